This is an optimization exercise on Yosys and OpenROAD, whose aim is small area, not a production implementation. Where RTL was checked, it was by simulation tests only, not by an equivalence proof against the original. The runs stand in the order in which they began. Some may have run side by side, so a run need not build on the results above it, and the first need not be the original design. Some runs may be left out. An edit can pass the tests and still lose a function that they never use. For runs 12 to 14, only the layout was checked, not whether the RTL still works. Power is estimated from default activity; no workload was simulated.

==> design/flow/design.v <==
package range_gen_pkg;
  localparam int W      = 16;         
  localparam int RAD_W  = 2 * W + 2;  
  localparam int ROOT_W = W + 1;      
  localparam logic [W-1:0] SAT_MAX = '1;
  localparam int CYC_PER_ANCHOR = 18;  
  localparam int TOTAL_LAT      = 72;  
  typedef enum logic [1:0] {
    IDLE = 2'd0,
    SQR  = 2'd1,
    ROOT = 2'd2
  } state_e;
endpackage
import range_gen_pkg::*;
module isqrt_seq (
  input  logic              clk,
  input  logic              reset,
  input  logic              load,
  input  logic [RAD_W-1:0]  rad,
  output logic [ROOT_W-1:0] root,
  output logic              rdy
);
  localparam int REM_W = ROOT_W + 1;        
  localparam logic [4:0] LAST = ROOT_W - 1;
  logic [RAD_W-1:0]  rad_q, rad_d;
  logic [REM_W-1:0]  rem_q, rem_d;
  logic [ROOT_W-1:0] root_q, root_d;
  logic [4:0]        cnt_q, cnt_d;
  logic              act_q, act_d;
  logic [REM_W+1:0]  rem_sh;   
  logic [REM_W+1:0]  trial;    
  logic [REM_W+1:0]  diff;     
  always_comb begin
    rad_d  = rad_q;
    rem_d  = rem_q;
    root_d = root_q;
    cnt_d  = cnt_q;
    act_d  = act_q;
    rem_sh = {rem_q, rad_q[RAD_W-1 -: 2]};
    trial  = {1'b0, root_q, 2'b01};
    diff   = rem_sh - trial;
    if (load) begin
      rad_d  = rad;
      rem_d  = '0;
      root_d = '0;
      cnt_d  = '0;
      act_d  = 1'b1;
    end else if (act_q) begin
      rad_d = {rad_q[RAD_W-3:0], 2'b00};
      if (rem_sh >= trial) begin
        rem_d  = diff[REM_W-1:0];
        root_d = {root_q[ROOT_W-2:0], 1'b1};
      end else begin
        rem_d  = rem_sh[REM_W-1:0];
        root_d = {root_q[ROOT_W-2:0], 1'b0};
      end
      cnt_d = cnt_q + 5'd1;
      if (cnt_q == LAST) begin
        act_d = 1'b0;
      end
    end
  end
  always_ff @(posedge clk or negedge reset) begin
    if (!reset) begin
      rad_q  <= '0;
      rem_q  <= '0;
      root_q <= '0;
      cnt_q  <= '0;
      act_q  <= 1'b0;
    end else begin
      rad_q  <= rad_d;
      rem_q  <= rem_d;
      root_q <= root_d;
      cnt_q  <= cnt_d;
      act_q  <= act_d;
    end
  end
  assign root = root_d;
  assign rdy  = act_q && (cnt_q == LAST);
endmodule
import range_gen_pkg::*;
module range_gen_2d (
  input  logic         clk,
  input  logic         reset,
  input  logic         start,
  input  logic [W-1:0] x_tag,
  input  logic [W-1:0] y_tag,
  input  logic [W-1:0] x0,
  input  logic [W-1:0] x1,
  input  logic [W-1:0] x2,
  input  logic [W-1:0] x3,
  input  logic [W-1:0] y0,
  input  logic [W-1:0] y1,
  input  logic [W-1:0] y2,
  input  logic [W-1:0] y3,
  output logic         busy,
  output logic         done,
  output logic [W-1:0] r0,
  output logic [W-1:0] r1,
  output logic [W-1:0] r2,
  output logic [W-1:0] r3,
  output logic [3:0]   ovf
);
  range_gen_pkg::state_e state_q, state_d;
  logic [1:0]   k_q, k_d;
  logic [W-1:0] tx_q, tx_d, ty_q, ty_d;
  logic [3:0][W-1:0] ax_q;
  logic [3:0][W-1:0] ax_d;
  logic [3:0][W-1:0] ay_q;
  logic [3:0][W-1:0] ay_d;
  logic [3:0][W-1:0] sh_q;
  logic [3:0][W-1:0] sh_d;
  logic [3:0]   sovf_q, sovf_d;
  logic [3:0][W-1:0] r_q;
  logic [3:0][W-1:0] r_d;
  logic [3:0]   ovf_q, ovf_d;
  logic         busy_q, busy_d;
  logic         done_q, done_d;
  logic [3:0][W-1:0] ax_in;
  logic [3:0][W-1:0] ay_in;
  logic signed [W:0] ddx, ddy;
  logic signed [W:0] ndx, ndy;
  logic [W-1:0]      dx, dy;
  logic [RAD_W-1:0]  dx_w, dy_w;
  logic [RAD_W-1:0]  rad;
  logic              load;
  logic              rdy;
  logic [ROOT_W-1:0] root;
  assign ax_in[0] = x0;
  assign ax_in[1] = x1;
  assign ax_in[2] = x2;
  assign ax_in[3] = x3;
  assign ay_in[0] = y0;
  assign ay_in[1] = y1;
  assign ay_in[2] = y2;
  assign ay_in[3] = y3;
  always_comb begin
    ddx = $signed({1'b0, tx_q}) - $signed({1'b0, ax_q[k_q]});
    ddy = $signed({1'b0, ty_q}) - $signed({1'b0, ay_q[k_q]});
    ndx = -ddx;
    ndy = -ddy;
    dx  = ddx[W] ? ndx[W-1:0] : ddx[W-1:0];
    dy  = ddy[W] ? ndy[W-1:0] : ddy[W-1:0];
    dx_w = dx;
    dy_w = dy;
    rad = dx_w * dx_w + dy_w * dy_w;
  end
  assign load = (state_q == SQR);
  isqrt_seq u_isqrt (
    .clk   (clk),
    .reset (reset),
    .load  (load),
    .rad   (rad),
    .root  (root),
    .rdy   (rdy)
  );
  always_comb begin
    state_d = state_q;
    k_d     = k_q;
    tx_d    = tx_q;
    ty_d    = ty_q;
    ax_d    = ax_q;
    ay_d    = ay_q;
    sh_d    = sh_q;
    sovf_d  = sovf_q;
    r_d     = r_q;
    ovf_d   = ovf_q;
    busy_d  = busy_q;
    done_d  = 1'b0;
    unique case (state_q)
      IDLE: begin
        if (start) begin
          tx_d    = x_tag;
          ty_d    = y_tag;
          ax_d    = ax_in;
          ay_d    = ay_in;
          k_d     = 2'd0;
          busy_d  = 1'b1;
          state_d = SQR;
        end
      end
      SQR: begin
        state_d = ROOT;
      end
      ROOT: begin
        if (rdy) begin
          sh_d[k_q]   = root[ROOT_W-1] ? SAT_MAX : root[W-1:0];
          sovf_d[k_q] = root[ROOT_W-1];
          if (k_q == 2'd3) begin
            r_d     = sh_d;
            ovf_d   = sovf_d;
            busy_d  = 1'b0;
            done_d  = 1'b1;
            state_d = IDLE;
          end else begin
            k_d     = k_q + 2'd1;
            state_d = SQR;
          end
        end
      end
      default: state_d = IDLE;
    endcase
  end
  always_ff @(posedge clk or negedge reset) begin
    if (!reset) begin
      state_q <= IDLE;
      k_q     <= '0;
      tx_q    <= '0;
      ty_q    <= '0;
      ax_q    <= '0;
      ay_q    <= '0;
      sh_q    <= '0;
      sovf_q  <= '0;
      r_q     <= '0;
      ovf_q   <= '0;
      busy_q  <= 1'b0;
      done_q  <= 1'b0;
    end else begin
      state_q <= state_d;
      k_q     <= k_d;
      tx_q    <= tx_d;
      ty_q    <= ty_d;
      ax_q    <= ax_d;
      ay_q    <= ay_d;
      sh_q    <= sh_d;
      sovf_q  <= sovf_d;
      r_q     <= r_d;
      ovf_q   <= ovf_d;
      busy_q  <= busy_d;
      done_q  <= done_d;
    end
  end
  assign busy = busy_q;
  assign done = done_q;
  assign r0   = r_q[0];
  assign r1   = r_q[1];
  assign r2   = r_q[2];
  assign r3   = r_q[3];
  assign ovf  = ovf_q;
endmodule
==> design/flow/run.sh <==
#!/bin/bash
# synth_recipe.tcl (not shown) runs the flow's synth.tcl, then flattens the netlist and writes it again
# the make line also repeats each setting of config.mk as NAME=value (left out here)
make -C /OpenROAD-flow-scripts/flow DESIGN_CONFIG=/design/flow/config.mk WORK_HOME=/design/flow/orfs CLKGATE_MAP_FILE= SYNTH_SCRIPT=/design/flow/synth_recipe.tcl finish
==> design/flow/config.mk <==
export PLATFORM = sky130hd
export DESIGN_NAME = range_gen_2d
export DESIGN_NICKNAME = range_gen_2d
export VERILOG_FILES = /design/flow/design.v
export SDC_FILE = /design/flow/constraint.sdc
export NUM_CORES = 4
export LEC_CHECK = 0
export CAP_MARGIN = 20
export CORE_MARGIN = 2
export CORE_UTILIZATION = 40
export SLEW_MARGIN = 20
==> design/flow/constraint.sdc <==
create_clock -name core_clock -period 13.0 [get_ports {clk}]
set_input_delay 2.6000 -clock core_clock [delete_from_list [all_inputs] [get_ports {clk}]]
set_output_delay 2.6000 -clock core_clock [all_outputs]
set_load 0.01 [all_outputs]
==> results.toml, run 1 <==
[placement]
place_inst = 4555
hpwl_mm = 65.84
io_buffers = 232
place_area_um2 = 36900
gp_congestion = 0.8954

[sta]
tightestPinTransition_ns = 1.021
max_clock_freq_mhz = 82.29
rsz0062_at_grt = "false"
skew_ns = 0.03390
fin_setup_tns_ns = 0
finalSetupViolCount = 0
slew_headroom_pct = 31.94
slew_viol_final = 0
layout_min_cycle_time_ns = 12.15
hold_viol = 0
finalCritPeriodShare_pct = 93.47

[yosys]
synth_area_per_cell_um2 = 9.971
synthCells = 3349
synth_adder_area_share_pct = 32.77
synth_comb_area_leader = "adder cells"
syn_area_um2 = 33390
synth-xor-area-share_pct = 2.379
yosysMostFrequentCell = "inv_1"
yosys_warnings = 2
synth_mux_area_share_pct = 9.179
synth_edf_count = 0
yosysUniqueCellTypes = 81
syn_nets = 4155
synth-seq-cells = 360
synth_compound_area_share_pct = 10.24
synth_largest_area_cell = "dfrtp_1"
ys_seq_area_share_pct = 26.98
synth_top_cell_area_share_pct = 26.98
synth_area_leaders = "dfrtp_1, fa_1, ha_1"
synth_flop_cell = "dfrtp_1"
synthArstFlopShare_pct = 100.0
yosys.area_share.simple_pct = 10.15
yosys-top-cells-count = "inv_1, fa_1, dfrtp_1"

[floorplanning]
die_w_um = 292.9
core_um2 = 82370
fp.dieH_um = 292.9
start_util_pct = 40.54
placementRows = 105
dieArea_um2 = 85810
num_io_pins = 233

[setup_path]
r2r_start = "k_q[0]$_DFFE_PN0P_"
slowest_stage = "xor2_1"
path_class = "reg -> reg"
required_ns = 13.44
regToRegSetupSlack_ns = 0.85
worstPathArrival_ns = 12.59
cp-endpoint = "u_isqrt.rad_q[32]$_DFFE_PN0P_"
critPathLaunchType = "register"
startpoint = "k_q[0]$_DFFE_PN0P_"
crit_fanout = 16
crit_top_cell = "fa_1"
critPathCaptureType = "register"
rr_endpoint = "u_isqrt.rad_q[32]$_DFFE_PN0P_"
r2r_cells = 37
slowest_delay_ns = 0.66

[clocking]
numCtsBuffers = 43
clock-root-buffer = "clkbuf_16"
postCtsSetupBuffers = 0
clock-sinks = 360
htree_levels = 2
clock_latency_ns = 0.59
cts_max_path_buffers = 3
holdBufCountCts = 0
cts_tree = "done"
clk_pin_slew_ns = 0.06

[layout]
seqCellArea_um2 = 9015
multi_input_area_um2 = 21670
drive_above_1_share_pct = 10.04
fillers = 7802
finalNetCount = 4336
area_delta_synth_final_pct = 15.23
finalInstanceArea_um2 = 38480
final_cells = 4638

[routing]
drc = 0
wl_per_cell_um = 17.96
routed_wl_mm = 83.28
drtPass1Iterations = 5
avgViaCountPerCell = 5.181
ant_nets = 0
dr_total_vias = 24030
drtIter0Drc = 1400

[global_route]
grt_pass1_wl_mm = 135.8
grt_usage_pct = 19.84
grt-ovfl-total = 0
grt_pass1_vias = 24960
antenna_found_initial = 5
grt_max_degree = 165

[flow_run]
maxCapViolCount = 0

[worst_hold_path]
hp-class = "reg -> reg"

[run_status]
status = "complete, no violations"
[layer usage]
layer  vias up  track usage, %  share of wire (%)
li1      11280               -                  -
met1     12090           27.90                 45
met2       568           31.64                 46
met3        97           3.616                6.0
met4         2           5.103                2.4
met5         -               0              0.013
[flip-flops by register name, summed over array words and instances (netlist names)]
| register | flops |
|---|---|
| u_isqrt.rad_q | 34 |
| r_q | 64 |
| done_q | 1 |
| k_q | 2 |
| u_isqrt.rem_q | 18 |
| busy_q | 1 |
| u_isqrt.cnt_q | 5 |
| ay_q | 64 |
| tx_q | 16 |
| state_q | 2 |
| u_isqrt.root_q | 17 |
| ovf_q | 4 |
| ax_q | 64 |
| sh_q | 48 |
| ty_q | 16 |
| sovf_q | 3 |
| u_isqrt.act_q | 1 |
[cell families (layout without fill, tap and decap cells)]
family                   after synthesis  count (layout)
other                                  0               4
flip-flops                           360             360
AND/OR/NAND/NOR                      757             757
AO/OA/AOI/OAI                        517             517
multiplexers                         246             246
XOR/XNOR                              89              89
buffers and inverters                737             952
adder cells (fa/ha/maj)              643             643
[how the worst min path moves through the flow]
stage | startpoint | endpoint | slack, ns | cells after the start
after floorplan | sh_q[16]$_DFFE_PN0P_ | sh_q[16]$_DFFE_PN0P_ | 0.44 | 2
after global placement | sh_q[32]$_DFFE_PN0P_ | sh_q[32]$_DFFE_PN0P_ | 0.46 | 2
after detailed placement | sh_q[16]$_DFFE_PN0P_ | sh_q[16]$_DFFE_PN0P_ | 0.47 | 2
after CTS | sh_q[0]$_DFFE_PN0P_ | sh_q[0]$_DFFE_PN0P_ | 0.48 | 2
after global routing | sovf_q[2]$_DFFE_PN0P_ | sovf_q[2]$_DFFE_PN0P_ | 0.50 | 1
final | sh_q[16]$_DFFE_PN0P_ | sh_q[16]$_DFFE_PN0P_ | 0.48 | 2
[stage by stage]
step | hold WS, ns | worst slack, ns | utilization (%)
final | 0.4790 | 0.8485 | 46.72
after floorplan | 0.4404 | 1.744 | -
after global placement | 0.4573 | 0.8964 | 44.79
after CTS | 0.4813 | 0.7649 | 46.67
after global routing | 0.4988 | 0.008424 | 46.71
after detailed placement | 0.4657 | 0.7654 | 44.80
[critical path: cells and delay by family (launching register included)]
family | cells | cell delay, ns
xor+xnor | 1 | 0.66
mux | 1 | 0.29
simple gates | 1 | 0.24
fa+ha+maj | 11 | 5.08
flops | 1 | 0.50
buf+inv | 6 | 1.14
compound gates | 17 | 4.07
[cell type report]
cell class,count,share of cell area [%]
antenna,4,0.02601
clock buffer,53,3.076
clock inverter,26,0.9332
inverter,599,5.843
multi-input combinational,2252,56.32
sequential,360,23.43
tap,1070,3.479
timing repair buffer,274,6.899
[what timing repair did]
item	4_1_cts	5_1_grt
endpoints found under the hold margin	0	0
resized for setup	0	1
setup endpoints to repair	0	1
[cells in the final DEF (no fill, tap or decap), types with 31 or more instances in the layout]
cell type and n:
inv_1 586, fa_1 386, dfrtp_1 357, nor2_1 286, ha_1 257, nand2_1 245, clkdlybuf4s50_1 231, mux2_2 162
a21oi_1 124, o21ai_0 122, mux2i_1 52, xnor2_1 50, a22o_1 49, a21o_1 47, nor2b_1 46, clkbuf_16 43
buf_4 41, xor2_1 34, mux4_2 32, nand2b_1 31
Power of run 1 is left out: the tool's default activity adds up to more than one toggle a clock period on the data nets, which glitch-free logic cannot reach.
==> run 2, diff against run 1 <==
==> design/flow/design.v (replaced) <==
package range_gen_pkg;
  localparam int W      = 16;         
  localparam int RAD_W  = 2 * W;      
  localparam int REM_W  = W + 1;      
  localparam int TOTAL_LAT = 80;      
endpackage
import range_gen_pkg::*;
module isqrt_seq (
  input  logic          clk,
  input  logic          clr,
  input  logic [1:0]    pair,
  input  logic [W-1:0]  q,
  output logic          bit_o
);
  logic [REM_W-1:0] rem_q;
  logic [REM_W+1:0] rem_sh;
  logic [REM_W+2:0] diff;
  logic [REM_W-1:0] rem_d;
  always_comb begin
    rem_sh = {rem_q, pair};
    diff   = {1'b0, rem_sh} - {2'b00, q, 2'b01};
    bit_o  = ~diff[REM_W+2];
    rem_d  = bit_o ? diff[REM_W-1:0] : rem_sh[REM_W-1:0];
  end
  always_ff @(posedge clk) begin
    rem_q <= clr ? '0 : rem_d;
  end
endmodule
import range_gen_pkg::*;
module range_gen_2d (
  input  logic         clk,
  input  logic         reset,
  input  logic         start,
  input  logic [W-1:0] x_tag,
  input  logic [W-1:0] y_tag,
  input  logic [W-1:0] x0,
  input  logic [W-1:0] x1,
  input  logic [W-1:0] x2,
  input  logic [W-1:0] x3,
  input  logic [W-1:0] y0,
  input  logic [W-1:0] y1,
  input  logic [W-1:0] y2,
  input  logic [W-1:0] y3,
  output logic         busy,
  output logic         done,
  output logic [W-1:0] r0,
  output logic [W-1:0] r1,
  output logic [W-1:0] r2,
  output logic [W-1:0] r3,
  output logic [3:0]   ovf
);
  logic       busy_q, done_q;
  logic [6:0] cnt_q;             
  logic [3:0] step;
  logic [2:0] win;
  logic       accept, first, last, fin;
  logic [63:0] xr_q, yr_q;       
  logic [15:0] tx_q, ty_q;       
  logic [32:0] q_q;              
  logic        sx_q, sy_q;       
  logic        cx_q, cy_q;       
  logic        bx_q, by_q;       
  logic [3:0]  ovf_sh;           
  logic [3:0][W-1:0] r_q;
  logic [3:0]  ovf_q;
  assign step   = cnt_q[3:0];
  assign win    = cnt_q[6:4];
  assign accept = start & ~busy_q;
  assign first  = (step == 4'd0);
  assign last   = (step == 4'd15);
  assign fin    = busy_q & (cnt_q == 7'd79);    
  logic [15:0] mask;
  always_comb begin
    for (int k = 0; k < 16; k++) mask[k] = ({28'b0, step} + k) >= 16;
  end
  function automatic logic maj(input logic a, input logic b, input logic c);
    maj = (a & b) | (a & c) | (b & c);
  endfunction
  logic bx, by, cx, cy, dxb, dyb, bx_n, by_n, cx_n, cy_n;
  assign bx   = first ? 1'b0 : bx_q;
  assign by   = first ? 1'b0 : by_q;
  assign cx   = first ? 1'b0 : cx_q;
  assign cy   = first ? 1'b0 : cy_q;
  assign dxb  = tx_q[0] ^ xr_q[0] ^ bx;
  assign dyb  = ty_q[0] ^ yr_q[0] ^ by;
  assign bx_n = maj(~(tx_q[0] ^ sx_q), xr_q[0] ^ sx_q, bx);
  assign by_n = maj(~(ty_q[0] ^ sy_q), yr_q[0] ^ sy_q, by);
  assign cx_n = maj(~tx_q[0], xr_q[16], cx);
  assign cy_n = maj(~ty_q[0], yr_q[16], cy);
  logic sx0, sy0, dxb0, dyb0;
  assign sx0  = x_tag < x0;
  assign sy0  = y_tag < y0;
  assign dxb0 = x_tag[0] ^ x0[0];
  assign dyb0 = y_tag[0] ^ y0[0];
  logic [15:0] px, py;
  logic [32:0] ax, ay, qs, sum;
  assign px  = xr_q[63:48] & mask;
  assign py  = yr_q[63:48] & mask;
  assign ax  = dxb ? ({17'b0, px, 15'b0} + 33'h040000000) : 33'b0;
  assign ay  = dyb ? ({17'b0, py, 15'b0} + 33'h040000000) : 33'b0;
  assign qs  = {2'b00, q_q[32:2]};
  assign sum = qs + ax + ay;
  logic [32:0] q_d;
  always_comb begin
    if (last) begin
      q_d[32] = 1'b0;
      for (int p = 0; p < 16; p++) q_d[2*p +: 2] = sum[30 - 2*p +: 2];
    end else begin
      q_d = sum;
    end
    if (accept) q_d = {1'b0, dxb0 & dyb0, dxb0 ^ dyb0, 30'b0};
  end
  logic [15:0] qroot;
  logic        rbit, rb;
  always_comb begin
    for (int m = 0; m < 16; m++) qroot[m] = xr_q[47 - m] & mask[15 - m];
  end
  isqrt_seq u_isqrt (
    .clk   (clk),
    .clr   (last),
    .pair  (q_q[1:0]),
    .q     (qroot),
    .bit_o (rbit)
  );
  assign rb = rbit | ovf_sh[0];
  logic [63:0] xr_n, yr_n;
  always_comb begin
    xr_n     = {dxb, xr_q[63:1]};
    if (win == 3'd4) xr_n[63] = xr_q[0];
    if (win != 3'd0) xr_n[47] = rb;
    yr_n     = {dyb, yr_q[63:1]};
  end
  always_ff @(posedge clk) begin
    if (accept) begin
      xr_q <= {dxb0, x3, x2, x1, x0[15:1]};
      yr_q <= {dyb0, y3, y2, y1, y0[15:1]};
      tx_q <= {x_tag[0], x_tag[15:1]};
      ty_q <= {y_tag[0], y_tag[15:1]};
      sx_q <= sx0;
      sy_q <= sy0;
      bx_q <= ~(x_tag[0] ^ sx0) & (x0[0] ^ sx0);
      by_q <= ~(y_tag[0] ^ sy0) & (y0[0] ^ sy0);
      cx_q <= ~x_tag[0] & x1[0];
      cy_q <= ~y_tag[0] & y1[0];
    end else begin
      xr_q <= xr_n;
      yr_q <= yr_n;
      tx_q <= {tx_q[0], tx_q[15:1]};
      ty_q <= {ty_q[0], ty_q[15:1]};
      bx_q <= bx_n;
      by_q <= by_n;
      cx_q <= cx_n;
      cy_q <= cy_n;
      if (last) begin
        sx_q <= cx_n;
        sy_q <= cy_n;
      end
    end
    q_q  <= q_d;
    if (last) ovf_sh <= {ovf_sh[2:0], sum[32]};
  end
  always_ff @(posedge clk or negedge reset) begin
    if (!reset) begin
      busy_q <= 1'b0;
      done_q <= 1'b0;
      cnt_q  <= '0;
      r_q    <= '0;
      ovf_q  <= '0;
    end else begin
      done_q <= fin;
      if (accept) begin
        busy_q <= 1'b1;
        cnt_q  <= 7'd1;
      end else if (busy_q) begin
        cnt_q  <= cnt_q + 7'd1;
        if (fin) busy_q <= 1'b0;
      end
      if (fin) begin
        for (int m = 0; m < 16; m++) begin
          r_q[0][m] <= xr_n[63 - m];
          r_q[1][m] <= xr_n[15 - m];
          r_q[2][m] <= xr_n[31 - m];
          r_q[3][m] <= xr_n[47 - m];
        end
        ovf_q <= {ovf_sh[0], ovf_sh[1], ovf_sh[2], ovf_sh[3]};
      end
    end
  end
  assign busy = busy_q;
  assign done = done_q;
  assign r0   = r_q[0];
  assign r1   = r_q[1];
  assign r2   = r_q[2];
  assign r3   = r_q[3];
  assign ovf  = ovf_q;
endmodule
==> run 2 against run 1 <==
Compared with the run above: sequential cell count down 63; sequential share of layout area up 14 points; critical endpoint is now q_q[1]$_SDFF_PP0_; critical path type unchanged; worst hold slack lost 0.060 ns; critical path depth decreased by 22; die area decreased by 60%; synthesized area fell by 61%; highest routed layer unchanged.
==> results.toml, run 2 <==
[layout]
final_cells = 2140
area_delta_synth_final_pct = 30.30
final_cell_mix = "nand2_1, clkdlybuf4s50_1, dfxtp_1"
drive_above_1_share_pct = 9.257
mostFrequentLayoutCell = "nand2_1"
reg_top3 = "r_q (64), xr_q (64), yr_q (64)"
finalNetCount = 1915

[floorplanning]
start_util_pct = 40.47
num_io_pins = 233
core_um2 = 32370
die_w_um = 185.0
placementRows = 66
fp.dieH_um = 185.0
dieArea_um2 = 34210

[clocking]
clock_latency_ns = 0.52
cts_max_path_buffers = 3
cts_tree = "done"
postCtsSetupBuffers = 0
clk_pin_slew_ns = 0.06
cts_resized = 0
numCtsBuffers = 35
holdBufCountCts = 0
htree_levels = 2
clock-root-buffer = "clkbuf_16"
clock-sinks = 297

[sta]
finalSetupViolCount = 0
slew_headroom_pct = 38.43
finalCritPeriodShare_pct = 40.01
slew_viol_final = 0
skew_ns = 0.01195
hold_viol = 0
rsz0062_at_grt = "false"
tightestPinTransition_ns = 0.9236
fin_setup_tns_ns = 0
fin_ws_ns = 7.799
layout_min_cycle_time_ns = 5.201
max_clock_freq_mhz = 192.3

[yosys]
yosys_warnings = 2
syn_area_um2 = 13100
synth_area_per_cell_um2 = 8.967
ys_seq_area_share_pct = 48.79
synth_edf_count = 6
synth_flop_cell = "dfxtp_1"
yosysUniqueCellTypes = 61
syn_nets = 1707
synth_top_cell_area_share_pct = 32.70
synthCells = 1461
synth-seq-cells = 297
synth_largest_area_cell = "dfxtp_1"
synthArstFlopShare_pct = 25.93
synth_area_leaders = "dfxtp_1, dfrtp_1, nand2_1"
yosysMostFrequentCell = "nand2_1"
yosys-top-cells-count = "nand2_1, dfxtp_1, dfrtp_1"

[global_route]
met3_usage_pct = 6.056
top_usage_layer = "met2"
met2_usage_pct = 33.54
grt_max_degree = 102
grt_usage_pct = 20.58
grt-ovfl-total = 0
antenna_found_initial = 5
grt_pass1_wl_mm = 55.62
grt_pass1_vias = 10500
gr-usage-met1_pct = 26.81

[setup_path]
regToRegSetupSlack_ns = 7.80
r2r_cells = 15
path_class = "reg -> reg"
critPathBufInv = 0
rr_endpoint = "q_q[1]$_SDFF_PP0_"
critPathLaunchType = "register"
required_ns = 13.42
path_depth = 15
critPathCaptureType = "register"
cp_top_family = "simple AND/OR/NAND/NOR gates"
crit_chain = "or2_2 -> or2_2 -> nand2_1 -> xnor2_1 -> and3_1 -> fa_1 -> ha_1 -> fa_1 -> a211oi_1 -> o21bai_1 -> a21oi_1 -> o2bb2ai_1 -> o21ai_0 -> and3_1 -> nor3_1"
crit_fanout = 21
slowest_delay_ns = 0.78
r2r_start = "cnt_q[3]$_DFFE_PN0P_"
slowest_stage = "dfrtp_1"
worstPathArrival_ns = 5.62

[routing]
routed_wl_mm = 34.68
drtPass1Iterations = 5
dr_total_vias = 10470
avgViaCountPerCell = 4.893
wl_per_cell_um = 16.21
drtIter0Drc = 548
ant_nets = 0
drc = 0

[placement]
io_buffers = 232
post-place-ws_ns = 7.180
place_inst = 2073
hpwl_mm = 24.44
gp_congestion = 0.8465

[worst_hold_path]
worst_hold_startpoint = "ty_q[8]$_DFF_P_"
hold_depth = 2
hp-class = "reg -> reg"
whs_endpoint = "ty_q[7]$_DFF_P_"

[power]
pwr-share-clk_pct = 21.7
seqPwrFrac_pct = 33.3
vdd_drop_max_uv = 127.0
powerDensity_nw_per_um2 = 286.1
power.internal_w = 0.003069
switchingPower_w = 0.001814
power_w = 0.004883
leakagePower_nw = 8.097
netSwitchingFraction_pct = 37.14
combPwrFrac_pct = 45.0

[flow_run]
maxCapViolCount = 0

[run_status]
status = "complete, no violations"
-- run 2: cell types whose count changed after synthesis, sizes merged, moves of 48 or more --
cell / before / now
a22o: 49 / 1
a21oi: 125 / 60
inv: 594 / 48
o21ai: 134 / 69
mux2: 162 / 68
nand2: 246 / 498
ha: 257 / 67
dfrtp: 360 / 77
fa: 386 / 16
clkbuf: 113 / 49
dfxtp: 0 / 214
nor2: 289 / 41
-- run 2: cell type report --
type                            count  area, um^2
Clock buffer                       45       994.7
Tap cell                          442       553.0
Inverter                           48       180.2
Antenna cell                        2       5.005
Clock inverter                     19       266.5
Fill cell                        3010       15300
Sequential cell                   297        6391
Multi-Input combinational cell   1045        6264
Timing Repair Buffer              242        2415
-- run 2: logic make-up after synthesis --
| logic type | count (synthesis) | share of synthesized area [%] |
|---|---|---|
| buffers and inverters | 119 | 3.582 |
| adders and majority gates | 83 | 8.844 |
| muxes | 74 | 6.304 |
| DFF | 297 | 48.79 |
| xor gates and xnor gates | 25 | 1.671 |
| AOI/OAI and AO/OA | 218 | 10.43 |
| and+or+nand+nor | 645 | 20.38 |
-- run 2: how the worst max path moves through the flow --
| stage | start | end |
|---|---|---|
| after floorplan | cnt_q[1]$_DFFE_PN0P_ | q_q[1]$_SDFF_PP0_ |
| after global placement | start | sy_q$_DFFE_PP_ |
| after CTS | start | sy_q$_DFFE_PP_ |
| after global routing | cnt_q[3]$_DFFE_PN0P_ | q_q[1]$_SDFF_PP0_ |
| after detailed placement | start | sy_q$_DFFE_PP_ |
| final | cnt_q[3]$_DFFE_PN0P_ | q_q[1]$_SDFF_PP0_ |
-- run 2: layer usage --
layer  part of all wire, %  vias up  wire, um
met3                   7.2       58      2480
met1                    45     4880     15600
li1                      -     5279         -
met5                  0.12        -        41
met4                   1.9        6       650
met2                    46      249     15920
-- run 2: power groups by stage --
stage / clock [W] / combinational, W / sequential, W
5_1_grt: 0.00112 / 0.00251 / 0.00168
3_3_place_gp: 0 / 0.00215 / 0.00164
3_5_place_dp: 0 / 0.00219 / 0.00164
4_1_cts: 0.00108 / 0.00221 / 0.00163
2_1_floorplan: 0 / 0.00162 / 0.00156
6_report: 0.00106 / 0.00220 / 0.00163
-- run 2: per-stage QoR --
stage                     area (um^2)  util [%]  hold slack [ns]
final                           17070     52.73           0.4185
after global routing            17060     52.71           0.4282
after CTS                       17040     52.63           0.4174
after detailed placement        15780     48.73           0.4047
after global placement          15770     48.72           0.4009
after floorplan                 13100         -           0.3988
-- run 2: worst reg2reg max path, cell delays in order, from the launching register on --
cell and delay [ns]:
dfrtp_1 0.78, or2_2 0.29, or2_2 0.33, nand2_1 0.14, xnor2_1 0.57, and3_1 0.29, fa_1 0.43, ha_1 0.24
fa_1 0.44, a211oi_1 0.36, o21bai_1 0.17, a21oi_1 0.24, o2bb2ai_1 0.19, o21ai_0 0.20, and3_1 0.23, nor3_1 0.21
==> run 3, diff against run 2 <==
--- a/design/flow/design.v
+++ b/design/flow/design.v
@@ -16,10 +16,18 @@
   logic [REM_W+1:0] rem_sh;
   logic [REM_W+2:0] diff;
   logic [REM_W-1:0] rem_d;
+  logic [REM_W+1:0] sub;
+  logic [REM_W+2:0] bw;
   always_comb begin
     rem_sh = {rem_q, pair};
-    diff   = {1'b0, rem_sh} - {2'b00, q, 2'b01};
-    bit_o  = ~diff[REM_W+2];
+    sub    = {1'b0, q, 2'b01};
+    bw[0]  = 1'b0;
+    for (int k = 0; k < REM_W + 2; k++) begin
+      diff[k]  = rem_sh[k] ^ sub[k] ^ bw[k];
+      bw[k+1]  = (~rem_sh[k] & sub[k]) | (~rem_sh[k] & bw[k]) | (sub[k] & bw[k]);
+    end
+    diff[REM_W+2] = bw[REM_W+2];
+    bit_o  = ~bw[REM_W+2];
     rem_d  = bit_o ? diff[REM_W-1:0] : rem_sh[REM_W-1:0];
   end
   always_ff @(posedge clk) begin
@@ -88,18 +96,45 @@
   assign cx_n = maj(~tx_q[0], xr_q[16], cx);
   assign cy_n = maj(~ty_q[0], yr_q[16], cy);
   logic sx0, sy0, dxb0, dyb0;
-  assign sx0  = x_tag < x0;
-  assign sy0  = y_tag < y0;
+  logic [16:0] ltx, lty;           
+  always_comb begin
+    ltx[0] = 1'b0;
+    lty[0] = 1'b0;
+    for (int k = 0; k < 16; k++) begin
+      ltx[k+1] = maj(~x_tag[k], x0[k], ltx[k]);
+      lty[k+1] = maj(~y_tag[k], y0[k], lty[k]);
+    end
+  end
+  assign sx0  = ltx[16];
+  assign sy0  = lty[16];
   assign dxb0 = x_tag[0] ^ x0[0];
   assign dyb0 = y_tag[0] ^ y0[0];
   logic [15:0] px, py;
-  logic [32:0] ax, ay, qs, sum;
-  assign px  = xr_q[63:48] & mask;
-  assign py  = yr_q[63:48] & mask;
-  assign ax  = dxb ? ({17'b0, px, 15'b0} + 33'h040000000) : 33'b0;
-  assign ay  = dyb ? ({17'b0, py, 15'b0} + 33'h040000000) : 33'b0;
-  assign qs  = {2'b00, q_q[32:2]};
-  assign sum = qs + ax + ay;
+  logic [31:16] ax, ay, cs_s, cs_c;
+  logic [32:0] sum;
+  assign px = xr_q[63:48] & mask;
+  assign py = yr_q[63:48] & mask;
+  assign ax = {px[15], ~px[15], px[14:1]} & {16{dxb}};
+  assign ay = {py[15], ~py[15], py[14:1]} & {16{dyb}};
+  logic [31:16] qa;
+  assign qa = {1'b0, q_q[32:18]};
+  always_comb begin
+    for (int k = 16; k < 32; k++) begin
+      cs_s[k] = qa[k] ^ ax[k] ^ ay[k];
+      cs_c[k] = maj(qa[k], ax[k], ay[k]);
+    end
+  end
+  logic [32:17] ca;
+  always_comb begin
+    sum[15:0] = q_q[17:2];
+    sum[16]   = cs_s[16];
+    ca[17]    = 1'b0;
+    for (int k = 17; k < 32; k++) begin
+      sum[k]  = cs_s[k] ^ cs_c[k-1] ^ ca[k];
+      ca[k+1] = maj(cs_s[k], cs_c[k-1], ca[k]);
+    end
+    sum[32] = cs_c[31] ^ ca[32];
+  end
   logic [32:0] q_d;
   always_comb begin
     if (last) begin
@@ -108,7 +143,7 @@
     end else begin
       q_d = sum;
     end
-    if (accept) q_d = {1'b0, dxb0 & dyb0, dxb0 ^ dyb0, 30'b0};
+    if (accept) q_d[32:30] = {1'b0, dxb0 & dyb0, dxb0 ^ dyb0};
   end
   logic [15:0] qroot;
   logic        rbit, rb;
==> run 3 against run 2 <==
Compared with the run above: worst hold slack better by 0.00081 ns; total power is 15% lower; highest routed layer unchanged; via count is 11% lower; wire length is 14% lower; synthesized area is 6.4% lower; synthesized cell count is 8.9% lower; critical path depth is 6 higher; critical path type unchanged; register-to-register slack worse by 3.4 ns; non-clock buffer count is 2 lower.
==> results.toml, run 3 <==
[yosys]
synth_edf_count = 8
synth_area_per_cell_um2 = 9.211
synth-seq-cells = 297
synth_flop_cell = "dfxtp_1"
syn_area_um2 = 12260
synth_area_leaders = "dfxtp_1, nand2_1, dfrtp_1"
yosysMostFrequentCell = "nand2_1"
synthCells = 1331
syn_nets = 1547
synthArstFlopShare_pct = 25.93
yosys_warnings = 2
synth_top_cell_area_share_pct = 34.62
ys_seq_area_share_pct = 52.30
synth_largest_area_cell = "dfxtp_1"
yosysUniqueCellTypes = 57
yosys-top-cells-count = "nand2_1, dfxtp_1, dfrtp_1"

[layout]
final_cell_mix = "nand2_1, clkdlybuf4s50_1, dfxtp_1"
multi_input_area_um2 = 5330
drive_above_1_share_pct = 9.347
reg_top3 = "r_q (64), xr_q (64), yr_q (64)"
finalInstanceArea_um2 = 16030
seqCellArea_um2 = 6411
finalNetCount = 1754
fillers = 2812
mostFrequentLayoutCell = "nand2_1"
area_delta_synth_final_pct = 30.74
antennaDiodeCount = 0

[setup_path]
worstPathArrival_ns = 9.10
slowest_delay_ns = 0.76
slowest_stage = "nand2_1"
path_class = "reg -> reg"
crit_top_cell = "fa_1"
crit_chain = "nor2_1 -> nand2_1 -> and2_1 -> fa_1 -> fa_1 -> fa_1 -> fa_1 -> fa_1 -> fa_1 -> fa_1 -> fa_1 -> fa_1 -> fa_1 -> fa_1 -> fa_1 -> fa_1 -> fa_1 -> fa_1 -> nand2_1 -> nor2_1 -> a211oi_1"
regToRegSetupSlack_ns = 4.36
critPathCaptureType = "register"
critPathLaunchType = "register"
critPathBufInv = 0
crit_fanout = 33
cp_top_family = "adder cells"
required_ns = 13.46

[clocking]
cts_tree = "done"
cts_max_path_buffers = 3
clock_latency_ns = 0.56
clock-root-buffer = "clkbuf_16"
postCtsSetupBuffers = 0
cts_resized = 0
clk_pin_slew_ns = 0.07
htree_levels = 1
clock-sinks = 297
numCtsBuffers = 31
holdBufCountCts = 0

[routing]
routed_wl_mm = 29.80
avgViaCountPerCell = 4.770
drtPass1Iterations = 5
drtIter0Drc = 474
wl_per_cell_um = 15.22
dr_total_vias = 9340
ant_nets = 0
drc = 0

[sta]
whs_ns = 0.4193
max_clock_freq_mhz = 115.7
rsz0062_at_grt = "false"
finalCritPeriodShare_pct = 66.46
slew_headroom_pct = 27.72
layout_min_cycle_time_ns = 8.640
slew_viol_final = 0
tightestPinTransition_ns = 1.084
fin_ws_ns = 4.360
finalSetupViolCount = 0
skew_ns = 0.01071
hold_viol = 0
fin_setup_tns_ns = 0

[power]
vdd_drop_max_uv = 153.7
powerDensity_nw_per_um2 = 259.3
leakagePower_nw = 7.567

[placement]
gp_congestion = 0.8409
io_buffers = 232
post-place-ws_ns = 4.437
hpwl_mm = 21.00
place_area_um2 = 14910

[global_route]
grt_max_degree = 104
grt_pass1_vias = 9343
grt_usage_pct = 18.85
grt-ovfl-total = 0
antenna_found_initial = 3
grt_pass1_wl_mm = 48.19

[floorplanning]
dieArea_um2 = 32060
fp.dieH_um = 179.1
start_util_pct = 40.39
die_w_um = 179.1
core_um2 = 30350
num_io_pins = 233
placementRows = 64

[worst_hold_path]
hp-class = "reg -> reg"

[run_status]
status = "complete, no violations"

[flow_run]
maxCapViolCount = 0
-- run 3: layout make-up --
| cell class | count | share of cell area, % |
|---|---|---|
| sequential | 297 | 40.00 |
| multi-input combinational | 891 | 33.26 |
| timing repair buffer | 240 | 14.85 |
| clock buffer | 40 | 5.425 |
| tap | 396 | 3.091 |
| inverter | 77 | 1.803 |
| clock inverter | 17 | 1.577 |
-- run 3: power by group --
group / switching [W] / internal, W / total, W
Combinational: 0.000790 / 0.000777 / 0.00157
Clock: 0.000373 / 0.000591 / 0.000963
Sequential: 0.000253 / 0.00137 / 0.00163
-- run 3: tightest hold or removal path, stage by stage (launching register included) --
cell,delay (ns)
dfxtp_1,0.30
nand2_1,0.04
nand2_1,0.05
-- run 3: path summary, 6_finish.rpt --
| check | start | cells past startpoint | endpoint |
|---|---|---|---|
| max reg2reg | cnt_q[3]$_DFFE_PN0P_ | 21 | u_isqrt.rem_q[11]$_SDFF_PP0_ |
| max | cnt_q[3]$_DFFE_PN0P_ | 21 | u_isqrt.rem_q[11]$_SDFF_PP0_ |
| max in group asynchronous | reset | 2 | r_q[27]$_DFFE_PN0P_ |
| min in group asynchronous | reset | 1 | r_q[11]$_DFFE_PN0P_ |
| min | tx_q[3]$_DFF_P_ | 2 | tx_q[2]$_DFF_P_ |
| min reg2reg | tx_q[3]$_DFF_P_ | 2 | tx_q[2]$_DFF_P_ |
-- run 3: through the flow --
stage | utilization, % | total power, W | std cells
final | 52.81 | 0.004157 | 1958
after global routing | 52.81 | 0.004531 | 1958
after CTS | 52.81 | 0.004206 | 1958
after detailed placement | 49.11 | 0.003222 | 1901
after global placement | 49.11 | 0.003174 | 1901
after floorplan | - | 0.002660 | 1331
-- run 3: logic make-up after synthesis --
group / Yosys count / share of synthesized area (%)
AO/OA/AOI/OAI: 109 / 6.001
XOR/XNOR: 6 / 0.4287
adder cells (fa/ha/maj): 62 / 8.869
buffers and inverters: 143 / 4.389
flip-flops: 297 / 52.30
multiplexers: 71 / 6.491
AND/OR/NAND/NOR: 643 / 21.52
-- run 3: routing by layer --
layer	vias up	share of wire [%]	global-route usage, %
met5	-	0.091	0
met4	4	1.7	4.167
met3	45	6.6	4.347
met2	216	47	31.47
met1	4397	45	24.92
li1	4678	-	-
==> run 4, diff against run 3 <==
==> design/flow/flow/run.sh (new file) <==
#!/bin/bash
# Standard layout, with small port buffers and a clock tree of small buffers.
set -euo pipefail
export BUFFER_PORTS_ARGS="-buffer_cell sky130_fd_sc_hd__buf_1"
export CTS_BUF_LIST="sky130_fd_sc_hd__clkbuf_8"
export CTS_CLUSTER_SIZE=16
export CTS_CLUSTER_DIAMETER=50
export RECOVER_POWER=100
bash standard.sh > standard.log 2>&1
==> design/flow/standard.sh (new file) <==
#!/bin/bash
# synth_recipe.tcl (not shown) runs the flow's synth.tcl, then flattens the netlist and writes it again
# the make line also repeats each setting of config.mk as NAME=value (left out here)
make -C /OpenROAD-flow-scripts/flow DESIGN_CONFIG=/design/flow/config.mk WORK_HOME=/design/flow/orfs CLKGATE_MAP_FILE= SYNTH_SCRIPT=/design/flow/synth_recipe.tcl "${@:-finish}"
removed: design/flow/run.sh
==> run 4 against run 3 <==
Compared with the run above: largest cell class unchanged; now fails the layout checks on max-capacitance violations, max-slew violations; final cell count is 0.41% higher; critical path type unchanged; clock skew increased by 0.017 ns; count of clock-buffer cells in the layout fell by 2.
==> results.toml, run 4 <==
[power]
vdd_drop_max_uv = 99.19
leakagePower_nw = 6.787
power_w = 0.003804
powerDensity_nw_per_um2 = 267.3

[yosys]
synth_flop_cell = "dfxtp_1"
synth_top_cell_area_share_pct = 34.62
synth-seq-cells = 297
yosys-top-cells-count = "nand2_1, dfxtp_1, dfrtp_1"
synth_area_per_cell_um2 = 9.211
yosysMostFrequentCell = "nand2_1"
synth_edf_count = 8
synthCells = 1331
yosysUniqueCellTypes = 57
synth_area_leaders = "dfxtp_1, nand2_1, dfrtp_1"
yosys_warnings = 2
syn_area_um2 = 12260
syn_nets = 1547
synthArstFlopShare_pct = 25.93
synth_largest_area_cell = "dfxtp_1"
ys_seq_area_share_pct = 52.30

[clocking]
clk_pin_slew_ns = 0.09
clock-root-buffer = "clkbuf_8"
htree_levels = 2
cts_max_path_buffers = 3
clock_latency_ns = 0.55
cts_tree = "done"
holdBufCountCts = 0
cts_resized = 0
numCtsBuffers = 35
clock-sinks = 297
postCtsSetupBuffers = 0

[setup_path]
critPathCaptureType = "register"
regToRegSetupSlack_ns = 4.36
r2r_cells = 21
rr_endpoint = "u_isqrt.rem_q[15]$_SDFF_PP0_"
path_class = "reg -> reg"
cp-endpoint = "u_isqrt.rem_q[15]$_SDFF_PP0_"
critPathLaunchType = "register"
required_ns = 13.42
startpoint = "cnt_q[3]$_DFFE_PN0P_"
worstPathArrival_ns = 9.06
crit_fanout = 33
r2r_start = "cnt_q[3]$_DFFE_PN0P_"

[floorplanning]
core_um2 = 30350
die_w_um = 179.1
start_util_pct = 40.39
dieArea_um2 = 32060
placementRows = 64
fp.dieH_um = 179.1
num_io_pins = 233

[sta]
slew_viol_final = 564
tightestPinTransition_ns = 4.115
finalCritPeriodShare_pct = 66.47
max_clock_freq_mhz = 115.7
fin_setup_tns_ns = 0
layout_min_cycle_time_ns = 8.642
hold_viol = 0
finalSetupViolCount = 0
skew_ns = 0.02743
slew_headroom_pct = -174.3
rsz0062_at_grt = "false"

[routing]
drc = 0
dr_total_vias = 9361
avgViaCountPerCell = 4.761
drtIter0Drc = 482
wl_per_cell_um = 14.86
ant_nets = 0
routed_wl_mm = 29.21
drtPass1Iterations = 6

[global_route]
grt_max_degree = 104
antenna_found_initial = 5
grt_usage_pct = 18.16
grt-ovfl-total = 0
grt_pass1_wl_mm = 46.13
grt_pass1_vias = 9113

[worst_hold_path]
hp-class = "reg -> reg"

[layout]
mostFrequentLayoutCell = "nand2_1"
seqCellArea_um2 = 6411
reg_top3 = "r_q (64), xr_q (64), yr_q (64)"
final_cell_mix = "nand2_1, buf_1, dfxtp_1"
multi_input_area_um2 = 5310
fillers = 3005
area_delta_synth_final_pct = 16.07
finalNetCount = 1758
drive_above_1_share_pct = 8.870

[placement]
hpwl_mm = 20.57
io_buffers = 232
gp_congestion = 0.8277

[run_status]
status = "finished with violations"
check-failures = "max-capacitance violations, max-slew violations"

[flow_run]
maxCapViolCount = 9
[run 4: cell counts after synthesis]
Identical to the previous run, type by type.
[run 4: critical path, cell delays in order, from the launching register on]
cell and delay (ns):
dfrtp_1 0.63, nor2_1 0.42, nand2_1 0.18, and2_0 0.21
fa_1 0.41, fa_1 0.41, fa_1 0.40, fa_1 0.40
fa_1 0.40, fa_1 0.40, fa_1 0.40, fa_1 0.39
fa_1 0.41, fa_1 0.40, fa_1 0.40, fa_1 0.39
fa_1 0.39, fa_1 0.38, fa_1 0.39, nand2_1 0.76
nor2_1 0.09, a211oi_1 0.25
[run 4: cell type report]
class                           count  area share (%)
Clock inverter                     24           2.005
Inverter                           77           2.031
Sequential cell                   297           45.05
Multi-Input combinational cell    891           37.32
Antenna cell                        3         0.05276
Clock buffer                       38           3.675
Timing Repair Buffer              240           6.384
Tap cell                          396           3.482
[run 4: cell families (layout without fill, tap and decap cells)]
kind of cell	after synthesis	after routing	share of synthesized area [%]
fa+ha+maj	62	62	8.869
simple gates	643	643	21.52
other cells	0	3	0
buf+inv	143	379	4.389
compound gates	109	109	6.001
xor+xnor	6	6	0.4287
mux	71	71	6.491
flops	297	297	52.30
[run 4: where the power goes]
| group | total (W) | internal (W) | switching [W] | leakage [nW] |
|---|---|---|---|---|
| combinational | 0.00144 | 0.000660 | 0.000780 | 3.49 |
| clock | 0.000742 | 0.000368 | 0.000373 | 0.413 |
| sequential | 0.00162 | 0.00137 | 0.000250 | 2.88 |
[run 4: how the worst min path moves through the flow]
stage                     slack (ns)          endpoint  depth (start not counted)        startpoint
after floorplan                 0.40   tx_q[0]$_DFF_P_                          2   tx_q[1]$_DFF_P_
after global placement          0.40   ty_q[4]$_DFF_P_                          2   ty_q[5]$_DFF_P_
after detailed placement        0.41  yr_q[18]$_DFF_P_                          2  yr_q[19]$_DFF_P_
after CTS                       0.41  yr_q[35]$_DFF_P_                          2  yr_q[36]$_DFF_P_
after global routing            0.43   tx_q[3]$_DFF_P_                          2   tx_q[4]$_DFF_P_
final                           0.41  yr_q[35]$_DFF_P_                          2  yr_q[36]$_DFF_P_
[run 4: metal layers]
layer	global-route usage [%]	routed length [um]	up-vias
met5	0	14	-
met4	5.928	712	2
met3	5.004	2172	53
met2	29.29	13370	219
met1	23.56	12940	4400
li1	-	-	4687
[run 4: per-stage QoR]
step	instances	hold WS [ns]	instance area [um^2]	utilization (%)	setup slack, ns
global route	1964	0.4270	14220	46.87	3.856
floorplan	1331	0.3988	12260	-	5.118
CTS	1963	0.4097	14280	47.06	4.418
detailed placement	1901	0.4057	13470	44.39	4.459
global placement	1900	0.4022	13450	44.33	4.704
finish	1966	0.4087	14230	46.89	4.358
==> run 5, diff against run 4 <==
==> design/flow/flow/run.sh (replaced) <==
#!/bin/bash
# Standard layout, with small port buffers and a clock tree of small buffers.
set -euo pipefail
export BUFFER_PORTS_ARGS="-buffer_cell sky130_fd_sc_hd__buf_1"
export CTS_BUF_LIST="sky130_fd_sc_hd__clkbuf_4"
export CTS_CLUSTER_SIZE=10
export CTS_CLUSTER_DIAMETER=40
export RECOVER_POWER=100
bash standard.sh > standard.log 2>&1
==> run 5 against run 4 <==
Compared with the run above: sequential power about the same; via count is 1.1% higher; design area decreased by 0.57%; register-to-register slack better by 0.03 ns; final cell count is 1.2% higher; critical path type unchanged; the layout still fails its checks (max-capacitance violations, max-slew violations); worst hold slack got worse by 0.0015 ns; clock power down 6.6%; global-route usage up 0.12 points; die area did not move; combinational power is essentially flat; synthesized area is the same; worst setup slack improved by 0.033 ns.
==> results.toml, run 5 <==
[yosys]
syn_area_um2 = 12260
synth_compound_area_share_pct = 6.001
synth_area_leaders = "dfxtp_1, nand2_1, dfrtp_1"
ys_seq_area_share_pct = 52.30
yosysUniqueCellTypes = 57
synth_mux_area_share_pct = 6.491
synth-seq-cells = 297
synth_largest_area_cell = "dfxtp_1"
synth_adder_area_share_pct = 8.869
yosys_warnings = 2
synth_edf_count = 8
synthArstFlopShare_pct = 25.93
syn_nets = 1547
synth_area_per_cell_um2 = 9.211
synth_comb_area_leader = "simple AND/OR/NAND/NOR gates"
synth_top_cell_area_share_pct = 34.62
synth_flop_cell = "dfxtp_1"
yosys-top-cells-count = "nand2_1, dfxtp_1, dfrtp_1"
synth-xor-area-share_pct = 0.4287
yosysMostFrequentCell = "nand2_1"
yosys.area_share.simple_pct = 21.52
synthCells = 1331

[routing]
drtIter0Drc = 438
drtPass1Iterations = 4
ant_nets = 0
drc = 0
avgViaCountPerCell = 4.757
wl_per_cell_um = 14.78
dr_total_vias = 9461
routed_wl_mm = 29.39

[global_route]
grt_pass1_wl_mm = 46.46
grt-ovfl-total = 0
antenna_found_initial = 6
grt_pass1_vias = 9148
grt_max_degree = 104
grt_usage_pct = 18.28

[layout]
finalInstanceArea_um2 = 14150
final_cells = 1989
final_cell_mix = "nand2_1, buf_1, dfxtp_1"
area_delta_synth_final_pct = 15.41
finalNetCount = 1768
reg_top3 = "r_q (64), xr_q (64), yr_q (64)"
drive_above_1_share_pct = 9.950
mostFrequentLayoutCell = "nand2_1"

[placement]
io_buffers = 232
hpwl_mm = 20.57
gp_congestion = 0.8277
place_inst = 1901
place_area_um2 = 13470

[setup_path]
critPathBufInv = 0
crit_top_cell = "fa_1"
critPathLaunchType = "register"
startpoint = "cnt_q[3]$_DFFE_PN0P_"
slowest_stage = "nand2_1"
r2r_start = "cnt_q[3]$_DFFE_PN0P_"
crit_fanout = 33
path_class = "reg -> reg"
slowest_delay_ns = 0.75
cp_top_family = "adder cells"
crit_chain = "nor2_1 -> nand2_1 -> and2_0 -> fa_1 -> fa_1 -> fa_1 -> fa_1 -> fa_1 -> fa_1 -> fa_1 -> fa_1 -> fa_1 -> fa_1 -> fa_1 -> fa_1 -> fa_1 -> fa_1 -> fa_1 -> nand2_1 -> nor2_1 -> a211oi_1"
required_ns = 13.56
critPathCaptureType = "register"
worstPathArrival_ns = 9.17

[clocking]
clk_pin_slew_ns = 0.11
cts_tree = "done"
clock_latency_ns = 0.69
holdBufCountCts = 0
numCtsBuffers = 45
cts_max_path_buffers = 3
cts_resized = 0
clock-root-buffer = "clkbuf_4"
htree_levels = 2
clock-sinks = 297
postCtsSetupBuffers = 0

[sta]
slew_headroom_pct = -171.2
max_clock_freq_mhz = 116.2
hold_viol = 0
finalSetupViolCount = 0
rsz0062_at_grt = "false"
tightestPinTransition_ns = 4.067
slew_viol_final = 564
skew_ns = 0.05015
layout_min_cycle_time_ns = 8.609
whs_ns = 0.4072
fin_setup_tns_ns = 0
finalCritPeriodShare_pct = 66.22

[floorplanning]
placementRows = 64
start_util_pct = 40.39
die_w_um = 179.1
core_um2 = 30350
fp.dieH_um = 179.1
num_io_pins = 233
dieArea_um2 = 32060

[run_status]
status = "finished with violations"
check-failures = "max-capacitance violations, max-slew violations"

[worst_hold_path]
hp-class = "reg -> reg"
worst_hold_startpoint = "ty_q[2]$_DFF_P_"

[flow_run]
maxCapViolCount = 9

[power]
powerDensity_nw_per_um2 = 265.3
vdd_drop_max_uv = 133.3
leakagePower_nw = 6.781
[run 5: cell counts after synthesis]
Identical to the previous run, type by type.
[run 5: logic make-up after synthesis]
| logic type | after synthesis |
|---|---|
| simple gates | 643 |
| flops | 297 |
| buf+inv | 143 |
| compound gates | 109 |
| mux | 71 |
| fa+ha+maj | 62 |
| xor+xnor | 6 |
[run 5: where the power goes]
group	total [W]	leakage, nW	switching (W)	internal (W)
sequential	0.00162	2.88	0.000251	0.00137
combinational	0.00144	3.49	0.000781	0.000660
clock	0.000693	0.407	0.000356	0.000337
[run 5: stage by stage]
step	utilization [%]	power, W	setup slack [ns]
floorplan	-	0.002660	5.118
global placement	44.33	0.003051	4.704
detailed placement	44.39	0.003099	4.459
CTS	46.77	0.003811	4.435
global route	46.59	0.004128	3.862
finish	46.62	0.003754	4.391
[run 5: layout make-up]
cell class	instances	area, um^2
antenna	5	12.51
clock buffer	57	427.9
clock inverter	26	294.0
fill	3028	16200
inverter	77	289.0
multi-input combinational	891	5310
sequential	297	6411
tap	396	495.5
timing repair buffer	240	908.4
[run 5: final timing paths]
kind	end	slack (ns)	depth (start not counted)
setup / recovery	u_isqrt.rem_q[15]$_SDFF_PP0_	4.39	21
hold / removal	ty_q[1]$_DFF_P_	0.41	2
setup reg to reg	u_isqrt.rem_q[15]$_SDFF_PP0_	4.39	21
hold reg to reg	ty_q[1]$_DFF_P_	0.41	2
max in group asynchronous	r_q[43]$_DFFE_PN0P_	6.75	2
min in group asynchronous	r_q[5]$_DFFE_PN0P_	1.93	1
[run 5: metal layers]
metal	part of all wire, %	vias to the layer above	track usage (%)
met1	44	4438	23.61
met3	7.9	60	5.450
met5	0.044	-	0
li1	-	4726	-
met4	2.6	2	5.928
met2	45	235	29.33
[run 5: worst register-to-register path, stage by stage, from the launching register on]
cell      delay, ns
dfrtp_1        0.64
nor2_1         0.42
nand2_1        0.18
and2_0         0.21
fa_1           0.41
fa_1           0.41
fa_1           0.39
fa_1           0.40
fa_1           0.40
fa_1           0.40
fa_1           0.40
fa_1           0.39
fa_1           0.41
fa_1           0.41
fa_1           0.40
fa_1           0.39
fa_1           0.39
fa_1           0.38
fa_1           0.39
nand2_1        0.75
nor2_1         0.09
a211oi_1       0.25
==> run 6, diff against run 5 <==
--- a/design/flow/design.v
+++ b/design/flow/design.v
@@ -61,7 +61,7 @@
   logic [6:0] cnt_q;             
   logic [3:0] step;
   logic [2:0] win;
-  logic       accept, first, last, fin;
+  logic       accept, idle, first, last, fin;
   logic [63:0] xr_q, yr_q;       
   logic [15:0] tx_q, ty_q;       
   logic [32:0] q_q;              
@@ -74,6 +74,7 @@
   assign step   = cnt_q[3:0];
   assign win    = cnt_q[6:4];
   assign accept = start & ~busy_q;
+  assign idle   = ~busy_q;           
   assign first  = (step == 4'd0);
   assign last   = (step == 4'd15);
   assign fin    = busy_q & (cnt_q == 7'd79);    
@@ -143,7 +144,7 @@
     end else begin
       q_d = sum;
     end
-    if (accept) q_d[32:30] = {1'b0, dxb0 & dyb0, dxb0 ^ dyb0};
+    if (idle) q_d[32:30] = {1'b0, dxb0 & dyb0, dxb0 ^ dyb0};
   end
   logic [15:0] qroot;
   logic        rbit, rb;
@@ -165,8 +166,14 @@
     if (win != 3'd0) xr_n[47] = rb;
     yr_n     = {dyb, yr_q[63:1]};
   end
+  logic [7:0] cinc;
+  always_comb begin
+    cinc[0] = 1'b1;
+    for (int k = 0; k < 7; k++) cinc[k+1] = cinc[k] & cnt_q[k];
+  end
   always_ff @(posedge clk) begin
-    if (accept) begin
+    cnt_q <= idle ? 7'd1 : (cnt_q ^ cinc[6:0]);
+    if (idle) begin
       xr_q <= {dxb0, x3, x2, x1, x0[15:1]};
       yr_q <= {dyb0, y3, y2, y1, y0[15:1]};
       tx_q <= {x_tag[0], x_tag[15:1]};
@@ -198,18 +205,12 @@
     if (!reset) begin
       busy_q <= 1'b0;
       done_q <= 1'b0;
-      cnt_q  <= '0;
       r_q    <= '0;
       ovf_q  <= '0;
     end else begin
       done_q <= fin;
-      if (accept) begin
-        busy_q <= 1'b1;
-        cnt_q  <= 7'd1;
-      end else if (busy_q) begin
-        cnt_q  <= cnt_q + 7'd1;
-        if (fin) busy_q <= 1'b0;
-      end
+      if (accept)   busy_q <= 1'b1;
+      else if (fin) busy_q <= 1'b0;
       if (fin) begin
         for (int m = 0; m < 16; m++) begin
           r_q[0][m] <= xr_n[63 - m];
==> design/flow/flow/run.sh (replaced) <==
#!/bin/bash
# Standard layout, with small port buffers and a clock tree of small
# buffers without dummy loads.
set -euo pipefail
export BUFFER_PORTS_ARGS="-buffer_cell sky130_fd_sc_hd__buf_1"
export CTS_ARGS="-sink_clustering_enable -repair_clock_nets -buf_list sky130_fd_sc_hd__clkbuf_8 -sink_clustering_size 20 -sink_clustering_max_diameter 60 -dont_use_dummy_load"
bash standard.sh > standard.log 2>&1
==> run 6 against run 5 <==
Compared with the run above: now clean on timing, DRC and antenna; register-to-register slack improved by 0.04 ns; highest routed layer unchanged; total power barely moved; global-route usage shrank 0.27 points; wire length is 1.7% lower; count of clock-buffer cells in the layout down 32; design area down 2.7%; final cell count decreased by 9.7%; synthesized cell count is 10% lower; first-iteration DRC count is 14% higher.
==> results.toml, run 6 <==
[floorplanning]
dieArea_um2 = 31870
start_util_pct = 40.89
die_w_um = 178.5
core_um2 = 29800
placementRows = 63
fp.dieH_um = 178.5
num_io_pins = 233

[layout]
mostFrequentLayoutCell = "nand2_1"
drive_above_1_share_pct = 12.17
area_delta_synth_final_pct = 12.99
postLayoutCoreUtil_pct = 46.20
reg_top3 = "r_q (64), xr_q (64), yr_q (64)"
seqCellArea_um2 = 6380
finalNetCount = 1627
multi_input_area_um2 = 5273
final_cell_mix = "nand2_1, buf_1, dfxtp_1"
fillers = 2885

[sta]
max_clock_freq_mhz = 116.7
finalSetupViolCount = 0
slew_headroom_pct = 30.53
tightestPinTransition_ns = 1.042
finalCritPeriodShare_pct = 65.89
skew_ns = 0.05957
rsz0062_at_grt = "false"
hold_viol = 0
slew_viol_final = 0
layout_min_cycle_time_ns = 8.566
fin_setup_tns_ns = 0
whs_ns = 0.3963

[clocking]
postCtsSetupBuffers = 0
holdBufCountCts = 0
cts_tree = "done"
clock-sinks = 297
clock_latency_ns = 0.57
cts_max_path_buffers = 3
clock-root-buffer = "clkbuf_8"
clk_pin_slew_ns = 0.10
cts_resized = 0
htree_levels = 1
numCtsBuffers = 25

[power]
powerDensity_nw_per_um2 = 272.9
seqPwrFrac_pct = 43.9
combPwrFrac_pct = 43.9
switchingPower_w = 0.001422
netSwitchingFraction_pct = 37.85
leakagePower_nw = 6.306
power.internal_w = 0.002335
pwr-share-clk_pct = 12.1
vdd_drop_max_uv = 122.2
power_w = 0.003757

[yosys]
synth_edf_count = 8
synth_area_per_cell_um2 = 10.20
yosys_warnings = 2
synthArstFlopShare_pct = 23.57
yosys-top-cells-count = "nand2_1, dfxtp_1, mux2_2"
synthCells = 1195
yosysUniqueCellTypes = 55
synth-seq-cells = 297
synth_adder_area_share_pct = 9.222
ys_seq_area_share_pct = 52.33
syn_nets = 1415
synth_mux_area_share_pct = 12.08
synth_compound_area_share_pct = 5.915
synth_area_leaders = "dfxtp_1, dfrtp_1, mux2_2"
synth_top_cell_area_share_pct = 35.98
yosys.area_share.simple_pct = 15.45
syn_area_um2 = 12180
synth_flop_cell = "dfxtp_1"
synth_comb_area_leader = "simple AND/OR/NAND/NOR gates"
yosysMostFrequentCell = "nand2_1"
synth_largest_area_cell = "dfxtp_1"
synth-xor-area-share_pct = 0.5032

[global_route]
grt_pass1_wl_mm = 45.17
grt-ovfl-total = 0
grt_max_degree = 91
antenna_found_initial = 3
grt_pass1_vias = 8422
grt_usage_pct = 18.01

[setup_path]
slowest_stage = "nand2_1"
critPathCaptureType = "register"
slowest_delay_ns = 0.75
r2r_cells = 21
crit_fanout = 33
regToRegSetupSlack_ns = 4.43
critPathLaunchType = "register"
path_class = "reg -> reg"
r2r_start = "cnt_q[3]$_SDFF_PN0_"
rr_endpoint = "u_isqrt.rem_q[14]$_SDFF_PP0_"
worstPathArrival_ns = 9.02
required_ns = 13.45
crit_top_cell = "fa_1"
crit_chain = "nor2_1 -> nand2_1 -> and2_1 -> fa_1 -> fa_1 -> fa_1 -> fa_1 -> fa_1 -> fa_1 -> fa_1 -> fa_1 -> fa_1 -> fa_1 -> fa_1 -> fa_1 -> fa_1 -> fa_1 -> fa_1 -> nand2_1 -> nor2_1 -> a211oi_1"

[routing]
dr_total_vias = 8654
drtPass1Iterations = 5
wl_per_cell_um = 16.09
drc = 0
ant_nets = 0
drtIter0Drc = 498
avgViaCountPerCell = 4.818
routed_wl_mm = 28.89

[worst_hold_path]
hold_depth = 2
whs_endpoint = "q_q[5]$_DFF_P_"
hp-class = "reg -> reg"
worst_hold_startpoint = "q_q[7]$_DFF_P_"

[placement]
gp_congestion = 0.8409
io_buffers = 232
hpwl_mm = 21.04

[flow_run]
maxCapViolCount = 0

[run_status]
status = "complete, no violations"
==> run 6: cell count changes after synthesis, moves of 11 or more <==
cell,previous run,this run
buf_1,15,1
nand2_1,520,329
inv_1,76,90
mux2_2,68,128
a21oi_1,16,5
==> run 6: cell families after synthesis <==
family / count (synthesis)
XOR/XNOR: 7
multiplexers: 131
adder cells (fa/ha/maj): 65
flip-flops: 297
AO/OA/AOI/OAI: 103
buffers and inverters: 146
AND/OR/NAND/NOR: 446
==> run 6: worst max path at each step <==
stage                                   start                            to  cells past startpoint
after floorplan           cnt_q[1]$_SDFF_PN0_            q_q[32]$_SDFF_PP0_                     30
after global placement    cnt_q[3]$_SDFF_PN0_   u_isqrt.rem_q[0]$_SDFF_PP0_                     21
after detailed placement  cnt_q[3]$_SDFF_PN0_   u_isqrt.rem_q[7]$_SDFF_PP0_                     21
after CTS                 cnt_q[3]$_SDFF_PN0_  u_isqrt.rem_q[15]$_SDFF_PP0_                     21
after global routing      cnt_q[3]$_SDFF_PN0_  u_isqrt.rem_q[14]$_SDFF_PP0_                     21
final                     cnt_q[3]$_SDFF_PN0_  u_isqrt.rem_q[14]$_SDFF_PP0_                     21
==> run 6: per-stage QoR <==
stage	cells	worst slack, ns	instance area (um^2)
6_report	1796	4.434	13770
5_1_grt	1795	3.888	13760
3_3_place_gp	1770	4.795	13420
2_1_floorplan	1195	5.136	12180
3_5_place_dp	1770	4.509	13420
4_1_cts	1795	4.441	13760
==> run 6: layer usage <==
layer / track usage [%] / vias to the layer above / routed length (um)
li1: - / 4289 / -
met1: 25.09 / 4087 / 13570
met2: 27.57 / 231 / 12450
met3: 4.902 / 43 / 2122
met4: 4.810 / 4 / 710
met5: 0 / - / 30
==> run 6: final cells by class <==
cell class                      count  share of cell area (%)
Timing Repair Buffer              240                   6.816
Clock buffer                       25                   2.499
Multi-Input combinational cell    752                   38.30
Inverter                           91                   2.481
Antenna cell                        1                 0.01818
Tap cell                          390                   3.544
Sequential cell                   297                   46.34
==> run 6: worst max-delay path, delay by kind of cell (launching register included) <==
family | cells | cell delay (ns)
AO/OA/AOI/OAI | 1 | 0.24
adder cells (fa/ha/maj) | 15 | 6.00
flip-flops | 1 | 0.53
AND/OR/NAND/NOR | 5 | 1.66
==> run 6: power groups by stage <==
stage	Clock, W	Sequential (W)	Combinational, W
2_1_floorplan	0	0.00159	0.00120
5_1_grt	0.000512	0.00170	0.00193
3_3_place_gp	0	0.00167	0.00163
4_1_cts	0.000476	0.00165	0.00168
3_5_place_dp	0	0.00167	0.00166
6_report	0.000456	0.00165	0.00165
==> run 7, diff against run 6 <==
==> design/flow/flow/run.sh (replaced) <==
#!/bin/bash
# Standard layout, with small port buffers and a clock tree of small
# buffers without dummy loads.
set -euo pipefail
export BUFFER_PORTS_ARGS="-buffer_cell sky130_fd_sc_hd__buf_1"
export CTS_ARGS="-sink_clustering_enable -repair_clock_nets -buf_list sky130_fd_sc_hd__clkbuf_4 -sink_clustering_size 10 -sink_clustering_max_diameter 40 -dont_use_dummy_load"
bash standard.sh > standard.log 2>&1
==> run 7 against run 6 <==
Compared with the run above: register-to-register slack hardly changed; count of clock-buffer cells in the layout rose by 20; utilization about the same; maximum frequency about the same; worst hold slack got worse by 0.0083 ns; sequential share of layout area hardly changed; critical endpoint is now u_isqrt.rem_q[10]$_SDFF_PP0_.
==> results.toml, run 7 <==
[clocking]
cts_tree = "done"
clk_pin_slew_ns = 0.09
clock-sinks = 297
numCtsBuffers = 45
clock_latency_ns = 0.70
postCtsSetupBuffers = 0
htree_levels = 2
cts_max_path_buffers = 3
clock-root-buffer = "clkbuf_4"
cts_resized = 0
holdBufCountCts = 0

[yosys]
synth_edf_count = 8
ys_seq_area_share_pct = 52.33
syn_nets = 1415
yosys_warnings = 2
synth-seq-cells = 297
yosysMostFrequentCell = "nand2_1"
synth_top_cell_area_share_pct = 35.98
yosysUniqueCellTypes = 55
synth_area_per_cell_um2 = 10.20
synthCells = 1195
syn_area_um2 = 12180
synth_largest_area_cell = "dfxtp_1"
synthArstFlopShare_pct = 23.57
yosys-top-cells-count = "nand2_1, dfxtp_1, mux2_2"
synth_area_leaders = "dfxtp_1, dfrtp_1, mux2_2"
synth_flop_cell = "dfxtp_1"

[floorplanning]
die_w_um = 178.5
core_um2 = 29800
fp.dieH_um = 178.5
placementRows = 63
dieArea_um2 = 31870
num_io_pins = 233
start_util_pct = 40.89

[layout]
finalNetCount = 1647
area_delta_synth_final_pct = 12.96
reg_top3 = "r_q (64), xr_q (64), yr_q (64)"
fillers = 2926
final_cell_mix = "nand2_1, buf_1, dfxtp_1"
drive_above_1_share_pct = 13.40
mostFrequentLayoutCell = "nand2_1"

[routing]
drtIter0Drc = 463
ant_nets = 0
wl_per_cell_um = 16.01
drtPass1Iterations = 4
dr_total_vias = 8772
routed_wl_mm = 29.08
drc = 0
avgViaCountPerCell = 4.828

[placement]
hpwl_mm = 21.04
gp_congestion = 0.8409
io_buffers = 232

[setup_path]
worstPathArrival_ns = 9.08
regToRegSetupSlack_ns = 4.44
required_ns = 13.52
slowest_delay_ns = 0.77
crit_fanout = 33
r2r_cells = 21
critPathBufInv = 0
rr_endpoint = "u_isqrt.rem_q[10]$_SDFF_PP0_"
crit_chain = "nor2_1 -> nand2_1 -> and2_1 -> fa_1 -> fa_1 -> fa_1 -> fa_1 -> fa_1 -> fa_1 -> fa_1 -> fa_1 -> fa_1 -> fa_1 -> fa_1 -> fa_1 -> fa_1 -> fa_1 -> fa_1 -> nand2_1 -> nor2_1 -> a211oi_1"
critPathLaunchType = "register"
slowest_stage = "nand2_1"
critPathCaptureType = "register"
crit_top_cell = "fa_1"
cp_top_family = "adder cells"
path_class = "reg -> reg"
r2r_start = "cnt_q[3]$_SDFF_PN0_"

[worst_hold_path]
hp-class = "reg -> reg"
whs_endpoint = "r_q[35]$_DFFE_PN0P_"
worst_hold_startpoint = "xr_q[29]$_DFF_P_"
hold_depth = 2

[global_route]
grt_pass1_vias = 8633
met3_usage_pct = 5.818
antenna_found_initial = 4
top_usage_layer = "met2"
grt_usage_pct = 18.38
grt_pass1_wl_mm = 45.80
grt_max_degree = 91
met2_usage_pct = 27.54
gr-usage-met1_pct = 24.90
grt-ovfl-total = 0

[flow_run]
maxCapViolCount = 0

[sta]
finalCritPeriodShare_pct = 65.87
finalSetupViolCount = 0
rsz0062_at_grt = "false"
max_clock_freq_mhz = 116.8
hold_viol = 0
tightestPinTransition_ns = 1.041
skew_ns = 0.09544
layout_min_cycle_time_ns = 8.563
fin_setup_tns_ns = 0
slew_headroom_pct = 30.62
slew_viol_final = 0

[power]
power_w = 0.003758
powerDensity_nw_per_um2 = 273.0
leakagePower_nw = 6.333
vdd_drop_max_uv = 113.1

[run_status]
status = "complete, no violations"
==> run 7: cell types whose count changed in the layout (fill, tap and decap cells not counted), sizes merged <==
| cell | change |
|---|---|
| diode | +1 |
| clkbuf | +20 |
==> run 7: how the worst max path moves through the flow <==
stage,startpoint,endpoint,cells past startpoint
floorplan,cnt_q[1]$_SDFF_PN0_,q_q[32]$_SDFF_PP0_,30
global placement,cnt_q[3]$_SDFF_PN0_,u_isqrt.rem_q[0]$_SDFF_PP0_,21
detailed placement,cnt_q[3]$_SDFF_PN0_,u_isqrt.rem_q[7]$_SDFF_PP0_,21
CTS,cnt_q[3]$_SDFF_PN0_,u_isqrt.rem_q[15]$_SDFF_PP0_,21
global route,cnt_q[3]$_SDFF_PN0_,u_isqrt.rem_q[12]$_SDFF_PP0_,21
finish,cnt_q[3]$_SDFF_PN0_,u_isqrt.rem_q[10]$_SDFF_PP0_,21
==> run 7: layout make-up <==
type	count	area, um^2	area share (%)
repair buffers	240	938.4	6.818
flip-flops and latches	297	6380	46.35
inverters	91	341.6	2.482
diodes	2	5.005	0.03636
multi-input cells	752	5273	38.31
clock buffers	45	337.8	2.455
well taps	390	488.0	3.545
==> run 7: kinds of logic after synthesis <==
logic type | count (synthesis) | share of synthesized area (%)
adders and majority gates | 65 | 9.222
buffers and inverters | 146 | 4.498
DFF | 297 | 52.33
and+or+nand+nor | 446 | 15.45
AOI/OAI and AO/OA | 103 | 5.915
muxes | 131 | 12.08
xor gates and xnor gates | 7 | 0.5032
==> run 7: power breakdown <==
| group | total [W] | switching, W | internal [W] |
|---|---|---|---|
| sequential | 0.00165 | 0.000257 | 0.00139 |
| clock | 0.000454 | 0.000295 | 0.000158 |
| combinational | 0.00165 | 0.000883 | 0.000771 |
| total | 0.00376 | 0.00144 | 0.00232 |
==> run 7: stage by stage <==
step / area, um^2 / hold slack, ns / instances / worst slack [ns] / utilization [%]
after floorplan: 12180 / 0.3831 / 1195 / 5.136 / -
after global placement: 13420 / 0.3968 / 1770 / 4.795 / 45.03
after detailed placement: 13420 / 0.4008 / 1770 / 4.509 / 45.03
after CTS: 13750 / 0.3936 / 1815 / 4.451 / 46.16
after global routing: 13760 / 0.4087 / 1816 / 3.948 / 46.18
final: 13760 / 0.3880 / 1817 / 4.437 / 46.19
==> run 7: worst min-delay path: stages (launching register included) <==
cell	delay [ns]
dfxtp_1	0.30
nand2_1	0.05
nand2_1	0.04
==> run 7: routing by layer <==
metal	wire length [um]	vias up	part of all wire, %
li1	-	4341	-
met1	13270	4084	46
met2	12450	263	43
met3	2395	80	8.2
met4	946	4	3.3
met5	29	-	0.10
==> run 8, diff against run 7 <==
==> design/flow/flow/run.sh (replaced) <==
#!/bin/bash
# Standard layout with three changes to how it is made:
#  - synthesis maps logic with an area-oriented ABC script (flow/abc_area.script)
#    in place of ORFS's speed script; everything else in synthesis is unchanged;
#  - ports are buffered with the smallest buffer (buf_1);
#  - the clock tree uses small buffers and no dummy loads.
set -euo pipefail
here=$(pwd)
rm -rf "$here/scripts_local"
cp -r "$FLOW_HOME/scripts" "$here/scripts_local"
cp "$here/flow/abc_area.script" "$here/scripts_local/abc_speed.script"
export SCRIPTS_DIR="$here/scripts_local"
export BUFFER_PORTS_ARGS="-buffer_cell sky130_fd_sc_hd__buf_1"
export CTS_ARGS="-sink_clustering_enable -repair_clock_nets -buf_list sky130_fd_sc_hd__clkbuf_4 -sink_clustering_size 10 -sink_clustering_max_diameter 40 -dont_use_dummy_load"
bash standard.sh > standard.log 2>&1
==> design/flow/flow/abc_area.script (new file) <==
strash
dc2
dch
amap
==> run 8 against run 7 <==
Compared with the run above: register-to-register slack worse by 0.25 ns; critical endpoint is now u_isqrt.rem_q[16]$_SDFF_PP0_; critical path type unchanged; still clean; global-route usage is 0.12 points lower; sequential share of layout area up 2.7 points; synthesized area decreased by 7.8%; via count decreased by 2.8%; combinational power decreased by 7%.
==> results.toml, run 8 <==
[setup_path]
r2r_start = "cnt_q[3]$_SDFF_PN0_"
worstPathArrival_ns = 9.33
required_ns = 13.52
regToRegSetupSlack_ns = 4.18
r2r_cells = 21
critPathCaptureType = "register"
startpoint = "cnt_q[3]$_SDFF_PN0_"
critPathLaunchType = "register"
cp-endpoint = "u_isqrt.rem_q[16]$_SDFF_PP0_"
path_class = "reg -> reg"
crit_fanout = 19
rr_endpoint = "u_isqrt.rem_q[16]$_SDFF_PP0_"

[power]
seqPwrFrac_pct = 45.4
switchingPower_w = 0.001295
leakagePower_nw = 4.996
vdd_drop_max_uv = 95.67
netSwitchingFraction_pct = 36.13
power_w = 0.003585
combPwrFrac_pct = 42.6
powerDensity_nw_per_um2 = 275.6
power.internal_w = 0.002290
pwr-share-clk_pct = 12.0

[sta]
slew_headroom_pct = 29.08
tightestPinTransition_ns = 1.064
hold_viol = 0
finalCritPeriodShare_pct = 67.82
rsz0062_at_grt = "false"
skew_ns = 0.06193
max_clock_freq_mhz = 113.4
layout_min_cycle_time_ns = 8.817
slew_viol_final = 0
fin_setup_tns_ns = 0
finalSetupViolCount = 0

[clocking]
cts_max_path_buffers = 3
cts_tree = "done"
clock_latency_ns = 0.66
clock-root-buffer = "clkbuf_4"
cts_resized = 0
clock-sinks = 297
holdBufCountCts = 0
clk_pin_slew_ns = 0.11
htree_levels = 2
numCtsBuffers = 40
postCtsSetupBuffers = 0

[global_route]
antenna_found_initial = 2
grt_pass1_vias = 8345
grt_pass1_wl_mm = 42.57
grt-ovfl-total = 0
grt_max_degree = 108
grt_usage_pct = 18.27

[layout]
fillers = 2698
area_delta_synth_final_pct = 15.77
final_cell_mix = "buf_1, dfxtp_1, o22a_1"
finalInstanceArea_um2 = 13010
finalNetCount = 1475
reg_top3 = "r_q (64), xr_q (64), yr_q (64)"
drive_above_1_share_pct = 4.469
mostFrequentLayoutCell = "buf_1"

[floorplanning]
die_w_um = 171.6
dieArea_um2 = 29450
core_um2 = 27710
start_util_pct = 40.56
fp.dieH_um = 171.6
num_io_pins = 233
placementRows = 61

[yosys]
yosys_warnings = 2
yosys-top-cells-count = "dfxtp_1, o22a_1, clkinv_1"
synth_area_leaders = "dfxtp_1, dfrtp_1, o22a_1"
synth_largest_area_cell = "dfxtp_1"
synth_flop_cell = "dfxtp_1"
yosysMostFrequentCell = "dfxtp_1"
yosysUniqueCellTypes = 32
ys_seq_area_share_pct = 56.74
syn_area_um2 = 11240
synth_top_cell_area_share_pct = 39.02
synth_area_per_cell_um2 = 11.58
synthArstFlopShare_pct = 23.57
syn_nets = 1190
synth-seq-cells = 297
synth_edf_count = 8
synthCells = 970

[routing]
routed_wl_mm = 27.11
drc = 0
dr_total_vias = 8523
wl_per_cell_um = 16.60
avgViaCountPerCell = 5.219
ant_nets = 0
drtIter0Drc = 369
drtPass1Iterations = 6

[flow_run]
maxCapViolCount = 0

[placement]
gp_congestion = 0.7968
io_buffers = 232
place_area_um2 = 12680
hpwl_mm = 18.31

[worst_hold_path]
hp-class = "reg -> reg"

[run_status]
status = "complete, no violations"
## run 8: cell count changes after synthesis, moves of 49 or more
cell,previous run,this run
o22a_1,1,200
mux2_2,128,0
nand2_1,329,22
clkbuf_1,54,0
inv_1,90,0
a21oi_1,5,61
nor2_1,31,80
clkinv_1,0,117
## run 8: layout make-up
type / instances / area, um^2 / share of cell area, %
antenna: 2 / 5.005 / 0.03847
clock buffer: 40 / 300.3 / 2.308
inverter: 117 / 444.2 / 3.414
multi-input combinational: 556 / 4429 / 34.05
sequential: 297 / 6380 / 49.04
tap: 378 / 473.0 / 3.636
timing repair buffer: 243 / 977.2 / 7.512
## run 8: worst max-delay path: stages, from the launching register on
cell      delay, ns
dfxtp_1        0.47
nor2_1         0.24
clkinv_1       0.26
o21a_1         0.26
fa_1           0.42
fa_1           0.40
fa_1           0.39
fa_1           0.41
fa_1           0.40
fa_1           0.40
fa_1           0.40
fa_1           0.40
fa_1           0.40
fa_1           0.41
fa_1           0.40
fa_1           0.39
fa_1           0.39
fa_1           0.38
fa_1           0.36
nand2_1        0.49
clkinv_1       0.61
a221oi_1       0.44
## run 8: cells by family (layout without fill, tap and decap cells)
kind of cell | count (synthesis) | count (layout) | synth area share, %
AO/OA/AOI/OAI | 343 | 343 | 23.67
flip-flops | 297 | 297 | 56.74
AND/OR/NAND/NOR | 156 | 156 | 6.391
buffers and inverters | 117 | 400 | 3.908
adder cells (fa/ha/maj) | 57 | 57 | 9.286
other | 0 | 2 | 0
## run 8: power by group through the flow
stage	clock network [W]	logic [W]	registers (W)
2_1_floorplan	0	0.00112	0.00162
3_3_place_gp	0	0.00150	0.00165
3_5_place_dp	0	0.00154	0.00165
4_1_cts	0.000453	0.00155	0.00163
5_1_grt	0.000487	0.00175	0.00168
6_report	0.000432	0.00153	0.00163
## run 8: worst min path at each step
stage	from	endpoint	slack (ns)	cells after the start
after CTS	xr_q[49]$_DFF_P_	r_q[15]$_DFFE_PN0P_	0.40	2
after global routing	xr_q[49]$_DFF_P_	r_q[15]$_DFFE_PN0P_	0.43	2
after global placement	cnt_q[0]$_SDFF_PN1_	cnt_q[0]$_SDFF_PN1_	0.40	1
after floorplan	cnt_q[0]$_SDFF_PN1_	cnt_q[0]$_SDFF_PN1_	0.39	1
final	xr_q[49]$_DFF_P_	r_q[15]$_DFFE_PN0P_	0.40	2
after detailed placement	cnt_q[0]$_SDFF_PN1_	cnt_q[0]$_SDFF_PN1_	0.41	1
## run 8: metal layers
metal  up-vias  wire length, um  share of wire (%)  global-route usage, %
li1       4107                -                  -                      -
met1      4153            11930                 44                  23.01
met2       220            12870                 47                  30.85
met4         0              559                2.1                  5.343
met5         -                0                  0                      0
met3        43             1753                6.5                  4.740
## run 8: per-stage QoR
stage	hold slack [ns]	setup slack, ns	cells	utilization (%)
floorplan	0.3872	4.064	970	-
global placement	0.3963	4.429	1590	45.75
detailed placement	0.4053	4.212	1590	45.75
CTS	0.4012	4.224	1630	46.84
global route	0.4342	3.708	1633	46.95
finish	0.3981	4.183	1633	46.95
==> run 9, diff against run 8 <==
--- a/design/flow/flow/run.sh
+++ b/design/flow/flow/run.sh
@@ -11,5 +11,5 @@
 cp "$here/flow/abc_area.script" "$here/scripts_local/abc_speed.script"
 export SCRIPTS_DIR="$here/scripts_local"
 export BUFFER_PORTS_ARGS="-buffer_cell sky130_fd_sc_hd__buf_1"
-export CTS_ARGS="-sink_clustering_enable -repair_clock_nets -buf_list sky130_fd_sc_hd__clkbuf_4 -sink_clustering_size 10 -sink_clustering_max_diameter 40 -dont_use_dummy_load"
+export CTS_ARGS="-sink_clustering_enable -repair_clock_nets -buf_list sky130_fd_sc_hd__clkbuf_8 -sink_clustering_size 16 -sink_clustering_max_diameter 50 -dont_use_dummy_load"
 bash standard.sh > standard.log 2>&1
==> run 9 against run 8 <==
Compared with the run above: combinational power barely moved; clock power rose by 23%; still clean; non-clock buffer count did not move; global-route usage about the same; synthesized cell count unchanged.
==> results.toml, run 9 <==
[routing]
wl_per_cell_um = 16.64
avgViaCountPerCell = 5.218
drtPass1Iterations = 5
drtIter0Drc = 438
drc = 0
dr_total_vias = 8480
routed_wl_mm = 27.05
ant_nets = 0

[sta]
layout_min_cycle_time_ns = 8.815
fin_setup_tns_ns = 0
slew_viol_final = 0
max_clock_freq_mhz = 113.4
hold_viol = 0
slew_headroom_pct = 29.03
finalCritPeriodShare_pct = 67.81
tightestPinTransition_ns = 1.064
finalSetupViolCount = 0
rsz0062_at_grt = "false"
skew_ns = 0.04070

[floorplanning]
start_util_pct = 40.56
die_w_um = 171.6
num_io_pins = 233
core_um2 = 27710
fp.dieH_um = 171.6
dieArea_um2 = 29450
placementRows = 61

[yosys]
yosysMostFrequentCell = "dfxtp_1"
syn_area_um2 = 11240
synth_mux_area_share_pct = 0
yosysUniqueCellTypes = 32
synth_adder_area_share_pct = 9.286
synth_largest_area_cell = "dfxtp_1"
synthArstFlopShare_pct = 23.57
synth_edf_count = 8
synth_area_leaders = "dfxtp_1, dfrtp_1, o22a_1"
synth-xor-area-share_pct = 0
synth_comb_area_leader = "compound AO/OA/AOI/OAI gates"
yosys_warnings = 2
ys_seq_area_share_pct = 56.74
synth_compound_area_share_pct = 23.67
synth_flop_cell = "dfxtp_1"
synth-seq-cells = 297
synth_top_cell_area_share_pct = 39.02
synth_area_per_cell_um2 = 11.58
syn_nets = 1190
yosys.area_share.simple_pct = 6.391
synthCells = 970
yosys-top-cells-count = "dfxtp_1, o22a_1, clkinv_1"

[flow_run]
maxCapViolCount = 0

[setup_path]
path_class = "reg -> reg"
crit_fanout = 19
worstPathArrival_ns = 9.23
required_ns = 13.41
critPathCaptureType = "register"
critPathLaunchType = "register"

[global_route]
grt_pass1_wl_mm = 42.68
antenna_found_initial = 0
grt-ovfl-total = 0
grt_max_degree = 108
grt_usage_pct = 18.28
grt_pass1_vias = 8327

[layout]
mostFrequentLayoutCell = "buf_1"
drive_above_1_share_pct = 4.010
reg_top3 = "r_q (64), xr_q (64), yr_q (64)"
final_cells = 1625
final_cell_mix = "buf_1, dfxtp_1, o22a_1"
antennaDiodeCount = 0
area_delta_synth_final_pct = 17.21
seqCellArea_um2 = 6380
fillers = 2670
multi_input_area_um2 = 4429
finalNetCount = 1469

[clocking]
cts_tree = "done"
clock-sinks = 297
holdBufCountCts = 0
clock-root-buffer = "clkbuf_8"
cts_max_path_buffers = 3
clk_pin_slew_ns = 0.08
numCtsBuffers = 34
clock_latency_ns = 0.53
cts_resized = 0
htree_levels = 2
postCtsSetupBuffers = 0

[run_status]
status = "complete, no violations"

[placement]
place_inst = 1590
io_buffers = 232
hpwl_mm = 18.31
gp_congestion = 0.7968

[power]
leakagePower_nw = 5.056
powerDensity_nw_per_um2 = 280.2
vdd_drop_max_uv = 112.8

[worst_hold_path]
hp-class = "reg -> reg"
==> run 9: cell counts after synthesis <==
Identical to the previous run, type by type.
==> run 9: worst max-delay path: stages (launching register included) <==
cell,delay [ns]
dfxtp_1,0.46
nor2_1,0.24
clkinv_1,0.26
o21a_1,0.26
fa_1,0.42
fa_1,0.40
fa_1,0.39
fa_1,0.41
fa_1,0.40
fa_1,0.40
fa_1,0.40
fa_1,0.40
fa_1,0.40
fa_1,0.41
fa_1,0.40
fa_1,0.39
fa_1,0.39
fa_1,0.38
fa_1,0.36
nand2_1,0.49
clkinv_1,0.62
a221oi_1,0.43
==> run 9: report_power, final <==
part | internal, W | switching (W) | total [W]
clock | 0.000234 | 0.000297 | 0.000530
combinational | 0.000757 | 0.000774 | 0.00153
sequential | 0.00139 | 0.000235 | 0.00163
==> run 9: layout make-up <==
class                   instances  area share [%]
flip-flops and latches        297           48.44
multi-input cells             556           33.63
repair buffers                243           7.419
well taps                     378           3.591
clock buffers                  34           3.553
inverters                     117           3.372
==> run 9: final timing paths <==
path	start	endpoint	slack (ns)	cells past startpoint
setup reg to reg	cnt_q[3]$_SDFF_PN0_	u_isqrt.rem_q[1]$_SDFF_PP0_	4.19	21
hold / removal	cnt_q[0]$_SDFF_PN1_	cnt_q[0]$_SDFF_PN1_	0.42	1
hold reg to reg	cnt_q[0]$_SDFF_PN1_	cnt_q[0]$_SDFF_PN1_	0.42	1
max in group asynchronous	reset	r_q[3]$_DFFE_PN0P_	10.31	3
setup / recovery	cnt_q[3]$_SDFF_PN0_	u_isqrt.rem_q[1]$_SDFF_PP0_	4.19	21
min in group asynchronous	reset	r_q[36]$_DFFE_PN0P_	2.08	2
==> run 9: cells by family after synthesis <==
logic type,after synthesis
AND/OR/NAND/NOR,156
adder cells (fa/ha/maj),57
flip-flops,297
buffers and inverters,117
AO/OA/AOI/OAI,343
==> run 9: metrics by stage <==
| step | hold WS, ns | total power (W) | utilization [%] | instance area [um^2] | setup WS [ns] |
|---|---|---|---|---|---|
| 2_1_floorplan | 0.3872 | 0.002738 | - | 11240 | 4.064 |
| 3_3_place_gp | 0.3963 | 0.003150 | 45.75 | 12680 | 4.429 |
| 4_1_cts | 0.4259 | 0.003740 | 47.44 | 13140 | 4.230 |
| 5_1_grt | 0.4438 | 0.004020 | 47.54 | 13170 | 3.743 |
| 6_report | 0.4210 | 0.003691 | 47.54 | 13170 | 4.185 |
| 3_5_place_dp | 0.4053 | 0.003191 | 45.75 | 12680 | 4.212 |
==> run 9: routing by layer <==
metal | global-route usage [%] | wire length [um] | up-vias
met3 | 4.303 | 1624 | 43
met5 | 0 | 0 | -
li1 | - | - | 4080
met4 | 5.269 | 559 | 0
met1 | 23.06 | 11900 | 4153
met2 | 31.22 | 12970 | 204
==> run 10, diff against run 9 <==
--- a/design/flow/flow/run.sh
+++ b/design/flow/flow/run.sh
@@ -11,5 +11,5 @@
 cp "$here/flow/abc_area.script" "$here/scripts_local/abc_speed.script"
 export SCRIPTS_DIR="$here/scripts_local"
 export BUFFER_PORTS_ARGS="-buffer_cell sky130_fd_sc_hd__buf_1"
-export CTS_ARGS="-sink_clustering_enable -repair_clock_nets -buf_list sky130_fd_sc_hd__clkbuf_8 -sink_clustering_size 16 -sink_clustering_max_diameter 50 -dont_use_dummy_load"
+export CTS_ARGS="-sink_clustering_enable -repair_clock_nets -buf_list {sky130_fd_sc_hd__clkbuf_4 sky130_fd_sc_hd__clkbuf_8} -sink_clustering_size 12 -sink_clustering_max_diameter 45 -dont_use_dummy_load"
 bash standard.sh > standard.log 2>&1
==> run 10 against run 9 <==
Compared with the run above: first-iteration DRC count decreased by 5.3%; combinational power about the same; via count decreased by 0.58%; sequential share of layout area decreased by 0.15 points; non-clock buffer count unchanged; worst hold slack got worse by 0.011 ns; wire length increased by 0.12%; count of clock-buffer cells in the layout increased by 3; critical path type unchanged; critical endpoint is now u_isqrt.rem_q[12]$_SDFF_PP0_; highest routed layer unchanged.
==> results.toml, run 10 <==
[clocking]
holdBufCountCts = 0
htree_levels = 2
clock_latency_ns = 0.54
postCtsSetupBuffers = 0
clock-root-buffer = "clkbuf_8"
clk_pin_slew_ns = 0.08
cts_resized = 0
cts_tree = "done"
cts_max_path_buffers = 3
numCtsBuffers = 37
clock-sinks = 297

[global_route]
grt-ovfl-total = 0
grt_max_degree = 108
grt_pass1_wl_mm = 42.73
met3_usage_pct = 4.878
grt_usage_pct = 18.35
antenna_found_initial = 0
met2_usage_pct = 31.41
top_usage_layer = "met2"
grt_pass1_vias = 8312
gr-usage-met1_pct = 23.07

[placement]
hpwl_mm = 18.31
gp_congestion = 0.7968
io_buffers = 232

[yosys]
synth_comb_area_leader = "compound AO/OA/AOI/OAI gates"
yosys_warnings = 2
syn_area_um2 = 11240
synth_top_cell_area_share_pct = 39.02
synthCells = 970
ys_seq_area_share_pct = 56.74
synthArstFlopShare_pct = 23.57
yosysMostFrequentCell = "dfxtp_1"
synth_area_leaders = "dfxtp_1, dfrtp_1, o22a_1"
synth_mux_area_share_pct = 0
yosysUniqueCellTypes = 32
synth_adder_area_share_pct = 9.286
syn_nets = 1190
synth_compound_area_share_pct = 23.67
synth-xor-area-share_pct = 0
yosys.area_share.simple_pct = 6.391
yosys-top-cells-count = "dfxtp_1, o22a_1, clkinv_1"
synth_flop_cell = "dfxtp_1"
synth_largest_area_cell = "dfxtp_1"
synth-seq-cells = 297
synth_area_per_cell_um2 = 11.58
synth_edf_count = 8

[setup_path]
critPathLaunchType = "register"
crit_top_cell = "fa_1"
rr_endpoint = "u_isqrt.rem_q[12]$_SDFF_PP0_"
regToRegSetupSlack_ns = 4.22
path_depth = 21
r2r_cells = 21
critPathBufInv = 2
startpoint = "cnt_q[3]$_SDFF_PN0_"
path_class = "reg -> reg"
cp-endpoint = "u_isqrt.rem_q[12]$_SDFF_PP0_"
worstPathArrival_ns = 9.19
crit_fanout = 19
cp_top_family = "adder cells"
slowest_delay_ns = 0.61
r2r_start = "cnt_q[3]$_SDFF_PN0_"
slowest_stage = "clkinv_1"
crit_chain = "nor2_1 -> clkinv_1 -> o21a_1 -> fa_1 -> fa_1 -> fa_1 -> fa_1 -> fa_1 -> fa_1 -> fa_1 -> fa_1 -> fa_1 -> fa_1 -> fa_1 -> fa_1 -> fa_1 -> fa_1 -> fa_1 -> nand2_1 -> clkinv_1 -> a221oi_1"
required_ns = 13.41
critPathCaptureType = "register"

[floorplanning]
start_util_pct = 40.56
dieArea_um2 = 29450
die_w_um = 171.6
core_um2 = 27710
fp.dieH_um = 171.6
num_io_pins = 233
placementRows = 61

[routing]
wl_per_cell_um = 16.63
dr_total_vias = 8431
routed_wl_mm = 27.08
drtIter0Drc = 415
avgViaCountPerCell = 5.179
drc = 0
ant_nets = 0
drtPass1Iterations = 5

[sta]
slew_headroom_pct = 28.66
tightestPinTransition_ns = 1.070
rsz0062_at_grt = "false"
finalCritPeriodShare_pct = 67.56
slew_viol_final = 0
layout_min_cycle_time_ns = 8.783
finalSetupViolCount = 0
max_clock_freq_mhz = 113.9
skew_ns = 0.05955
fin_setup_tns_ns = 0
hold_viol = 0

[worst_hold_path]
hp-class = "reg -> reg"
hold_depth = 1

[layout]
drive_above_1_share_pct = 4.240
reg_top3 = "r_q (64), xr_q (64), yr_q (64)"
mostFrequentLayoutCell = "buf_1"
antennaDiodeCount = 0
final_cell_mix = "buf_1, dfxtp_1, o22a_1"
area_delta_synth_final_pct = 17.58
finalNetCount = 1472

[flow_run]
maxCapViolCount = 0

[power]
power_w = 0.003712
powerDensity_nw_per_um2 = 280.9
vdd_drop_max_uv = 112.5
leakagePower_nw = 5.078

[run_status]
status = "complete, no violations"
==> run 10: how the worst min path moves through the flow <==
| stage | slack [ns] | endpoint | from |
|---|---|---|---|
| after CTS | 0.41 | tx_q[7]$_DFF_P_ | tx_q[8]$_DFF_P_ |
| after floorplan | 0.39 | cnt_q[0]$_SDFF_PN1_ | cnt_q[0]$_SDFF_PN1_ |
| final | 0.41 | tx_q[7]$_DFF_P_ | tx_q[8]$_DFF_P_ |
| after detailed placement | 0.41 | cnt_q[0]$_SDFF_PN1_ | cnt_q[0]$_SDFF_PN1_ |
| after global placement | 0.40 | cnt_q[0]$_SDFF_PN1_ | cnt_q[0]$_SDFF_PN1_ |
| after global routing | 0.43 | tx_q[12]$_DFF_P_ | tx_q[13]$_DFF_P_ |
==> run 10: routing by layer <==
metal | vias up | routed length (um)
met3 | 31 | 1751
met5 | - | 0
met4 | 0 | 406
li1 | 4081 | -
met1 | 4116 | 11840
met2 | 203 | 13080
==> run 10: layout make-up <==
cell class / instances / area [um^2]
inverter: 117 / 444.2
tap: 378 / 473.0
multi-input combinational: 556 / 4429
fill: 2680 / 14490
clock buffer: 37 / 509.2
timing repair buffer: 243 / 977.2
sequential: 297 / 6380
==> run 10: stage by stage <==
step | hold WS, ns | setup WS [ns] | instance area, um^2 | util, % | cells
after floorplan | 0.3872 | 4.064 | 11240 | - | 970
after detailed placement | 0.4053 | 4.212 | 12680 | 45.75 | 1590
after global routing | 0.4334 | 3.748 | 13210 | 47.69 | 1628
final | 0.4100 | 4.217 | 13210 | 47.69 | 1628
after global placement | 0.3963 | 4.429 | 12680 | 45.75 | 1590
after CTS | 0.4128 | 4.272 | 13190 | 47.59 | 1627
==> run 10: cells by family (layout without fill, tap and decap cells) <==
family	count (synthesis)	count (layout)
flip-flops	297	297
AND/OR/NAND/NOR	156	156
adder cells (fa/ha/maj)	57	57
AO/OA/AOI/OAI	343	343
buffers and inverters	117	397
==> run 10: report_power, final <==
| group | total, W | leakage, nW | switching (W) | internal, W |
|---|---|---|---|---|
| clock | 0.000553 | 0.266 | 0.000300 | 0.000253 |
| combinational | 0.00153 | 1.99 | 0.000774 | 0.000756 |
| sequential | 0.00163 | 2.82 | 0.000235 | 0.00139 |
| total | 0.00371 | 5.08 | 0.00131 | 0.00240 |
==> run 11, diff against run 10 <==
--- a/design/flow/flow/run.sh
+++ b/design/flow/flow/run.sh
@@ -11,5 +11,5 @@
 cp "$here/flow/abc_area.script" "$here/scripts_local/abc_speed.script"
 export SCRIPTS_DIR="$here/scripts_local"
 export BUFFER_PORTS_ARGS="-buffer_cell sky130_fd_sc_hd__buf_1"
-export CTS_ARGS="-sink_clustering_enable -repair_clock_nets -buf_list {sky130_fd_sc_hd__clkbuf_4 sky130_fd_sc_hd__clkbuf_8} -sink_clustering_size 12 -sink_clustering_max_diameter 45 -dont_use_dummy_load"
+export CTS_ARGS="-sink_clustering_enable -repair_clock_nets -buf_list sky130_fd_sc_hd__clkbuf_4 -sink_clustering_size 8 -sink_clustering_max_diameter 35 -dont_use_dummy_load"
 bash standard.sh > standard.log 2>&1
==> run 11 against run 10 <==
Compared with the run above: design area down 0.99%; worst setup slack worse by 0.039 ns; combinational power about the same; synthesized area unchanged; still clean; critical path type unchanged; worst hold slack worse by 0.0050 ns; critical endpoint is now u_isqrt.rem_q[8]$_SDFF_PP0_; synthesized cell count unchanged; critical path depth unchanged; total power down 2.3%.
==> results.toml, run 11 <==
[layout]
fillers = 2689
final_cell_mix = "buf_1, dfxtp_1, o22a_1"
area_delta_synth_final_pct = 16.41
reg_top3 = "r_q (64), xr_q (64), yr_q (64)"
finalInstanceArea_um2 = 13080
drive_above_1_share_pct = 5.226
finalNetCount = 1485
mostFrequentLayoutCell = "buf_1"

[routing]
maxUsedRoutingLayer = "met4"
ant_nets = 0
met2WireLength_mm = 12.93
dr_total_vias = 8523
drtIter0Drc = 388
dr_wl_met3_mm = 1.771
wl_met1_mm = 11.88
routed_wl_mm = 27.09
drc = 0
wl_per_cell_um = 16.50
drtPass1Iterations = 5
avgViaCountPerCell = 5.191

[run_status]
status = "complete, no violations"

[yosys]
synth_area_leaders = "dfxtp_1, dfrtp_1, o22a_1"
synth_largest_area_cell = "dfxtp_1"
synthCells = 970
yosys-top-cells-count = "dfxtp_1, o22a_1, clkinv_1"
yosysUniqueCellTypes = 32
syn_nets = 1190
synthArstFlopShare_pct = 23.57
synth_edf_count = 8
synth_top_cell_area_share_pct = 39.02
synth-seq-cells = 297
syn_area_um2 = 11240
yosys_warnings = 2
synth_area_per_cell_um2 = 11.58
ys_seq_area_share_pct = 56.74
synth_flop_cell = "dfxtp_1"
yosysMostFrequentCell = "dfxtp_1"

[floorplanning]
dieArea_um2 = 29450
start_util_pct = 40.56
die_w_um = 171.6
fp.dieH_um = 171.6
core_um2 = 27710
placementRows = 61
num_io_pins = 233

[clocking]
htree_levels = 2
cts_resized = 0
clock_latency_ns = 0.65
postCtsSetupBuffers = 0
clk_pin_slew_ns = 0.08
cts_max_path_buffers = 3
clock-root-buffer = "clkbuf_4"
cts_tree = "done"
holdBufCountCts = 0
numCtsBuffers = 50
clock-sinks = 297

[setup_path]
worstPathArrival_ns = 9.34
crit_fanout = 19
critPathLaunchType = "register"
crit_top_cell = "fa_1"
slowest_stage = "clkinv_1"
crit_chain = "nor2_1 -> clkinv_1 -> o21a_1 -> fa_1 -> fa_1 -> fa_1 -> fa_1 -> fa_1 -> fa_1 -> fa_1 -> fa_1 -> fa_1 -> fa_1 -> fa_1 -> fa_1 -> fa_1 -> fa_1 -> fa_1 -> nand2_1 -> clkinv_1 -> a221oi_1"
rr_endpoint = "u_isqrt.rem_q[8]$_SDFF_PP0_"
r2r_start = "cnt_q[3]$_SDFF_PN0_"
required_ns = 13.52
slowest_delay_ns = 0.61
critPathCaptureType = "register"
r2r_cells = 21
startpoint = "cnt_q[3]$_SDFF_PN0_"
cp-endpoint = "u_isqrt.rem_q[8]$_SDFF_PP0_"
regToRegSetupSlack_ns = 4.18
path_class = "reg -> reg"

[power]
vdd_drop_max_uv = 95.63
combPwrFrac_pct = 42.1
netSwitchingFraction_pct = 35.90
seqPwrFrac_pct = 44.9
power.internal_w = 0.002325
pwr-share-clk_pct = 12.9
switchingPower_w = 0.001302
leakagePower_nw = 5.042
powerDensity_nw_per_um2 = 277.3

[flow_run]
maxCapViolCount = 0

[global_route]
grt_usage_pct = 18.38
grt_pass1_vias = 8404
grt-ovfl-total = 0
antenna_found_initial = 1
grt_max_degree = 108
grt_pass1_wl_mm = 42.84

[sta]
finalCritPeriodShare_pct = 67.86
finalSetupViolCount = 0
max_clock_freq_mhz = 113.4
slew_viol_final = 0
fin_setup_tns_ns = 0
slew_headroom_pct = 28.70
rsz0062_at_grt = "false"
tightestPinTransition_ns = 1.069
skew_ns = 0.06606
hold_viol = 0
layout_min_cycle_time_ns = 8.822

[placement]
io_buffers = 232
gp_congestion = 0.7968
hpwl_mm = 18.31
place_area_um2 = 12680

[worst_hold_path]
hp-class = "reg -> reg"
==> run 11: final cells by class <==
class                           instances  area, um^2  area share, %
Inverter                              117       444.2          3.396
Tap cell                              378       473.0          3.615
Timing Repair Buffer                  243       977.2          7.470
Sequential cell                       297        6380          48.77
Multi-Input combinational cell        556        4429          33.86
Clock buffer                           50       375.4          2.869
Antenna cell                            1       2.502        0.01913
==> run 11: critical path, delay by kind of cell (launching register included) <==
| kind | cells | cell delay (ns) |
|---|---|---|
| AOI/OAI and AO/OA | 2 | 0.68 |
| DFF | 1 | 0.46 |
| adders and majority gates | 15 | 5.94 |
| buffers and inverters | 2 | 0.87 |
| and+or+nand+nor | 2 | 0.74 |
==> run 11: cell families after synthesis <==
logic type / count (synthesis) / synth area share, %
adders and majority gates: 57 / 9.286
AOI/OAI and AO/OA: 343 / 23.67
and+or+nand+nor: 156 / 6.391
DFF: 297 / 56.74
buffers and inverters: 117 / 3.908
==> run 11: worst min-delay path by stage <==
stage	from	to	slack (ns)	cells past startpoint
CTS	yr_q[46]$_DFF_P_	yr_q[45]$_DFF_P_	0.41	1
floorplan	cnt_q[0]$_SDFF_PN1_	cnt_q[0]$_SDFF_PN1_	0.39	1
detailed placement	cnt_q[0]$_SDFF_PN1_	cnt_q[0]$_SDFF_PN1_	0.41	1
finish	yr_q[46]$_DFF_P_	yr_q[45]$_DFF_P_	0.40	1
global placement	cnt_q[0]$_SDFF_PN1_	cnt_q[0]$_SDFF_PN1_	0.40	1
global route	yr_q[46]$_DFF_P_	yr_q[45]$_DFF_P_	0.42	1
==> run 11: power groups by stage <==
stage          clock network [W]  logic (W)  registers [W]
6_report                0.000469    0.00153        0.00163
5_1_grt                 0.000535    0.00175        0.00168
3_5_place_dp                   0    0.00154        0.00165
3_3_place_gp                   0    0.00150        0.00165
2_1_floorplan                  0    0.00112        0.00162
4_1_cts                 0.000496    0.00155        0.00163
==> run 11: stage by stage <==
step | hold slack (ns) | instances | util [%] | setup WS, ns | power (W)
2_1_floorplan | 0.3872 | 970 | - | 4.064 | 0.002738
3_3_place_gp | 0.3963 | 1590 | 45.75 | 4.429 | 0.003150
3_5_place_dp | 0.4053 | 1590 | 45.75 | 4.212 | 0.003191
4_1_cts | 0.4075 | 1640 | 47.11 | 4.229 | 0.003681
5_1_grt | 0.4245 | 1642 | 47.22 | 3.745 | 0.003964
6_report | 0.4049 | 1642 | 47.22 | 4.178 | 0.003627
==> run 11: metal layers <==
layer	up-vias	global-route usage [%]
li1	4126	-
met1	4132	22.79
met2	221	31.34
met3	44	5.131
met4	0	5.122
met5	-	0
==> run 12, diff against run 11 <==
--- a/design/flow/design.v
+++ b/design/flow/design.v
@@ -16,18 +16,18 @@
   logic [REM_W+1:0] rem_sh;
   logic [REM_W+2:0] diff;
   logic [REM_W-1:0] rem_d;
-  logic [REM_W+1:0] sub;
-  logic [REM_W+2:0] bw;
+  logic [REM_W+1:0] nsub;
+  logic [REM_W+2:0] cy;
   always_comb begin
     rem_sh = {rem_q, pair};
-    sub    = {1'b0, q, 2'b01};
-    bw[0]  = 1'b0;
+    nsub   = ~{1'b0, q, 2'b01};
+    cy[0]  = 1'b1;
     for (int k = 0; k < REM_W + 2; k++) begin
-      diff[k]  = rem_sh[k] ^ sub[k] ^ bw[k];
-      bw[k+1]  = (~rem_sh[k] & sub[k]) | (~rem_sh[k] & bw[k]) | (sub[k] & bw[k]);
-    end
-    diff[REM_W+2] = bw[REM_W+2];
-    bit_o  = ~bw[REM_W+2];
+      diff[k]  = rem_sh[k] ^ nsub[k] ^ cy[k];
+      cy[k+1]  = (rem_sh[k] & nsub[k]) | (rem_sh[k] & cy[k]) | (nsub[k] & cy[k]);
+    end
+    diff[REM_W+2] = ~cy[REM_W+2];
+    bit_o  = cy[REM_W+2];
     rem_d  = bit_o ? diff[REM_W-1:0] : rem_sh[REM_W-1:0];
   end
   always_ff @(posedge clk) begin
--- a/design/flow/flow/run.sh
+++ b/design/flow/flow/run.sh
@@ -11,5 +11,5 @@
 cp "$here/flow/abc_area.script" "$here/scripts_local/abc_speed.script"
 export SCRIPTS_DIR="$here/scripts_local"
 export BUFFER_PORTS_ARGS="-buffer_cell sky130_fd_sc_hd__buf_1"
-export CTS_ARGS="-sink_clustering_enable -repair_clock_nets -buf_list sky130_fd_sc_hd__clkbuf_4 -sink_clustering_size 8 -sink_clustering_max_diameter 35 -dont_use_dummy_load"
+export CTS_ARGS="-sink_clustering_enable -repair_clock_nets -buf_list sky130_fd_sc_hd__clkbuf_4 -sink_clustering_size 9 -sink_clustering_max_diameter 30 -dont_use_dummy_load"
 bash standard.sh > standard.log 2>&1
==> run 12 against run 11 <==
Compared with the run above: worst hold slack got worse by 0.0032 ns; maximum frequency increased by 2.0%; synthesized cell count increased by 0.72%; total power increased by 2.4%; utilization increased by 0.50 points; die area increased by 0.13%; first-iteration DRC count increased by 5.2%; critical path type unchanged; critical endpoint is now q_q[31]$_DFF_P_; largest cell class unchanged; highest routed layer unchanged.
==> results.toml, run 12 <==
[layout]
reg_top3 = "r_q (64), xr_q (64), yr_q (64)"
postLayoutCoreUtil_pct = 47.71
final_cell_mix = "buf_1, dfxtp_1, o22a_1"
fillers = 2700
final_cells = 1668
area_delta_synth_final_pct = 17.48
mostFrequentLayoutCell = "buf_1"
finalNetCount = 1511
drive_above_1_share_pct = 6.594

[setup_path]
slowest_stage = "dfxtp_1"
r2r_start = "cnt_q[3]$_SDFF_PN0_"
path_class = "reg -> reg"
startpoint = "cnt_q[3]$_SDFF_PN0_"
r2r_cells = 30
rr_endpoint = "q_q[31]$_DFF_P_"
required_ns = 13.54
slowest_delay_ns = 0.61
critPathLaunchType = "register"
crit_fanout = 17
worstPathArrival_ns = 9.19
crit_top_cell = "fa_1"
cp-endpoint = "q_q[31]$_DFF_P_"
critPathCaptureType = "register"
regToRegSetupSlack_ns = 4.35

[run_status]
status = "complete, no violations"

[yosys]
ys_seq_area_share_pct = 56.67
synthCells = 977
yosysUniqueCellTypes = 34
synth_area_leaders = "dfxtp_1, dfrtp_1, o22a_1"
yosysMostFrequentCell = "dfxtp_1"
syn_area_um2 = 11250
synth_area_per_cell_um2 = 11.52
synth-seq-cells = 297
synth_edf_count = 8
synth_top_cell_area_share_pct = 38.96
yosys-top-cells-count = "dfxtp_1, o22a_1, clkinv_1"
synth_flop_cell = "dfxtp_1"
synth_largest_area_cell = "dfxtp_1"
syn_nets = 1197
synthArstFlopShare_pct = 23.57
yosys_warnings = 2

[floorplanning]
placementRows = 61
dieArea_um2 = 29490
fp.dieH_um = 171.7
die_w_um = 171.7
start_util_pct = 40.61
core_um2 = 27710
num_io_pins = 233

[sta]
rsz0062_at_grt = "false"
slew_viol_final = 0
max_clock_freq_mhz = 115.6
finalSetupViolCount = 0
skew_ns = 0.08107
slew_headroom_pct = 33.34
finalCritPeriodShare_pct = 66.53
layout_min_cycle_time_ns = 8.649
fin_setup_tns_ns = 0
tightestPinTransition_ns = 0.9999
hold_viol = 0

[power]
pwr-share-clk_pct = 15.0
power_w = 0.003715
netSwitchingFraction_pct = 35.51
seqPwrFrac_pct = 43.8
switchingPower_w = 0.001319
combPwrFrac_pct = 41.3
power.internal_w = 0.002396
vdd_drop_max_uv = 101.7
powerDensity_nw_per_um2 = 281.1
leakagePower_nw = 5.121

[global_route]
grt_pass1_wl_mm = 42.93
antenna_found_initial = 1
grt-ovfl-total = 0
grt_pass1_vias = 8526
grt_usage_pct = 18.43
grt_max_degree = 99

[clocking]
clk_pin_slew_ns = 0.08
clock_latency_ns = 0.67
cts_resized = 0
clock-root-buffer = "clkbuf_4"
numCtsBuffers = 69
cts_tree = "done"
cts_max_path_buffers = 3
clock-sinks = 297
htree_levels = 3
holdBufCountCts = 0
postCtsSetupBuffers = 0

[worst_hold_path]
hp-class = "reg -> reg"

[placement]
hpwl_mm = 18.34
place_inst = 1598
io_buffers = 232
gp_congestion = 0.8261

[routing]
routed_wl_mm = 27.15
avgViaCountPerCell = 5.141
dr_total_vias = 8576
drc = 0
ant_nets = 0
wl_per_cell_um = 16.28
drtPass1Iterations = 7
drtIter0Drc = 408

[flow_run]
maxCapViolCount = 0
run 12: changes by cell type after synthesis, moves of 2 or more:
cell,change
a21oi_1,+4
a221o_1,+2
a221oi_1,-3
a22oi_1,-3
clkinv_1,+4
nor2_1,+5
nor2b_1,-3
nor3_1,+2
o221a_1,+3
o22a_1,-4
run 12: area by class of cell:
cell class,count,area (um^2),share of cell area [%]
clock buffer,69,518.0,3.919
antenna,1,2.502,0.01893
inverter,121,459.2,3.474
multi-input combinational,559,4429,33.51
tap,378,473.0,3.578
timing repair buffer,243,957.2,7.241
sequential,297,6380,48.26
run 12: how the worst min path moves through the flow:
| stage | startpoint | end | slack (ns) | cells after the start |
|---|---|---|---|---|
| after floorplan | cnt_q[0]$_SDFF_PN1_ | cnt_q[0]$_SDFF_PN1_ | 0.39 | 1 |
| after global placement | cnt_q[0]$_SDFF_PN1_ | cnt_q[0]$_SDFF_PN1_ | 0.40 | 1 |
| after detailed placement | cnt_q[0]$_SDFF_PN1_ | cnt_q[0]$_SDFF_PN1_ | 0.40 | 1 |
| after CTS | yr_q[34]$_DFF_P_ | yr_q[33]$_DFF_P_ | 0.41 | 1 |
| after global routing | tx_q[9]$_DFF_P_ | tx_q[8]$_DFF_P_ | 0.43 | 1 |
| final | yr_q[34]$_DFF_P_ | yr_q[33]$_DFF_P_ | 0.40 | 1 |
run 12: critical path: cells and delay by family, from the launching register on:
| kind | cells | cell delay (ns) |
|---|---|---|
| DFF | 1 | 0.61 |
| adders and majority gates | 16 | 5.74 |
| AOI/OAI and AO/OA | 2 | 0.40 |
| buffers and inverters | 7 | 0.76 |
| and+or+nand+nor | 5 | 1.07 |
run 12: per-layer routing:
layer  up-vias  GRT usage (%)  share of wire (%)
met4         0          7.553                2.8
met3        65          4.924                6.4
li1       4191              -                  -
met1      4074          23.95                 45
met2       246          29.14                 46
met5         -              0                  0
run 12: power groups by stage:
stage	Sequential, W	Combinational (W)	Clock (W)
4_1_cts	0.00163	0.00156	0.000584
6_report	0.00163	0.00153	0.000555
2_1_floorplan	0.00162	0.00112	0
5_1_grt	0.00167	0.00177	0.000629
3_5_place_dp	0.00164	0.00155	0
3_3_place_gp	0.00164	0.00152	0
run 12: cells by family after synthesis:
family | count (synthesis) | share of synthesized area [%]
adder cells (fa/ha/maj) | 57 | 9.274
flip-flops | 297 | 56.67
AO/OA/AOI/OAI | 342 | 23.54
AND/OR/NAND/NOR | 160 | 6.483
buffers and inverters | 121 | 4.037
run 12: per-stage QoR:
stage / area (um^2) / worst slack [ns] / hold slack [ns]
CTS: 13220 / 4.299 / 0.4053
global route: 13220 / 3.880 / 0.4293
finish: 13220 / 4.351 / 0.4018
global placement: 12700 / 4.472 / 0.3976
floorplan: 11250 / 4.087 / 0.3872
detailed placement: 12700 / 4.228 / 0.4035
==> run 13, diff against run 12 <==
--- a/design/flow/flow/run.sh
+++ b/design/flow/flow/run.sh
@@ -11,5 +11,5 @@
 cp "$here/flow/abc_area.script" "$here/scripts_local/abc_speed.script"
 export SCRIPTS_DIR="$here/scripts_local"
 export BUFFER_PORTS_ARGS="-buffer_cell sky130_fd_sc_hd__buf_1"
-export CTS_ARGS="-sink_clustering_enable -repair_clock_nets -buf_list sky130_fd_sc_hd__clkbuf_4 -sink_clustering_size 9 -sink_clustering_max_diameter 30 -dont_use_dummy_load"
+export CTS_ARGS="-sink_clustering_enable -repair_clock_nets -buf_list sky130_fd_sc_hd__clkbuf_4 -sink_clustering_size 12 -sink_clustering_max_diameter 25 -dont_use_dummy_load"
 bash standard.sh > standard.log 2>&1
==> run 13 against run 12 <==
Compared with the run above: still clean on timing, DRC and antenna; register-to-register slack worse by 0.07 ns; design area increased by 1.1%; via count is 1.1% higher; critical path depth is the same; clock skew fell by 0.011 ns; total power up 1.9%; maximum frequency decreased by 0.78%; non-clock buffer count unchanged; die area unchanged; synthesized area is the same; first-iteration DRC count shrank 6.6%; largest cell class unchanged; highest routed layer unchanged.
==> results.toml, run 13 <==
[sta]
slew_headroom_pct = 34.10
rsz0062_at_grt = "false"
layout_min_cycle_time_ns = 8.718
slew_viol_final = 0
fin_setup_tns_ns = 0
hold_viol = 0
skew_ns = 0.06998
finalSetupViolCount = 0
finalCritPeriodShare_pct = 67.06
tightestPinTransition_ns = 0.9886
whs_ns = 0.3985
max_clock_freq_mhz = 114.7

[flow_run]
maxCapViolCount = 0

[yosys]
ys_seq_area_share_pct = 56.67
synth_edf_count = 8
syn_area_um2 = 11250
synth_top_cell_area_share_pct = 38.96
synth-seq-cells = 297
synth_area_leaders = "dfxtp_1, dfrtp_1, o22a_1"
yosys_warnings = 2
synth_largest_area_cell = "dfxtp_1"
synth_flop_cell = "dfxtp_1"
syn_nets = 1197
synthCells = 977
yosys-top-cells-count = "dfxtp_1, o22a_1, clkinv_1"
yosysMostFrequentCell = "dfxtp_1"
synthArstFlopShare_pct = 23.57
yosysUniqueCellTypes = 34
synth_area_per_cell_um2 = 11.52

[routing]
wl_per_cell_um = 16.07
ant_nets = 0
drtIter0Drc = 381
routed_wl_mm = 27.12
drc = 0
avgViaCountPerCell = 5.136
dr_total_vias = 8670
drtPass1Iterations = 5

[floorplanning]
start_util_pct = 40.61
num_io_pins = 233
placementRows = 61
core_um2 = 27710
fp.dieH_um = 171.7
dieArea_um2 = 29490
die_w_um = 171.7

[power]
leakagePower_nw = 5.204
powerDensity_nw_per_um2 = 283.4
seqPwrFrac_pct = 43.0
netSwitchingFraction_pct = 35.09
pwr-share-clk_pct = 16.5
vdd_drop_max_uv = 90.99
switchingPower_w = 0.001328
power.internal_w = 0.002457
combPwrFrac_pct = 40.5

[clocking]
clk_pin_slew_ns = 0.06
cts_resized = 0
numCtsBuffers = 87
clock-sinks = 297
cts_max_path_buffers = 3
cts_tree = "done"
postCtsSetupBuffers = 0
clock_latency_ns = 0.68
htree_levels = 3
clock-root-buffer = "clkbuf_4"
holdBufCountCts = 0

[placement]
place_area_um2 = 12700
place_inst = 1598
gp_congestion = 0.8261
io_buffers = 232
hpwl_mm = 18.34

[setup_path]
required_ns = 13.50
crit_top_cell = "fa_1"
slowest_delay_ns = 0.62
slowest_stage = "dfxtp_1"
critPathCaptureType = "register"
worstPathArrival_ns = 9.22
path_class = "reg -> reg"
critPathLaunchType = "register"
crit_fanout = 17

[layout]
area_delta_synth_final_pct = 18.73
final_cells = 1688
reg_top3 = "r_q (64), xr_q (64), yr_q (64)"
final_cell_mix = "buf_1, dfxtp_1, o22a_1"
postLayoutCoreUtil_pct = 48.22
finalInstanceArea_um2 = 13360
drive_above_1_share_pct = 7.881
mostFrequentLayoutCell = "buf_1"
finalNetCount = 1529
fillers = 2707

[global_route]
grt_max_degree = 99
grt-ovfl-total = 0
grt_pass1_vias = 8669
antenna_found_initial = 2
grt_usage_pct = 18.43
grt_pass1_wl_mm = 43.01

[worst_hold_path]
hp-class = "reg -> reg"

[run_status]
status = "complete, no violations"
run 13: changes by cell type in the layout (fill, tap and decap cells not counted):
cell	change
diode_2	+2
clkbuf_4	+18
run 13: metrics by stage:
step	total power [W]	setup slack [ns]
CTS	0.003852	4.225
detailed placement	0.003190	4.228
finish	0.003785	4.282
global placement	0.003160	4.472
floorplan	0.002735	4.087
global route	0.004153	3.790
run 13: final timing paths:
kind / slack (ns) / to / depth (start not counted) / from
max: 4.28 / q_q[31]$_DFF_P_ / 30 / cnt_q[3]$_SDFF_PN0_
min: 0.40 / yr_q[17]$_DFF_P_ / 1 / yr_q[18]$_DFF_P_
max reg2reg: 4.28 / q_q[31]$_DFF_P_ / 30 / cnt_q[3]$_SDFF_PN0_
min reg2reg: 0.40 / yr_q[17]$_DFF_P_ / 1 / yr_q[18]$_DFF_P_
max in group asynchronous: 10.02 / busy_q$_DFFE_PN0P_ / 2 / reset
min in group asynchronous: 2.18 / r_q[40]$_DFFE_PN0P_ / 2 / reset
run 13: logic make-up (layout without fill, tap and decap cells):
group | count (synthesis) | in the layout | share of synthesized area [%]
flip-flops | 297 | 297 | 56.67
AND/OR/NAND/NOR | 160 | 160 | 6.483
adder cells (fa/ha/maj) | 57 | 57 | 9.274
other | 0 | 3 | 0
buffers and inverters | 121 | 451 | 4.037
AO/OA/AOI/OAI | 342 | 342 | 23.54
run 13: cell type report:
class,count,area [um^2],share of cell area (%)
tap,378,473.0,3.540
multi-input combinational,559,4429,33.16
antenna,3,7.507,0.05620
clock buffer,87,653.1,4.889
inverter,121,459.2,3.437
timing repair buffer,243,957.2,7.165
sequential,297,6380,47.76
run 13: worst max-delay path, delay by kind of cell (launching register included):
family | cells | cell delay (ns)
flops | 1 | 0.62
compound gates | 2 | 0.40
simple gates | 5 | 1.07
fa+ha+maj | 16 | 5.75
buf+inv | 7 | 0.75
run 13: layer usage:
layer | vias up | wire (um) | global-route usage [%]
met4 | 0 | 561 | 6.890
met1 | 4123 | 12280 | 23.63
li1 | 4237 | - | -
met5 | - | 0 | 0
met3 | 51 | 1872 | 5.637
met2 | 259 | 12400 | 29.30
run 13: power groups by stage:
stage | combinational (W) | clock [W] | sequential (W)
after floorplan | 0.00112 | 0 | 0.00162
after global placement | 0.00152 | 0 | 0.00164
final | 0.00153 | 0.000624 | 0.00163
after global routing | 0.00177 | 0.000708 | 0.00168
after CTS | 0.00156 | 0.000657 | 0.00163
after detailed placement | 0.00155 | 0 | 0.00164
==> run 14, diff against run 13 <==
--- a/design/flow/flow/run.sh
+++ b/design/flow/flow/run.sh
@@ -11,5 +11,5 @@
 cp "$here/flow/abc_area.script" "$here/scripts_local/abc_speed.script"
 export SCRIPTS_DIR="$here/scripts_local"
 export BUFFER_PORTS_ARGS="-buffer_cell sky130_fd_sc_hd__buf_1"
-export CTS_ARGS="-sink_clustering_enable -repair_clock_nets -buf_list sky130_fd_sc_hd__clkbuf_4 -sink_clustering_size 12 -sink_clustering_max_diameter 25 -dont_use_dummy_load"
+export CTS_ARGS="-sink_clustering_enable -repair_clock_nets -buf_list sky130_fd_sc_hd__clkbuf_4 -sink_clustering_size 8 -sink_clustering_max_diameter 35 -dont_use_dummy_load"
 bash standard.sh > standard.log 2>&1
==> run 14 against run 13 <==
Compared with the run above: sequential cell count did not move; clock skew is 0.0071 ns lower; first-iteration DRC count decreased by 7.3%; non-clock buffer count unchanged; synthesized cell count unchanged; worst hold slack better by 0.0022 ns; critical path type unchanged; total power fell by 3.5%; maximum frequency is 0.39% higher.
==> results.toml, run 14 <==
[run_status]
status = "complete, no violations"

[yosys]
synthCells = 977
syn_nets = 1197
yosysMostFrequentCell = "dfxtp_1"
synth_area_leaders = "dfxtp_1, dfrtp_1, o22a_1"
synthArstFlopShare_pct = 23.57
ys_seq_area_share_pct = 56.67
synth_largest_area_cell = "dfxtp_1"
synth-seq-cells = 297
synth_edf_count = 8
yosys_warnings = 2
yosys-top-cells-count = "dfxtp_1, o22a_1, clkinv_1"
syn_area_um2 = 11250
synth_area_per_cell_um2 = 11.52
synth_top_cell_area_share_pct = 38.96
synth_flop_cell = "dfxtp_1"
yosysUniqueCellTypes = 34

[power]
power_w = 0.003651
leakagePower_nw = 5.052
powerDensity_nw_per_um2 = 278.6
vdd_drop_max_uv = 100.3

[sta]
max_clock_freq_mhz = 115.2
layout_min_cycle_time_ns = 8.684
fin_ws_ns = 4.316
tightestPinTransition_ns = 0.9865
hold_viol = 0
fin_setup_tns_ns = 0
finalCritPeriodShare_pct = 66.80
slew_headroom_pct = 34.23
rsz0062_at_grt = "false"
whs_ns = 0.4007
finalSetupViolCount = 0
skew_ns = 0.06290
slew_viol_final = 0

[placement]
io_buffers = 232
gp_congestion = 0.8261
post-place-ws_ns = 4.228
hpwl_mm = 18.34

[clocking]
htree_levels = 2
cts_resized = 0
cts_max_path_buffers = 3
clock-sinks = 297
clock_latency_ns = 0.68
numCtsBuffers = 54
clk_pin_slew_ns = 0.09
clock-root-buffer = "clkbuf_4"
cts_tree = "done"
postCtsSetupBuffers = 0
holdBufCountCts = 0

[layout]
area_delta_synth_final_pct = 16.48
reg_top3 = "r_q (64), xr_q (64), yr_q (64)"
fillers = 2694
drive_above_1_share_pct = 5.495
final_cell_mix = "buf_1, dfxtp_1, o22a_1"
mostFrequentLayoutCell = "buf_1"
finalNetCount = 1496

[global_route]
grt_usage_pct = 18.23
grt_max_degree = 99
grt_pass1_vias = 8357
grt_pass1_wl_mm = 42.57
grt-ovfl-total = 0
antenna_found_initial = 1

[setup_path]
crit_fanout = 17
critPathLaunchType = "register"
regToRegSetupSlack_ns = 4.32
rr_endpoint = "q_q[31]$_DFF_P_"
critPathCaptureType = "register"
worstPathArrival_ns = 9.26
required_ns = 13.58
slowest_stage = "dfxtp_1"
r2r_start = "cnt_q[3]$_SDFF_PN0_"
r2r_cells = 30
path_class = "reg -> reg"
slowest_delay_ns = 0.63
crit_top_cell = "fa_1"

[routing]
routed_wl_mm = 27.09
drtPass1Iterations = 7
ant_nets = 0
drc = 0
wl_per_cell_um = 16.39
dr_total_vias = 8495
drtIter0Drc = 353
avgViaCountPerCell = 5.139

[worst_hold_path]
whs_endpoint = "yr_q[47]$_DFF_P_"
hold_depth = 1
hp-class = "reg -> reg"
worst_hold_startpoint = "yr_q[48]$_DFF_P_"

[floorplanning]
num_io_pins = 233
fp.dieH_um = 171.7
core_um2 = 27710
placementRows = 61
dieArea_um2 = 29490
die_w_um = 171.7
start_util_pct = 40.61

[flow_run]
maxCapViolCount = 0
[run 14: cell counts after synthesis]
No cell type changed its count.
[run 14: critical path, delay by kind of cell (launching register included)]
| kind | cells | cell delay (ns) |
|---|---|---|
| AO/OA/AOI/OAI | 2 | 0.40 |
| adder cells (fa/ha/maj) | 16 | 5.75 |
| buffers and inverters | 7 | 0.75 |
| AND/OR/NAND/NOR | 5 | 1.07 |
| flip-flops | 1 | 0.63 |
[run 14: how the worst max path moves through the flow]
stage,slack (ns),depth (start not counted),to,from
after detailed placement,4.23,30,q_q[31]$_DFF_P_,cnt_q[3]$_SDFF_PN0_
after global placement,4.47,29,q_q[31]$_DFF_P_,cnt_q[3]$_SDFF_PN0_
final,4.32,30,q_q[31]$_DFF_P_,cnt_q[3]$_SDFF_PN0_
after floorplan,4.09,25,q_q[31]$_DFF_P_,cnt_q[1]$_SDFF_PN0_
after global routing,3.79,32,q_q[32]$_SDFF_PP0_,cnt_q[3]$_SDFF_PN0_
after CTS,4.27,30,q_q[31]$_DFF_P_,cnt_q[3]$_SDFF_PN0_
[run 14: kinds of logic (layout without fill, tap and decap cells)]
kind of cell | Yosys count | count (layout) | share of synthesized area (%)
AO/OA/AOI/OAI | 342 | 342 | 23.54
flip-flops | 297 | 297 | 56.67
AND/OR/NAND/NOR | 160 | 160 | 6.483
buffers and inverters | 121 | 418 | 4.037
adder cells (fa/ha/maj) | 57 | 57 | 9.274
other | 0 | 1 | 0
[run 14: layout make-up]
cell class | instances | area (um^2) | area share (%)
Antenna cell | 1 | 2.502 | 0.01909
Clock buffer | 54 | 405.4 | 3.093
Inverter | 121 | 459.2 | 3.504
Multi-Input combinational cell | 559 | 4429 | 33.79
Sequential cell | 297 | 6380 | 48.68
Tap cell | 378 | 473.0 | 3.609
Timing Repair Buffer | 243 | 957.2 | 7.303
[run 14: per-stage QoR]
stage                     cells  cell area, um^2  utilization, %
final                      1653            13110           47.31
after global routing       1653            13110           47.31
after CTS                  1652            13100           47.30
after detailed placement   1598            12700           45.83
after global placement     1598            12700           45.83
after floorplan             977            11250               -
[run 14: report_power, final]
group | total [W] | switching, W | leakage, nW | internal [W]
Clock | 0.000490 | 0.000302 | 0.248 | 0.000189
Combinational | 0.00154 | 0.000774 | 1.98 | 0.000762
Sequential | 0.00163 | 0.000233 | 2.82 | 0.00139
Total | 0.00365 | 0.00131 | 5.05 | 0.00234
[run 14: routing by layer]
layer / part of all wire (%) / routed length, um / GRT usage, %
met1: 46 / 12450 / 24.14
met2: 45 / 12280 / 29.13
met5: 0 / 0 / 0
met4: 2.7 / 745 / 6.522
met3: 6.0 / 1627 / 4.372

[re-timing with driven ports]
The results above use ideal ports. As a check the final layouts listed here were re-extracted and re-timed, cells and wires unchanged. Step 1 sets driving cells, clkbuf_16 on the clock port and buf_2 on the other inputs (assumed; they add their load-dependent delay and slew). Step 2 moves the port delays by t, midway between the first and last clock arrival at a register: inputs arrive t later, outputs are due t later. That takes back most of the time a late clock gives input paths. Three values: ideal ports, drivers, drivers and shift; two values: the first two.
run	shift t [ns]	setup slack, ns	worst hold slack (ns)	latest minus earliest clock arrival (ns)	worst data-port slew with drivers (ns)
run 1	0.639	0.848 / 0.848 / 0.848	0.479 / 0.479 / 0.479	0.034 / 0.034	0.11
run 2	0.561	7.799 / 7.799 / 7.270	0.419 / 0.419 / 0.419	0.012 / 0.013	0.09
run 3	0.606	4.360 / 4.360 / 4.360	0.419 / 0.419 / 0.419	0.011 / 0.012	0.10
run 4	0.579	4.358 / 4.358 / 4.358	0.409 / 0.409 / 0.409	0.031 / 0.032	0.11
run 5	0.710	4.391 / 4.391 / 4.391	0.407 / 0.407 / 0.407	0.056 / 0.055	0.12
run 6	0.583	4.434 / 4.434 / 4.434	0.396 / 0.396 / 0.396	0.060 / 0.059	0.07
run 7	0.695	4.437 / 4.437 / 4.437	0.388 / 0.388 / 0.388	0.105 / 0.106	0.07
run 8	0.671	4.183 / 4.183 / 4.183	0.398 / 0.398 / 0.398	0.062 / 0.062	0.07
run 9	0.556	4.185 / 4.185 / 4.185	0.421 / 0.421 / 0.421	0.041 / 0.041	0.06
run 10	0.560	4.217 / 4.217 / 4.217	0.410 / 0.410 / 0.410	0.060 / 0.060	0.06
run 11	0.675	4.178 / 4.178 / 4.178	0.405 / 0.405 / 0.405	0.084 / 0.084	0.07
run 12	0.667	4.351 / 4.351 / 4.351	0.402 / 0.402 / 0.402	0.081 / 0.081	0.07
run 13	0.684	4.282 / 4.282 / 4.282	0.398 / 0.398 / 0.398	0.083 / 0.083	0.07
run 14	0.692	4.316 / 4.316 / 4.316	0.401 / 0.401 / 0.401	0.066 / 0.066	0.06
The setup slack of run 2, which loses most, moves by 0.000 ns with the drivers and by -0.529 ns with both steps.
